Source: an optimization exercise on an open RTL-to-GDS flow (aim: a short achievable clock period and few clock cycles). Production flows keep margins and buffers that such runs may drop. Where RTL was checked, it was by simulation tests only, not by an equivalence proof against the original. Order is by start time. A run may have started before the one above it ended, and the first run may already hold edits. Some runs may be left out. An edit can pass the tests and still lose a function that they never use. Only the layout flow was run in run 2; the RTL was not checked for function there. Power is estimated from default activity; no workload was simulated.

**config.mk**
```make
export PLATFORM = sky130hd
export DESIGN_NAME = proc_top
export DESIGN_NICKNAME = proc_top
export VERILOG_FILES = /design/flow/design.v
export SDC_FILE = /design/flow/constraint.sdc
export NUM_CORES = 4
export LEC_CHECK = 0
export CAP_MARGIN = 20
export CORE_MARGIN = 2
export CORE_UTILIZATION = 40
export SLEW_MARGIN = 20
```
**run.sh**
```bash
#!/bin/bash
# synth_recipe.tcl (not shown) runs the flow's synth.tcl, then flattens the netlist and writes it again
# the make line also repeats each setting of config.mk as NAME=value (left out here)
make -C /OpenROAD-flow-scripts/flow DESIGN_CONFIG=/design/flow/config.mk WORK_HOME=/design/flow/orfs CLKGATE_MAP_FILE= SYNTH_SCRIPT=/design/flow/synth_recipe.tcl finish
```
**design.v**
```verilog
`timescale 1ns/1ns
`default_nettype none
package proc_pkg;
    typedef logic [32-1:0]  word_t;
    typedef logic [5-1:0] reg_idx_t;
    typedef struct packed {
        logic [4:0]  opcode;     
        logic [4:0]  alu_op;     
        logic [4:0]  shamt;
        reg_idx_t    ra;         
        logic        ra_used;
        reg_idx_t    rb;         
        logic        rb_used;
        reg_idx_t    rd;         
        logic        rd_we;      
        word_t       imm;        
        logic [26:0] target;     
    } inst_dec_t;
    typedef struct packed {
        logic      valid;
        word_t     pc;
        inst_dec_t dec;
        word_t     res;          
        word_t     sdata;        
    } stage_t;
    typedef enum logic [1:0] {
        BYP_RF  = 2'd0,
        BYP_MEM = 2'd1,          
        BYP_WB  = 2'd2           
    } byp_src_e;
    typedef struct packed {
        byp_src_e a;
        byp_src_e b;
    } byp_sel_t;
    typedef struct packed {
        logic  cyc;
        logic  stb;
        logic  we;
        word_t adr;
        word_t dat;
    } wb_req_t;
    typedef struct packed {
        logic  ack;
        word_t dat;
    } wb_rsp_t;
    typedef struct packed {
        logic     we;
        reg_idx_t idx;
        word_t    data;
    } wr_port_t;
endpackage
`default_nettype wire
`timescale 1ns/1ns
`default_nettype none
module alu (
    input  logic [32-1:0] op_a,
    input  logic [32-1:0] op_b,
    input  logic [4:0]            alu_op,
    input  logic [4:0]            shamt,
    output logic [32-1:0] result,
    output logic                  not_equal,
    output logic                  less_than
);
    always_comb begin
        case (alu_op)
            5'b00001: result = op_a - op_b;
            5'b00010: result = op_a & op_b;
            5'b00011:  result = op_a | op_b;
            5'b00100: result = op_a << shamt;
            5'b00101: result = $signed(op_a) >>> shamt;    
            default:       result = op_a + op_b;                
        endcase
    end
    assign not_equal = op_a != op_b;
    assign less_than = $signed(op_a) < $signed(op_b);
endmodule
`default_nettype wire
`timescale 1ns/1ns
`default_nettype none
module regfile (
    input  logic     clock,
    input  logic     rst,
    input  proc_pkg::reg_idx_t rd_idx_a,
    input  proc_pkg::reg_idx_t rd_idx_b,
    output proc_pkg::word_t    rd_data_a,
    output proc_pkg::word_t    rd_data_b,
    input  proc_pkg::wr_port_t wr
);
    proc_pkg::word_t regs [0:(1 << 5)-1];
    always_ff @(posedge clock) begin
        if (!rst && wr.we && wr.idx != '0) begin
            regs[wr.idx] <= wr.data;
        end
    end
    assign rd_data_a = (rd_idx_a == '0) ? '0 :
                       (wr.we && wr.idx == rd_idx_a) ? wr.data : regs[rd_idx_a];
    assign rd_data_b = (rd_idx_b == '0) ? '0 :
                       (wr.we && wr.idx == rd_idx_b) ? wr.data : regs[rd_idx_b];
endmodule
`default_nettype wire
`timescale 1ns/1ns
`default_nettype none
module fetch_unit (
    input  logic                  clock,
    input  logic                  rst,
    input  logic                  hold,             
    input  logic                  redirect_taken,
    input  logic [32-1:0] redirect_pc,
    output logic [32-1:0] imem_addr,
    input  logic [32-1:0] imem_data,
    output logic                  fd_valid,
    output logic [32-1:0] fd_pc,
    output logic [32-1:0] fd_word
);
    logic [32-1:0] pc;
    assign imem_addr = pc;    
    always_ff @(posedge clock) begin
        if (rst) begin
            pc <= '0;
        end else if (redirect_taken) begin
            pc <= redirect_pc;            
        end else if (!hold) begin
            pc <= pc + 1'b1;              
        end
    end
    always_ff @(posedge clock) begin
        if (rst) begin
            fd_valid <= 1'b0;
        end else if (redirect_taken) begin
            fd_valid <= 1'b0;             
        end else if (!hold) begin
            fd_valid <= 1'b1;
            fd_pc    <= pc;
            fd_word  <= imem_data;
        end
    end
endmodule
`default_nettype wire
`timescale 1ns/1ns
`default_nettype none
module hazard_unit (
    input  proc_pkg::inst_dec_t fd_dec,
    input  logic      fd_valid,
    input  proc_pkg::stage_t    dx,
    input  proc_pkg::stage_t    xm,
    input  proc_pkg::wr_port_t  wr,
    output logic      load_stall,
    output proc_pkg::byp_sel_t  byp_sel
);
    logic dx_is_load;
    logic mem_fwd;
    assign dx_is_load = dx.valid && dx.dec.opcode == 5'b01000 && dx.dec.rd_we;
    assign load_stall = dx_is_load && fd_valid &&
                        ((fd_dec.ra_used && fd_dec.ra == dx.dec.rd) ||
                         (fd_dec.rb_used && fd_dec.rb == dx.dec.rd));
    assign mem_fwd = xm.valid && xm.dec.rd_we && xm.dec.opcode != 5'b01000;
    always_comb begin
        byp_sel.a = proc_pkg::BYP_RF;
        if (dx.dec.ra_used && dx.dec.ra != '0) begin
            if (mem_fwd && xm.dec.rd == dx.dec.ra) begin
                byp_sel.a = proc_pkg::BYP_MEM;
            end else if (wr.we && wr.idx == dx.dec.ra) begin
                byp_sel.a = proc_pkg::BYP_WB;
            end
        end
        byp_sel.b = proc_pkg::BYP_RF;
        if (dx.dec.rb_used && dx.dec.rb != '0) begin
            if (mem_fwd && xm.dec.rd == dx.dec.rb) begin
                byp_sel.b = proc_pkg::BYP_MEM;
            end else if (wr.we && wr.idx == dx.dec.rb) begin
                byp_sel.b = proc_pkg::BYP_WB;
            end
        end
    end
endmodule
`default_nettype wire
`timescale 1ns/1ns
`default_nettype none
module execute_unit (
    input  logic      clock,
    input  logic      rst,
    input  logic      hold,             
    input  logic      fd_valid,
    input  proc_pkg::word_t     fd_pc,
    input  proc_pkg::word_t     fd_word,
    output proc_pkg::reg_idx_t  rd_idx_a,
    output proc_pkg::reg_idx_t  rd_idx_b,
    input  proc_pkg::word_t     rd_data_a,
    input  proc_pkg::word_t     rd_data_b,
    output proc_pkg::inst_dec_t fd_dec,
    input  logic      load_stall,
    input  proc_pkg::byp_sel_t  byp_sel,
    input  proc_pkg::wr_port_t  wr,
    output proc_pkg::stage_t    dx,
    output proc_pkg::stage_t    xm,
    output logic      redirect_taken,
    output proc_pkg::word_t     redirect_pc
);
    logic [4:0] f_opc;
    proc_pkg::reg_idx_t   f_rd;
    proc_pkg::reg_idx_t   f_rs;
    proc_pkg::reg_idx_t   f_rt;
    logic       f_br;
    logic [4:0] x_opc;
    logic       x_rtype;
    logic       x_br;
    proc_pkg::word_t      byp_a;
    proc_pkg::word_t      byp_b;
    proc_pkg::word_t      op_a;
    proc_pkg::word_t      op_b;
    logic [4:0] alu_op;
    proc_pkg::word_t      alu_res;
    logic       not_equal;
    logic       less_than;
    logic       taken;
    assign f_opc = fd_word[31:27];
    assign f_rd  = fd_word[26:22];
    assign f_rs  = fd_word[21:17];
    assign f_rt  = fd_word[16:12];
    assign f_br  = (f_opc == 5'b00010) || (f_opc == 5'b00110);
    always_comb begin
        fd_dec         = '0;
        fd_dec.opcode  = f_opc;
        fd_dec.alu_op  = fd_word[6:2];
        fd_dec.shamt   = fd_word[11:7];
        fd_dec.imm     = {{(32-17){fd_word[16]}}, fd_word[16:0]};
        fd_dec.target  = fd_word[26:0];
        fd_dec.ra      = (f_br || f_opc == 5'b00100) ? f_rd : f_rs;    
        fd_dec.rb      = f_br ? f_rs : (f_opc == 5'b00000) ? f_rt : f_rd;
        fd_dec.ra_used = (f_opc == 5'b00000) || (f_opc == 5'b00101) ||
                         (f_opc == 5'b01000) || (f_opc == 5'b00111) ||
                         (f_opc == 5'b00010) || (f_opc == 5'b00110) ||
                         (f_opc == 5'b00100);
        fd_dec.rb_used = (f_opc == 5'b00000) || (f_opc == 5'b00111) ||
                         (f_opc == 5'b00010) || (f_opc == 5'b00110);
        fd_dec.rd      = (f_opc == 5'b00011) ? 5'd31 : f_rd;
        fd_dec.rd_we   = ((f_opc == 5'b00000) || (f_opc == 5'b00101) ||
                          (f_opc == 5'b01000) || (f_opc == 5'b00011)) && fd_dec.rd != '0;
    end
    assign rd_idx_a = fd_dec.ra;
    assign rd_idx_b = fd_dec.rb;
    always_ff @(posedge clock) begin
        if (rst) begin
            dx.valid <= 1'b0;
        end else if (!hold) begin
            dx.valid <= fd_valid && !load_stall && !redirect_taken;    
            dx.pc    <= fd_pc;
            dx.dec   <= fd_dec;
            dx.res   <= rd_data_a;    
            dx.sdata <= rd_data_b;    
        end
    end
    assign x_opc   = dx.dec.opcode;
    assign x_rtype = x_opc == 5'b00000;
    assign x_br    = (x_opc == 5'b00010) || (x_opc == 5'b00110);
    always_comb begin
        case (byp_sel.a)
            proc_pkg::BYP_MEM: byp_a = xm.res;
            proc_pkg::BYP_WB:  byp_a = wr.data;
            default: byp_a = dx.res;
        endcase
        case (byp_sel.b)
            proc_pkg::BYP_MEM: byp_b = xm.res;
            proc_pkg::BYP_WB:  byp_b = wr.data;
            default: byp_b = dx.sdata;
        endcase
    end
    assign op_a   = (x_opc == 5'b00011) ? dx.pc : byp_a;             
    assign op_b   = (x_rtype || x_br) ? byp_b :
                    (x_opc == 5'b00011) ? 32'(1) : dx.dec.imm;
    assign alu_op = x_rtype ? dx.dec.alu_op : 5'b00000;             
    alu u_alu (
        .op_a      (op_a),
        .op_b      (op_b),
        .alu_op    (alu_op),
        .shamt     (dx.dec.shamt),
        .result    (alu_res),
        .not_equal (not_equal),
        .less_than (less_than)
    );
    always_comb begin
        case (x_opc)
            5'b00010: taken = not_equal;
            5'b00110: taken = less_than;    
            5'b00001, 5'b00011, 5'b00100: taken = 1'b1;
            default: taken = 1'b0;
        endcase
        case (x_opc)
            5'b00001, 5'b00011: redirect_pc = {{(32-27){1'b0}}, dx.dec.target};
            5'b00100: redirect_pc = byp_a;
            default: redirect_pc = dx.pc + 1'b1 + dx.dec.imm;
        endcase
    end
    assign redirect_taken = dx.valid && taken && !hold;
    always_ff @(posedge clock) begin
        if (rst) begin
            xm.valid <= 1'b0;
        end else if (!hold) begin
            xm.valid <= dx.valid;
            xm.pc    <= dx.pc;
            xm.dec   <= dx.dec;
            xm.res   <= alu_res;
            xm.sdata <= byp_b;        
        end
    end
endmodule
`default_nettype wire
`timescale 1ns/1ns
`default_nettype none
module mem_wb_unit (
    input  logic     clock,
    input  logic     rst,
    input  proc_pkg::stage_t   xm,
    output proc_pkg::wb_req_t  dmem_req,
    input  proc_pkg::wb_rsp_t  dmem_rsp,
    output logic     mem_busy,
    output proc_pkg::wr_port_t wr
);
    logic   is_mem;
    logic   is_sw;
    proc_pkg::word_t  st_data;
    proc_pkg::stage_t mw;
    proc_pkg::word_t  ld_q;
    assign is_mem = xm.valid &&
                    (xm.dec.opcode == 5'b01000 || xm.dec.opcode == 5'b00111);
    assign is_sw  = xm.dec.opcode == 5'b00111;
    assign st_data = (wr.we && wr.idx == xm.dec.rb) ? wr.data : xm.sdata;
    always_comb begin
        dmem_req.cyc = is_mem;
        dmem_req.stb = is_mem;
        dmem_req.we  = is_mem && is_sw;
        dmem_req.adr = xm.res;
        dmem_req.dat = st_data;
    end
    assign mem_busy = is_mem && !dmem_rsp.ack;    
    always_ff @(posedge clock) begin
        if (rst) begin
            mw.valid <= 1'b0;
        end else if (!mem_busy) begin
            mw <= xm;
        end
    end
    always_ff @(posedge clock) begin
        if (is_mem && !is_sw && dmem_rsp.ack) begin
            ld_q <= dmem_rsp.dat;
        end
    end
    always_comb begin
        wr.we   = mw.valid && mw.dec.rd_we;
        wr.idx  = mw.dec.rd;
        wr.data = (mw.dec.opcode == 5'b01000) ? ld_q : mw.res;    
    end
endmodule
`default_nettype wire
`timescale 1ns/1ns
`default_nettype none
module proc_top (
    input  logic                  clock,
    input  logic                  rst,
    output logic [32-1:0] imem_addr,    
    input  logic [32-1:0] imem_data,
    output logic                  dmem_cyc,
    output logic                  dmem_stb,
    output logic                  dmem_we,
    output logic [32-1:0] dmem_adr,
    output logic [32-1:0] dmem_dat_w,
    input  logic                  dmem_ack,
    input  logic [32-1:0] dmem_dat_r
);
    proc_pkg::wb_req_t  dmem_req;
    proc_pkg::wb_rsp_t  dmem_rsp;
    assign dmem_cyc     = dmem_req.cyc;
    assign dmem_stb     = dmem_req.stb;
    assign dmem_we      = dmem_req.we;
    assign dmem_adr     = dmem_req.adr;
    assign dmem_dat_w   = dmem_req.dat;
    assign dmem_rsp.ack = dmem_ack;
    assign dmem_rsp.dat = dmem_dat_r;
    logic      fd_valid;
    proc_pkg::word_t     fd_pc;
    proc_pkg::word_t     fd_word;
    proc_pkg::inst_dec_t fd_dec;
    proc_pkg::reg_idx_t  rd_idx_a;
    proc_pkg::reg_idx_t  rd_idx_b;
    proc_pkg::word_t     rd_data_a;
    proc_pkg::word_t     rd_data_b;
    proc_pkg::stage_t    dx;
    proc_pkg::stage_t    xm;
    proc_pkg::wr_port_t  wr;
    proc_pkg::byp_sel_t  byp_sel;
    logic      load_stall;
    logic      mem_busy;
    logic      fetch_hold;
    logic      redirect_taken;
    proc_pkg::word_t     redirect_pc;
    assign fetch_hold = load_stall | mem_busy;    
    fetch_unit u_fetch (
        .clock          (clock),
        .rst            (rst),
        .hold           (fetch_hold),
        .redirect_taken (redirect_taken),
        .redirect_pc    (redirect_pc),
        .imem_addr      (imem_addr),
        .imem_data      (imem_data),
        .fd_valid       (fd_valid),
        .fd_pc          (fd_pc),
        .fd_word        (fd_word)
    );
    regfile u_regfile (
        .clock     (clock),
        .rst       (rst),
        .rd_idx_a  (rd_idx_a),
        .rd_idx_b  (rd_idx_b),
        .rd_data_a (rd_data_a),
        .rd_data_b (rd_data_b),
        .wr        (wr)
    );
    execute_unit u_execute (
        .clock          (clock),
        .rst            (rst),
        .hold           (mem_busy),
        .fd_valid       (fd_valid),
        .fd_pc          (fd_pc),
        .fd_word        (fd_word),
        .rd_idx_a       (rd_idx_a),
        .rd_idx_b       (rd_idx_b),
        .rd_data_a      (rd_data_a),
        .rd_data_b      (rd_data_b),
        .fd_dec         (fd_dec),
        .load_stall     (load_stall),
        .byp_sel        (byp_sel),
        .wr             (wr),
        .dx             (dx),
        .xm             (xm),
        .redirect_taken (redirect_taken),
        .redirect_pc    (redirect_pc)
    );
    hazard_unit u_hazard (
        .fd_dec     (fd_dec),
        .fd_valid   (fd_valid),
        .dx         (dx),
        .xm         (xm),
        .wr         (wr),
        .load_stall (load_stall),
        .byp_sel    (byp_sel)
    );
    mem_wb_unit u_mem_wb (
        .clock    (clock),
        .rst      (rst),
        .xm       (xm),
        .dmem_req (dmem_req),
        .dmem_rsp (dmem_rsp),
        .mem_busy (mem_busy),
        .wr       (wr)
    );
endmodule
`default_nettype wire
```
**constraint.sdc**
```tcl
create_clock -name core_clock -period 10.0 [get_ports {clock}]
set_input_delay 2.0000 -clock core_clock [delete_from_list [all_inputs] [get_ports {clock}]]
set_output_delay 2.0000 -clock core_clock [all_outputs]
set_load 0.01 [all_outputs]
```
==> impl_metrics.toml, run 1 <==
[clocking]
postCtsSetupBuffers = 0
clock-sinks = 1425
cts_resized = 0
clk_latency_ns = 0.83
cts_htree_levels = 4
clockRootBuffer = "clkbuf_16"
cts_buffer_depth = 3
postCtsHoldBufs = 0
path_clk_slew_ns = 0.06
tritoncts = "done"
cts_buffers = 160

[timing]
tightestPinTransition_ns = 1.124
finalSetupViolations = 0
slew_headroom_pct = 25.05
tns_ns = 0
fmax_mhz = 113.1
fin_crit_ns = 8.840
layout_setup_ws_ns = 1.160
fin_hold_ws_ns = 0.4067
clock_skew_ns = 0.05821
finalMaxSlewViolations = 0
grt_setup_unrepaired = "no"
finalCritPeriodShare_pct = 88.40
hold_viol_final = 0

[routing]
drt_iter0_markers = 8135
viasPerCell = 6.508
avgRoutedWirePerCell_um = 33.87
drc = 0
finalWirelength_mm = 311.5
ant_nets = 0
drtPass1Iterations = 8
dr_total_vias = 59850

[synth]
synth_seq_cells = 1425
synth-main-ff-cell = "edfxtp_1"
synth_cell_types = 102
yosysWarnings = 6
syn_area_um2 = 77560
synth_edf_count = 1389
synth_cells = 6525
avgSynthCellArea_um2 = 11.89
ys_seq_area_share_pct = 54.71
async_flop_share_pct = 0

[placement]
detailed_place.area_um2 = 82140
portBuffers = 165
place_congestion = 0.9786
place_worst_setup_slack_ns = 1.544
post-dp-hpwl_mm = 202.0

[die]
die_x_um = 444.3
die_y_um = 444.3
num_io_pins = 166
core_area_um2 = 192600
die_area_um2 = 197400
fp-row-count = 161
start_util_pct = 40.27

[setup_path]
crit_arrival_ns = 9.30
path_class = "flip-flop to flip-flop"
cp_data_required_time_ns = 10.46
end_kind = "flip-flop"
r2r_slack_ns = 1.16
cp-start-kind = "flip-flop"
cp_max_fo = 64

[global_route]
grt_first_pass_wirelength_mm = 434.3
grt_util_met2_pct = 48.28
grt_antenna_before_repair = 17
grt_pass1_vias = 56790
grt.overflow.total = 0
grt_max_degree = 151
top_usage_layer = "met2"
grtUsageTotal_pct = 30.82
grt_use_met1_pct = 39.89
grt_use_met3_pct = 6.308

[power]
p_leak_nw = 29.93
p_per_area_nw_per_um2 = 183.2
power.total_mw = 16.00
peakVddDrop_mv = 0.1880

[cells_and_area]
drive_above_1_share_pct = 13.88
layout_commonest_cell = "edfxtp_1"
final_cell_mix = "1389 x edfxtp_1, 1032 x nand2_1, 408 x nand3_1"
area_delta_synth_final_pct = 12.62
finish.net_count = 6742
fin_area_um2 = 87350

[run_status]
status = "no timing/DRC/antenna violations"

[run]
maxCapViolCount = 0

[hold_path]
hold_path_class = "flip-flop to flip-flop"
-- logic make-up (layout without fill, tap and decap cells) --
family                   count (synthesis)  after routing  synth area share [%]
AO/OA/AOI/OAI                         1434           1434                 12.46
XOR/XNOR                                80             80                0.9034
adder cells (fa/ha/maj)                136            136                 2.223
buffers and inverters                  693            802                 3.807
flip-flops                            1425           1425                 54.71
multiplexers                           623            623                 13.41
other                                    1             38              0.004835
AND/OR/NAND/NOR                       2133           2133                 12.48
-- report_power, final --
part	internal (mW)	switching (mW)	total [mW]
Sequential	6.88	0.240	7.12
Combinational	0.979	2.00	2.98
Clock	3.37	2.54	5.90
-- cell usage after synthesis, drive strengths merged (16+ instances only) --
cell type,number,share of area (%)
edfxtp,1389,54
nand2,1033,5.0
nand3,412,2.7
a21oi,362,2.3
mux4,324,9.4
clkbuf,306,1.5
nor2,266,1.3
o21ai,266,1.7
mux2i,218,2.8
buf,217,1.5
a211oi,182,1.8
inv,168,0.81
ha,133,2.1
a311oi,111,1.3
nor2b,87,0.70
and3,81,0.65
mux2,81,1.2
xnor2,57,0.64
a22oi,52,0.50
nor3,51,0.35
a31oi,48,0.40
nand2b,43,0.35
a21o,40,0.39
o211ai,40,0.39
dfxtp,36,0.93
o22ai,34,0.27
a2111oi,30,0.34
o221ai,29,0.33
nor4,28,0.23
a221oi,27,0.30
nand4,27,0.22
and2,23,0.19
o31ai,23,0.22
xor2,23,0.26
o21bai,16,0.15
-- per-stage QoR --
step / util (%) / std cells
after floorplan: - / 6556
after global placement: 42.64 / 8902
after detailed placement: 42.65 / 8903
after CTS: 45.35 / 9191
after global routing: 45.35 / 9193
final: 45.36 / 9197
-- critical path, cell delays in order (launching register included) --
cell,delay (ns)
edfxtp_1,0.40
nor4b_1,0.51
nand2b_1,0.12
nand3_1,0.15
nor4_1,0.09
nor4_1,0.55
ha_2,0.63
buf_4,0.52
a21oi_1,0.07
o21ai_0,0.10
o22ai_1,0.24
o21ai_1,0.75
ha_1,0.51
or3_1,0.48
or4_1,0.54
o31ai_1,0.66
a221o_1,0.32
o41a_1,0.54
nand2_1,0.61
nor2_4,0.26
buf_12,0.35
-- metal layers --
| layer | share of wire, % | wire length (um) |
|---|---|---|
| met4 | 6.5 | 20320 |
| met1 | 38 | 118000 |
| met3 | 9.8 | 30600 |
| met2 | 46 | 142500 |
| met5 | 0.034 | 105 |
-- worst paths after layout --
check | from | end | cells after the start
worst max-delay path | u_execute.xm[152]$_DFFE_PP_ | u_fetch.fd_word[20]$_DFFE_PP_ | 20
worst min-delay path | u_fetch.fd_pc[11]$_DFFE_PP_ | u_execute.dx[167]$_DFFE_PP_ | 0
worst max register to register | u_execute.xm[152]$_DFFE_PP_ | u_fetch.fd_word[20]$_DFFE_PP_ | 20
worst min register to register | u_fetch.fd_pc[11]$_DFFE_PP_ | u_execute.dx[167]$_DFFE_PP_ | 0
-- layout make-up --
class	instances	area, um2
Fill cell	17500	105200
Multi-Input combinational cell	4438	32720
Timing Repair Buffer	344	3169
Inverter	170	655.6
Clock buffer	201	4242
Sequential cell	1425	42430
Clock inverter	87	954.7
Antenna cell	6	15.01
Tap cell	2526	3161
-- state kept, by name (all words and copies together), names as in the netlist --
register	flops
u_execute.dx	147
u_execute.xm	81
u_fetch.fd_pc	32
u_fetch.fd_valid	1
u_fetch.fd_word	32
u_fetch.pc	32
u_mem_wb.ld_q	32
u_mem_wb.mw	44
u_regfile.regs	1024
Testbench counts, summed over its fixed seeds: cycles 209,402.
==> run 2, diff against run 1 <==
==> design.v (replaced) <==
`timescale 1ns/1ns
`default_nettype none
package proc_pkg;
    typedef logic [32-1:0]  word_t;
    typedef logic [5-1:0] reg_idx_t;
    typedef struct packed {
        logic [4:0]  opcode;     
        logic [4:0]  alu_op;     
        logic [4:0]  shamt;
        reg_idx_t    ra;         
        logic        ra_used;
        reg_idx_t    rb;         
        logic        rb_used;
        reg_idx_t    rd;         
        logic        rd_we;      
        word_t       imm;        
        logic [26:0] target;     
    } inst_dec_t;
    typedef struct packed {
        logic      valid;
        word_t     pc;
        inst_dec_t dec;
        word_t     res;          
        word_t     sdata;        
    } stage_t;
    typedef enum logic [1:0] {
        BYP_RF  = 2'd0,
        BYP_MEM = 2'd1,          
        BYP_WB  = 2'd2           
    } byp_src_e;
    typedef struct packed {
        byp_src_e a;
        byp_src_e b;
    } byp_sel_t;
    typedef struct packed {
        logic  cyc;
        logic  stb;
        logic  we;
        word_t adr;
        word_t dat;
    } wb_req_t;
    typedef struct packed {
        logic  ack;
        word_t dat;
    } wb_rsp_t;
    typedef struct packed {
        logic     we;
        reg_idx_t idx;
        word_t    data;
    } wr_port_t;
endpackage
`default_nettype wire
`timescale 1ns/1ns
`default_nettype none
module proc_top (
    input  logic                  clock,
    input  logic                  rst,
    output logic [32-1:0] imem_addr,    
    input  logic [32-1:0] imem_data,
    output logic                  dmem_cyc,
    output logic                  dmem_stb,
    output logic                  dmem_we,
    output logic [32-1:0] dmem_adr,
    output logic [32-1:0] dmem_dat_w,
    input  logic                  dmem_ack,
    input  logic [32-1:0] dmem_dat_r
);
    localparam int BI = 5;              
    localparam int BN = 1 << BI;        
    localparam int TW = 4;              
    localparam int GW = 12;             
    localparam int QN = 4;              
    logic [31:0] pc;
    logic [31:0] link_pred;
    logic        fd_v;
    logic [31:0] fd_pc;
    logic [31:0] fd_ir;
    logic [31:0] fd_pnpc;               
    logic        fd_pt;                 
    logic        fd_bhit;               
    logic        dx_v;
    logic [31:0] dx_pc;
    logic [31:0] dx_pc1;
    logic [31:0] dx_tgt;
    logic [31:0] dx_pnpc;
    logic [31:0] dx_imm;
    logic [31:0] dx_a;
    logic [31:0] dx_b;
    logic [4:0]  dx_srca;
    logic [4:0]  dx_srcb;
    logic [4:0]  dx_dst;
    logic [4:0]  dx_sh;
    logic        dx_ua, dx_ub;
    logic        dx_fxa, dx_fxb;        
    logic        dx_wxw;                
    logic        dx_wld;                
    logic        dx_mem, dx_sw;
    logic        dx_br, dx_bne, dx_imm0, dx_jr, dx_jal, dx_pt, dx_tgtok;
    logic        dx_rtype, dx_sub, dx_and, dx_or, dx_sll, dx_sra;
    logic        xw_we;
    logic [4:0]  xw_rd;
    logic [31:0] xw_res;
    logic        bv;
    logic        bwe;
    logic [31:0] badr;
    logic [31:0] bdat;
    logic [4:0]  brd;
    logic        bld;
    logic        qwe  [0:QN-1];
    logic [31:0] qadr [0:QN-1];
    logic [31:0] qdat [0:QN-1];
    logic [4:0]  qrd  [0:QN-1];
    logic        qld  [0:QN-1];
    logic [1:0]  qh, qt;
    logic [2:0]  qc;
    logic        ack_ld;
    logic        stall_r;               
    logic [31:0] pend;                  
    logic [BN-1:0] btb_v;
    logic [TW-1:0] btb_tag [0:BN-1];
    logic [GW-1:0] btb_tgt [0:BN-1];
    logic [1:0]    btb_ctr [0:BN-1];
    logic [31:0] rfv [0:31];
    assign imem_addr = pc;
    logic [4:0]    f_opc;
    logic          f_isj, f_isjr, f_isbr;
    logic [BI-1:0] f_idx;
    logic          f_bhit, f_pt;
    logic [31:0]   f_inc, f_npc;
    assign f_opc  = imem_data[31:27];
    assign f_isj  = (f_opc == 5'b00001) || (f_opc == 5'b00011);
    assign f_isjr = (f_opc == 5'b00100);
    assign f_isbr = (f_opc == 5'b00010) || (f_opc == 5'b00110);
    assign f_idx  = pc[BI-1:0];
    assign f_bhit = btb_v[f_idx] && (btb_tag[f_idx] == pc[BI+TW-1:BI]);
    assign f_pt   = f_isbr && f_bhit && btb_ctr[f_idx][1];
    assign f_inc  = pc + 32'd1;
    always_comb begin
        if (f_isj)       f_npc = {5'd0, imem_data[26:0]};
        else if (f_isjr) f_npc = link_pred;
        else if (f_pt)   f_npc = {pc[31:GW], btb_tgt[f_idx]};
        else             f_npc = f_inc;
    end
    logic [4:0]  d_opc, d_rd, d_rs, d_rt, d_srca, d_srcb, d_dst;
    logic        d_rtype, d_j, d_bne, d_jal, d_jr, d_addi, d_blt, d_sw, d_lw, d_br;
    logic        d_ua, d_ub, d_wxw, d_wld, d_redir;
    logic [31:0] d_imm, d_pc1, d_tgt, d_va, d_vb;
    logic [4:0]  d_aop;
    assign d_opc   = fd_ir[31:27];
    assign d_rd    = fd_ir[26:22];
    assign d_rs    = fd_ir[21:17];
    assign d_rt    = fd_ir[16:12];
    assign d_aop   = fd_ir[6:2];
    assign d_rtype = d_opc == 5'b00000;
    assign d_j     = d_opc == 5'b00001;
    assign d_bne   = d_opc == 5'b00010;
    assign d_jal   = d_opc == 5'b00011;
    assign d_jr    = d_opc == 5'b00100;
    assign d_addi  = d_opc == 5'b00101;
    assign d_blt   = d_opc == 5'b00110;
    assign d_sw    = d_opc == 5'b00111;
    assign d_lw    = d_opc == 5'b01000;
    assign d_br    = d_bne || d_blt;
    assign d_srca  = (d_br || d_jr) ? d_rd : d_rs;
    assign d_srcb  = d_br ? d_rs : d_rtype ? d_rt : d_rd;
    assign d_ua    = d_rtype || d_addi || d_lw || d_sw || d_br || d_jr;
    assign d_ub    = d_rtype || d_sw || d_br;
    assign d_dst   = d_jal ? 5'd31 : d_rd;
    assign d_wxw   = (d_rtype || d_addi || d_jal) && (d_dst != 5'd0);
    assign d_wld   = d_lw && (d_rd != 5'd0);
    assign d_imm   = {{15{fd_ir[16]}}, fd_ir[16:0]};
    assign d_pc1   = fd_pc + 32'd1;
    assign d_tgt   = d_pc1 + d_imm;
    assign d_redir = fd_v && d_br && !fd_bhit && fd_ir[16];
    always_comb begin
        if (d_srca == 5'd0)                       d_va = 32'd0;
        else if (xw_we && xw_rd == d_srca)        d_va = xw_res;
        else                                      d_va = rfv[d_srca];
        if (d_srcb == 5'd0)                       d_vb = 32'd0;
        else if (xw_we && xw_rd == d_srcb)        d_vb = xw_res;
        else                                      d_vb = rfv[d_srcb];
    end
    logic [31:0] x_a, x_b, x_bop, x_sum, x_res, x_rtgt;
    logic        x_ne, x_lt, x_taken, x_mis, stall_x, x_go, x_enq, redirect_x;
    assign x_a = dx_fxa ? xw_res : dx_a;
    assign x_b = dx_fxb ? xw_res : dx_b;
    assign stall_x = stall_r;
    assign x_go    = dx_v && !stall_x;
    assign x_bop = dx_rtype ? x_b : dx_imm;
    assign x_sum = x_a + (dx_sub ? ~x_bop : x_bop) + {31'd0, dx_sub};
    always_comb begin
        if (dx_jal)      x_res = dx_pc1;
        else if (dx_and) x_res = x_a & x_b;
        else if (dx_or)  x_res = x_a | x_b;
        else if (dx_sll) x_res = x_a << dx_sh;
        else if (dx_sra) x_res = $signed(x_a) >>> dx_sh;
        else             x_res = x_sum;
    end
    assign x_ne    = x_a != x_b;
    assign x_lt    = $signed(x_a) < $signed(x_b);
    assign x_taken = dx_bne ? x_ne : x_lt;
    assign x_mis   = (dx_br && (dx_pt ? (!x_taken || !dx_tgtok) : (x_taken && !dx_imm0))) ||
                     (dx_jr && (x_a != dx_pnpc));
    assign redirect_x = x_go && x_mis;
    assign x_rtgt  = dx_jr ? x_a : x_taken ? dx_tgt : dx_pc1;
    assign x_enq   = x_go && dx_mem;
    always_ff @(posedge clock) begin
        if (rst) begin
            pc <= 32'd0;
        end else if (redirect_x) begin
            pc <= x_rtgt;
        end else if (!stall_x) begin
            pc <= d_redir ? d_tgt : f_npc;
        end
    end
    always_ff @(posedge clock) begin
        if (!stall_x && fd_v && d_jal) begin
            link_pred <= d_pc1;
        end
    end
    always_ff @(posedge clock) begin
        if (rst) begin
            fd_v <= 1'b0;
        end else if (redirect_x || (!stall_x && d_redir)) begin
            fd_v <= 1'b0;
        end else if (!stall_x) begin
            fd_v <= 1'b1;
        end
    end
    always_ff @(posedge clock) begin
        if (!stall_x) begin
            fd_pc   <= pc;
            fd_ir   <= imem_data;
            fd_pnpc <= f_pt ? {pc[31:GW], btb_tgt[f_idx]} : link_pred;
            fd_pt   <= f_pt;
            fd_bhit <= f_bhit;
        end
    end
    always_ff @(posedge clock) begin
        if (rst) begin
            dx_v <= 1'b0;
        end else if (redirect_x) begin
            dx_v <= 1'b0;
        end else if (!stall_x) begin
            dx_v <= fd_v;
        end
    end
    always_ff @(posedge clock) begin
        if (!stall_x) begin
            dx_pc    <= fd_pc;
            dx_pc1   <= d_pc1;
            dx_tgt   <= d_tgt;
            dx_pnpc  <= fd_pnpc;
            dx_imm   <= d_imm;
            dx_srca  <= d_srca;
            dx_srcb  <= d_srcb;
            dx_dst   <= d_dst;
            dx_sh    <= fd_ir[11:7];
            dx_ua    <= d_ua;
            dx_ub    <= d_ub;
            dx_fxa   <= dx_v && dx_wxw && dx_dst == d_srca && d_srca != 5'd0;
            dx_fxb   <= dx_v && dx_wxw && dx_dst == d_srcb && d_srcb != 5'd0;
            dx_wxw   <= d_wxw;
            dx_wld   <= d_wld;
            dx_mem   <= d_lw || d_sw;
            dx_sw    <= d_sw;
            dx_br    <= d_br;
            dx_bne   <= d_bne;
            dx_imm0  <= fd_ir[16:0] == 17'd0;
            dx_jr    <= d_jr;
            dx_jal   <= d_jal;
            dx_pt    <= fd_pt || d_redir;
            dx_tgtok <= !fd_pt || (d_tgt == fd_pnpc);    
            dx_rtype <= d_rtype;
            dx_sub   <= d_rtype && d_aop == 5'b00001;
            dx_and   <= d_rtype && d_aop == 5'b00010;
            dx_or    <= d_rtype && d_aop == 5'b00011;
            dx_sll   <= d_rtype && d_aop == 5'b00100;
            dx_sra   <= d_rtype && d_aop == 5'b00101;
        end
    end
    logic [4:0] n_srca, n_srcb;
    assign n_srca = stall_x ? dx_srca : d_srca;
    assign n_srcb = stall_x ? dx_srcb : d_srcb;
    always_ff @(posedge clock) begin
        if (ack_ld && brd == n_srca) dx_a <= dmem_dat_r;
        else if (!stall_x)           dx_a <= d_va;
        if (ack_ld && brd == n_srcb) dx_b <= dmem_dat_r;
        else if (!stall_x)           dx_b <= d_vb;
    end
    logic [31:0] pend_n;
    logic        qfull_n, st_hold, st_new;
    always_comb begin
        pend_n = pend;
        if (ack_ld)            pend_n[brd] = 1'b0;
        if (x_enq && dx_wld)   pend_n[dx_dst] = 1'b1;
    end
    assign qfull_n = (qc + {2'd0, push} - {2'd0, pop}) == 3'(QN);
    assign st_hold = dx_v && ((dx_ua && pend_n[dx_srca]) || (dx_ub && pend_n[dx_srcb]) ||
                              ((dx_wxw || dx_wld) && pend_n[dx_dst]) || (dx_mem && qfull_n));
    assign st_new  = fd_v && ((d_ua && pend_n[d_srca]) || (d_ub && pend_n[d_srcb]) ||
                              ((d_wxw || d_wld) && pend_n[d_dst]) || ((d_lw || d_sw) && qfull_n));
    always_ff @(posedge clock) begin
        if (rst || redirect_x) stall_r <= 1'b0;
        else if (stall_x)      stall_r <= st_hold;
        else                   stall_r <= st_new;
    end
    always_ff @(posedge clock) begin
        if (rst) begin
            xw_we <= 1'b0;
        end else if (!stall_x) begin
            xw_we  <= dx_v && dx_wxw;
        end
    end
    always_ff @(posedge clock) begin
        if (!stall_x) begin
            xw_rd  <= dx_dst;
            xw_res <= x_res;
        end
    end
    assign rfv[0] = 32'd0;
    for (genvar i = 1; i < 32; i++) begin : g_rf
        logic [31:0] r;
        always_ff @(posedge clock) begin
            if (ack_ld && brd == 5'(i)) begin
                r <= dmem_dat_r;
            end else if (xw_we && xw_rd == 5'(i)) begin
                r <= xw_res;
            end
        end
        assign rfv[i] = r;
    end
    logic [BI-1:0] u_idx;
    logic          u_hit;
    logic [1:0]    u_ctr;
    logic [TW-1:0] u_tag;
    logic          bu_v, bu_taken;
    logic [BI-1:0] bu_idx;
    logic [TW-1:0] bu_tag;
    logic [GW-1:0] bu_tgt;
    always_ff @(posedge clock) begin
        if (rst) bu_v <= 1'b0;
        else     bu_v <= x_go && dx_br && !dx_imm0;
        bu_taken <= x_taken;
        bu_idx   <= dx_pc[BI-1:0];
        bu_tag   <= dx_pc[BI+TW-1:BI];
        bu_tgt   <= dx_tgt[GW-1:0];
    end
    assign u_idx = bu_idx;
    assign u_tag = bu_tag;
    assign u_hit = btb_v[u_idx] && (btb_tag[u_idx] == u_tag);
    assign u_ctr = btb_ctr[u_idx];
    always_ff @(posedge clock) begin
        if (rst) begin
            btb_v <= '0;
        end else if (bu_v && !u_hit && bu_taken) begin
            btb_v[u_idx] <= 1'b1;
        end
    end
    always_ff @(posedge clock) begin
        if (bu_v) begin
            if (u_hit) begin
                if (bu_taken && u_ctr != 2'd3)       btb_ctr[u_idx] <= u_ctr + 2'd1;
                else if (!bu_taken && u_ctr != 2'd0) btb_ctr[u_idx] <= u_ctr - 2'd1;
            end else if (bu_taken) begin
                btb_tag[u_idx] <= u_tag;
                btb_tgt[u_idx] <= bu_tgt;
                btb_ctr[u_idx] <= 2'd3;
            end
        end
    end
    logic bfree, push, pop;
    assign dmem_cyc   = bv;
    assign dmem_stb   = bv;
    assign dmem_we    = bwe;
    assign dmem_adr   = badr;
    assign dmem_dat_w = bdat;
    assign bfree = !bv || dmem_ack;
    assign pop   = bfree && qc != 3'd0;
    assign push  = x_enq && !(bfree && qc == 3'd0);
    always_ff @(posedge clock) begin
        if (rst)        bv <= 1'b0;
        else if (bfree) bv <= (qc != 3'd0) || x_enq;
    end
    always_ff @(posedge clock) begin
        if (bfree) begin
            if (qc != 3'd0) begin
                bwe  <= qwe[qh];
                badr <= qadr[qh];
                bdat <= qdat[qh];
                brd  <= qrd[qh];
                bld  <= qld[qh];
            end else begin
                bwe  <= dx_sw;
                badr <= x_sum;
                bdat <= x_b;
                brd  <= dx_dst;
                bld  <= dx_wld;
            end
        end
    end
    always_ff @(posedge clock) begin
        if (push) begin
            qwe[qt]  <= dx_sw;
            qadr[qt] <= x_sum;
            qdat[qt] <= x_b;
            qrd[qt]  <= dx_dst;
            qld[qt]  <= dx_wld;
        end
    end
    always_ff @(posedge clock) begin
        if (rst) begin
            qh <= 2'd0;
            qt <= 2'd0;
            qc <= 3'd0;
        end else begin
            if (push) qt <= qt + 2'd1;
            if (pop)  qh <= qh + 2'd1;
            qc <= qc + {2'd0, push} - {2'd0, pop};
        end
    end
    assign ack_ld = bv && dmem_ack && !bwe && bld;
    always_ff @(posedge clock) begin
        if (rst) pend <= '0;
        else     pend <= pend_n;
    end
endmodule
`default_nettype wire
--- a/config.mk
+++ b/config.mk
@@ -5,7 +5,9 @@
 export SDC_FILE = /design/flow/constraint.sdc
 export NUM_CORES = 4
 export LEC_CHECK = 0
+export ABC_CLOCK_PERIOD_IN_PS = 2500
 export CAP_MARGIN = 20
 export CORE_MARGIN = 2
 export CORE_UTILIZATION = 40
+export SETUP_SLACK_MARGIN = 5
 export SLEW_MARGIN = 20
==> run 2 against run 1 <==
Cell count up 54%; critical path depth decreased by 7; total power increased by 140%; highest routed layer unchanged; combinational power grew to 4.4 times the previous value; still clean on timing, DRC and antenna; non-clock buffer count up 278; largest cell class unchanged; utilization grew 0.80 points; final area grew 68%.
==> impl_metrics.toml, run 2 <==
[synth]
yosysTopAreaCell = "edfxtp_1"
synth-main-ff-cell = "edfxtp_1"
synth.area.top_cells = "edfxtp_1 54%, mux2_2 9.4%, mux4_2 6.0%, a22oi_1 2.5%, dfxtp_1 2.3%"
synth_seq_cells = 2450
synth_compound_gate_area_share_pct = 12.02
synth_cell_types = 101
synth_top_area_share_pct = 54.12
synthTopCellsByCount = "2302 x edfxtp_1, 1065 x mux2_2, 651 x clkbuf_1, 582 x nand2_1, 497 x nor2_1"
ys_seq_area_share_pct = 56.44
avgSynthCellArea_um2 = 13.19
yosysMostFrequentCell = "edfxtp_1"
synth_cells = 9685
synth_mux_area_share_pct = 17.36
yosysWarnings = 2
async_flop_share_pct = 0
synth_fa_ha_area_share_pct = 1.830
synth_comb_area_leader = "multiplexers"
synth_simple_gate_area_share_pct = 7.291
synthXorXnorAreaFrac_pct = 1.766
synth_edf_count = 2302
syn_area_um2 = 127700

[routing]
drc = 0
drt_iter0_markers = 20590
viasPerCell = 7.113
ant_nets = 0
dr_total_vias = 100600
drtPass1Iterations = 17
avgRoutedWirePerCell_um = 40.09
finalWirelength_mm = 567.1

[die]
start_util_pct = 40.19
die_x_um = 569.1
fp-row-count = 207
die_y_um = 569.1
die_area_um2 = 323800
num_io_pins = 166
core_area_um2 = 317800

[global_route]
grt_first_pass_wirelength_mm = 771.9
grt_antenna_before_repair = 48
grtUsageTotal_pct = 33.82
grt.overflow.total = 0
grt_pass1_vias = 95290
grt_max_degree = 161

[power]
p_sw_share_pct = 35.27
power_frac_seq_pct = 38.2
pwr-share-comb_pct = 34.4
power_frac_clock_pct = 27.4
p_leak_nw = 48.69
p_per_area_nw_per_um2 = 257.6
p_int_mw = 24.46
power_switching_mw = 13.32
peakVddDrop_mv = 0.1867
power.total_mw = 37.78

[clocking]
tritoncts = "done"
clk_latency_ns = 0.97
path_clk_slew_ns = 0.06
clockRootBuffer = "clkbuf_16"
clock-sinks = 2450
cts_htree_levels = 5
cts_buffers = 281
cts_buffer_depth = 4

[timing]
tightestPinTransition_ns = 1.257
clock_skew_ns = 0.1202
finalCritPeriodShare_pct = 51.92
fin_crit_ns = 5.192
slew_headroom_pct = 16.17
hold_viol_final = 0
finalMaxSlewViolations = 0
tns_ns = 0
finalSetupViolations = 0
fmax_mhz = 192.6
grt_setup_unrepaired = "yes"

[setup_path]
critical_path_cell_count = 13
r2r_cells = 13
path_buf_inv = 3
slowest_stage = "buf_4"
path_class = "flip-flop to flip-flop"
crit_top_cell = "buf_4"
cp_cell_sequence = "buf_4 -> or3b_2 -> a21oi_1 -> a21oi_4 -> buf_4 -> nor4_4 -> buf_4 -> a221oi_1 -> nand4_1 -> o22ai_1 -> o21ai_0 -> o21ai_0 -> o21ai_2"
cp_data_required_time_ns = 10.60
cp_max_fo = 32
cp-start-kind = "flip-flop"
path_delay_family = "compound AO/OA/AOI/OAI gates"
end_kind = "flip-flop"
max_stage_delay_ns = 0.84
crit_arrival_ns = 5.80

[hold_path]
hold_path_class = "flip-flop to flip-flop"
hold_depth = 0

[placement]
detailed_place.area_um2 = 135100
post-dp-hpwl_mm = 348.0
place_congestion = 1.001
portBuffers = 165

[cells_and_area]
regMostFlops = "g_rf.r"
final_cell_mix = "2302 x edfxtp_1, 1065 x mux2_2, 563 x nand2_1"
largest_reg_flops = 992
finish.net_count = 9968
area_delta_synth_final_pct = 14.85
fillers = 28020
drive_above_1_share_pct = 27.25
layout_commonest_cell = "edfxtp_1"
fin_area_um2 = 146700
top_regs = "g_rf.r: 992 flops, btb_tgt: 384 flops"

[run_status]
status = "no timing/DRC/antenna violations"

[run]
maxCapViolCount = 0
run 2: changes by cell type in the layout (fill, tap and decap cells not counted), sizes merged, moves of 121 or more:
cell    previous run  this run
a221oi            27       204
a222oi             4       125
a22o               2       157
a22oi             52       431
buf              180       467
clkbuf           201       357
edfxtp          1389      2302
mux2              81      1065
nand2           1033       582
nand3            412       127
nand4             27       204
nor2             266       498
run 2: stage by stage:
stage | util (%) | setup WS, ns | cells | hold slack (ns)
3_3_place_gp | 42.50 | 3.039 | 13520 | 0.3360
6_report | 46.16 | 4.808 | 14150 | 0.3443
3_5_place_dp | 42.52 | 3.369 | 13520 | 0.3269
5_1_grt | 46.13 | 4.959 | 14110 | 0.3564
2_1_floorplan | - | 5.019 | 9685 | 0.3233
4_1_cts | 45.78 | 4.734 | 14060 | 0.3355
run 2: cells by family after synthesis:
logic type	count (synthesis)
flip-flops	2450
AND/OR/NAND/NOR	1944
XOR/XNOR	256
adder cells (fa/ha/maj)	185
multiplexers	1642
buffers and inverters	1046
AO/OA/AOI/OAI	2162
run 2: final cells by class:
type	count	area (um2)	share of cell area [%]
timing repair buffer	622	5518	3.762
clock inverter	136	1334	0.9093
tap	4180	5230	3.566
sequential	2450	72120	49.17
antenna	42	105.1	0.07165
clock buffer	356	7657	5.221
multi-input combinational	6189	54040	36.84
inverter	172	673.1	0.4589
run 2: power by group through the flow:
stage / clock network, mW / registers, mW / logic (mW)
floorplan: 0 / 14.0 / 7.72
global placement: 0 / 14.7 / 11.6
detailed placement: 0 / 14.7 / 11.8
CTS: 10.4 / 14.4 / 12.3
global route: 10.8 / 14.5 / 13.5
finish: 10.4 / 14.4 / 13.0
run 2: timing repair:
item / CTS / global route
setup buffers: 46 / 37
hold buffers: 0 / 0
resized for setup: 180 / 116
endpoints found under the setup margin: 498 / 220
pin swaps: 13 / 15
cloned: 1 / 1
run 2: final timing paths:
check	slack, ns	start	to
max	4.81	fd_ir[28]$_DFFE_PN_	dx_b[20]$_DFFE_PP_
min	0.34	dx_pc[8]$_DFFE_PN_	bu_tag[3]$_DFF_P_
max reg2reg	4.81	fd_ir[28]$_DFFE_PN_	dx_b[20]$_DFFE_PP_
min reg2reg	0.34	dx_pc[8]$_DFFE_PN_	bu_tag[3]$_DFF_P_
run 2: metal layers:
layer  up-vias  share of wire [%]  routed length (um)  global-route usage (%)
met5         -               0.12                 681                   1.235
met4        45                7.6               43340                   20.07
met3      2556                 15               84880                   13.19
met2      9255                 41              231600                   47.56
met1     50240                 36              206700                   43.81
li1      38530                  -                   -                       -
run 2: worst reg2reg max path: stages (launching register included):
cell and delay (ns):
edfxtp_1 0.48, buf_4 0.21, or3b_2 0.50, a21oi_1 0.36, a21oi_4 0.04, buf_4 0.34, nor4_4 0.34, buf_4 0.84
a221oi_1 0.37, nand4_1 0.24, o22ai_1 0.10, o21ai_0 0.38, o21ai_0 0.20, o21ai_2 0.54
==> run 3, diff against run 2 <==
--- a/design.v
+++ b/design.v
@@ -78,6 +78,7 @@
     logic [31:0] fd_pnpc;               
     logic        fd_pt;                 
     logic        fd_bhit;               
+    logic [4:0]  fd_srca, fd_srcb;
     logic        dx_v;
     logic [31:0] dx_pc;
     logic [31:0] dx_pc1;
@@ -95,7 +96,7 @@
     logic        dx_wxw;                
     logic        dx_wld;                
     logic        dx_mem, dx_sw;
-    logic        dx_br, dx_bne, dx_imm0, dx_jr, dx_jal, dx_pt, dx_tgtok;
+    logic        dx_br, dx_bne, dx_imm0, dx_jr, dx_jal, dx_pt;
     logic        dx_rtype, dx_sub, dx_and, dx_or, dx_sll, dx_sra;
     logic        xw_we;
     logic [4:0]  xw_rd;
@@ -135,6 +136,11 @@
     assign f_bhit = btb_v[f_idx] && (btb_tag[f_idx] == pc[BI+TW-1:BI]);
     assign f_pt   = f_isbr && f_bhit && btb_ctr[f_idx][1];
     assign f_inc  = pc + 32'd1;
+    logic       f_rtype;
+    logic [4:0] f_srca, f_srcb;
+    assign f_rtype = f_opc == 5'b00000;
+    assign f_srca  = (f_isbr || f_isjr) ? imem_data[26:22] : imem_data[21:17];
+    assign f_srcb  = f_isbr ? imem_data[21:17] : f_rtype ? imem_data[16:12] : imem_data[26:22];
     always_comb begin
         if (f_isj)       f_npc = {5'd0, imem_data[26:0]};
         else if (f_isjr) f_npc = link_pred;
@@ -161,8 +167,8 @@
     assign d_sw    = d_opc == 5'b00111;
     assign d_lw    = d_opc == 5'b01000;
     assign d_br    = d_bne || d_blt;
-    assign d_srca  = (d_br || d_jr) ? d_rd : d_rs;
-    assign d_srcb  = d_br ? d_rs : d_rtype ? d_rt : d_rd;
+    assign d_srca  = fd_srca;
+    assign d_srcb  = fd_srcb;
     assign d_ua    = d_rtype || d_addi || d_lw || d_sw || d_br || d_jr;
     assign d_ub    = d_rtype || d_sw || d_br;
     assign d_dst   = d_jal ? 5'd31 : d_rd;
@@ -196,11 +202,22 @@
         else if (dx_sra) x_res = $signed(x_a) >>> dx_sh;
         else             x_res = x_sum;
     end
-    assign x_ne    = x_a != x_b;
-    assign x_lt    = $signed(x_a) < $signed(x_b);
+    logic ne00, ne10, ne01, lt00, lt10, lt01, jn0, jn1, x_tgtok, x_jmis;
+    assign ne00 = dx_a != dx_b;
+    assign ne10 = xw_res != dx_b;
+    assign ne01 = dx_a != xw_res;
+    assign lt00 = $signed(dx_a) < $signed(dx_b);
+    assign lt10 = $signed(xw_res) < $signed(dx_b);
+    assign lt01 = $signed(dx_a) < $signed(xw_res);
+    assign jn0  = dx_a != dx_pnpc;
+    assign jn1  = xw_res != dx_pnpc;
+    assign x_ne = dx_fxa ? (!dx_fxb && ne10) : (dx_fxb ? ne01 : ne00);
+    assign x_lt = dx_fxa ? (!dx_fxb && lt10) : (dx_fxb ? lt01 : lt00);
+    assign x_jmis  = dx_fxa ? jn1 : jn0;
+    assign x_tgtok = dx_tgt == dx_pnpc;            
     assign x_taken = dx_bne ? x_ne : x_lt;
-    assign x_mis   = (dx_br && (dx_pt ? (!x_taken || !dx_tgtok) : (x_taken && !dx_imm0))) ||
-                     (dx_jr && (x_a != dx_pnpc));
+    assign x_mis   = (dx_br && (dx_pt ? (!x_taken || !x_tgtok) : (x_taken && !dx_imm0))) ||
+                     (dx_jr && x_jmis);
     assign redirect_x = x_go && x_mis;
     assign x_rtgt  = dx_jr ? x_a : x_taken ? dx_tgt : dx_pc1;
     assign x_enq   = x_go && dx_mem;
@@ -234,6 +251,8 @@
             fd_pnpc <= f_pt ? {pc[31:GW], btb_tgt[f_idx]} : link_pred;
             fd_pt   <= f_pt;
             fd_bhit <= f_bhit;
+            fd_srca <= f_srca;
+            fd_srcb <= f_srcb;
         end
     end
     always_ff @(posedge clock) begin
@@ -250,7 +269,7 @@
             dx_pc    <= fd_pc;
             dx_pc1   <= d_pc1;
             dx_tgt   <= d_tgt;
-            dx_pnpc  <= fd_pnpc;
+            dx_pnpc  <= d_redir ? d_tgt : fd_pnpc;
             dx_imm   <= d_imm;
             dx_srca  <= d_srca;
             dx_srcb  <= d_srcb;
@@ -270,7 +289,6 @@
             dx_jr    <= d_jr;
             dx_jal   <= d_jal;
             dx_pt    <= fd_pt || d_redir;
-            dx_tgtok <= !fd_pt || (d_tgt == fd_pnpc);    
             dx_rtype <= d_rtype;
             dx_sub   <= d_rtype && d_aop == 5'b00001;
             dx_and   <= d_rtype && d_aop == 5'b00010;
@@ -295,7 +313,7 @@
         if (ack_ld)            pend_n[brd] = 1'b0;
         if (x_enq && dx_wld)   pend_n[dx_dst] = 1'b1;
     end
-    assign qfull_n = (qc + {2'd0, push} - {2'd0, pop}) == 3'(QN);
+    assign qfull_n = ((qc == 3'(QN)) && !pop) || ((qc == 3'(QN - 1)) && push && !pop);
     assign st_hold = dx_v && ((dx_ua && pend_n[dx_srca]) || (dx_ub && pend_n[dx_srcb]) ||
                               ((dx_wxw || dx_wld) && pend_n[dx_dst]) || (dx_mem && qfull_n));
     assign st_new  = fd_v && ((d_ua && pend_n[d_srca]) || (d_ub && pend_n[d_srcb]) ||
==> flow/run.sh (new file) <==
#!/bin/bash
# Standard ORFS layout, with the resizer free to change cell footprints and aiming further below the period.
set -o pipefail
bash standard.sh MATCH_CELL_FOOTPRINT=0 SETUP_SLACK_MARGIN=6.5 finish > make_finish.log 2>&1
==> standard.sh (new file) <==
#!/bin/bash
# synth_recipe.tcl (not shown) runs the flow's synth.tcl, then flattens the netlist and writes it again
# the make line also repeats each setting of config.mk as NAME=value (left out here)
make -C /OpenROAD-flow-scripts/flow DESIGN_CONFIG=/design/flow/config.mk WORK_HOME=/design/flow/orfs CLKGATE_MAP_FILE= SYNTH_SCRIPT=/design/flow/synth_recipe.tcl "${@:-finish}"
removed: run.sh
==> run 3 against run 2 <==
Still clean on timing, DRC and antenna; hold slack worse by 0.042 ns; synthesized area decreased by 0.59%; clock power about the same; non-clock buffer count is 516 higher; sequential power about the same; combinational power grew 19%; maximum frequency grew 8.9%; critical path type unchanged; largest power group is now combinational logic; highest routed layer unchanged.
==> impl_metrics.toml, run 3 <==
[placement]
post-dp-hpwl_mm = 378.8
place_congestion = 1.012
portBuffers = 165

[global_route]
grtUsageTotal_pct = 38.53
grt_antenna_before_repair = 57
grt_max_degree = 95
grt_use_met3_pct = 17.63
grt_pass1_vias = 99800
top_usage_layer = "met2"
grt_first_pass_wirelength_mm = 856.6
grt_use_met1_pct = 49.29
grt_util_met2_pct = 52.15
grt.overflow.total = 0

[synth]
yosysMostFrequentCell = "edfxtp_1"
synth_cells = 10250
synth.area.top_cells = "edfxtp_1 55%, mux4_2 6.1%, mux2_2 5.2%, o21ai_0 3.7%, nand2_1 3.1%"
yosysWarnings = 2
yosysTopAreaCell = "edfxtp_1"
syn_area_um2 = 127000
synth_top_area_share_pct = 54.54
ys_seq_area_share_pct = 56.88
synth-main-ff-cell = "edfxtp_1"
synth_cell_types = 93
synth_edf_count = 2306
synth_seq_cells = 2454
synthTopCellsByCount = "2306 x edfxtp_1, 1058 x nand2_1, 946 x o21ai_0, 679 x clkbuf_1, 589 x mux2_2"
async_flop_share_pct = 0
avgSynthCellArea_um2 = 12.39

[timing]
fin_crit_ns = 4.766
hold_viol_final = 0
fmax_mhz = 209.8
tightestPinTransition_ns = 1.334
clock_skew_ns = 0.1189
tns_ns = 0
finalCritPeriodShare_pct = 47.66
finalSetupViolations = 0
finalMaxSlewViolations = 0
grt_setup_unrepaired = "yes"
slew_headroom_pct = 11.09

[power]
power_switching_mw = 15.00
p_leak_nw = 53.38
power.total_mw = 40.53
power_frac_seq_pct = 35.9
pwr-share-comb_pct = 38.3
p_int_mw = 25.53
p_per_area_nw_per_um2 = 260.4
p_sw_share_pct = 37.01
peakVddDrop_mv = 0.1545
power_frac_clock_pct = 25.9

[routing]
viasPerCell = 7.270
avgRoutedWirePerCell_um = 43.16
finalWirelength_mm = 659.9
dr_total_vias = 111100
drc = 0
ant_nets = 0
drt_iter0_markers = 23030
drtPass1Iterations = 13

[die]
num_io_pins = 166
core_area_um2 = 315500
start_util_pct = 40.24
die_area_um2 = 321900
die_y_um = 567.4
die_x_um = 567.4
fp-row-count = 206

[setup_path]
end_kind = "flip-flop"
cp_cell_sequence = "mux2i_1 -> buf_4 -> inv_1 -> ha_2 -> a21o_1 -> a21o_1 -> a2111oi_4 -> o41ai_2 -> a221o_1 -> a21o_1 -> a221o_2 -> a311oi_2 -> xor2_2 -> a211oi_2 -> o21a_1"
cp_max_fo = 5
slowest_stage = "edfxtp_1"
path_class = "flip-flop to flip-flop"
crit_arrival_ns = 5.43
max_stage_delay_ns = 0.68
cp-start-kind = "flip-flop"
cp_data_required_time_ns = 10.67
crit_top_cell = "a21o_1"

[clocking]
clk_latency_ns = 0.99
tritoncts = "done"
cts_buffer_depth = 4
postCtsHoldBufs = 0
clock-sinks = 2454
cts_htree_levels = 5
cts_buffers = 281
path_clk_slew_ns = 0.07
clockRootBuffer = "clkbuf_16"

[cells_and_area]
finish.net_count = 11060
regMostFlops = "g_rf.r"
top_regs = "g_rf.r: 992 flops, btb_tgt: 384 flops"
final_cell_mix = "2306 x edfxtp_1, 1000 x nand2_1, 809 x o21ai_0"
drive_above_1_share_pct = 29.70
area_delta_synth_final_pct = 22.59
largest_reg_flops = 992
layout_commonest_cell = "edfxtp_1"
finish.utilization_pct = 49.33

[run]
maxCapViolCount = 0

[run_status]
status = "no timing/DRC/antenna violations"

[hold_path]
hold_path_class = "flip-flop to flip-flop"
==> run 3: cells by family (layout without fill, tap and decap cells) <==
group / Yosys count / after routing / synth area share, %
other cells: 0 / 95 / 0
mux: 1257 / 1257 / 13.89
compound gates: 2749 / 2754 / 14.32
simple gates: 2263 / 2270 / 8.052
fa+ha+maj: 180 / 180 / 1.792
buf+inv: 1089 / 1866 / 3.319
flops: 2454 / 2454 / 56.88
xor+xnor: 253 / 253 / 1.745
==> run 3: layout make-up <==
class | instances | area, um2
Sequential cell | 2454 | 72370
Inverter | 222 | 1056
Clock inverter | 155 | 1590
Antenna cell | 95 | 237.7
Clock buffer | 351 | 7472
Fill cell | 27400 | 159800
Multi-Input combinational cell | 6714 | 55850
Tap cell | 4160 | 5205
Timing Repair Buffer | 1138 | 11850
==> run 3: path summary, 6_finish.rpt <==
path,cells past startpoint,end,slack [ns],startpoint
max,15,xw_res[29]$_DFFE_PN_,5.23,dx_a[7]$_DFFE_PP_
min reg2reg,0,bu_tag[1]$_DFF_P_,0.30,dx_pc[6]$_DFFE_PN_
min,0,bu_tag[1]$_DFF_P_,0.30,dx_pc[6]$_DFFE_PN_
max reg2reg,15,xw_res[29]$_DFFE_PN_,5.23,dx_a[7]$_DFFE_PP_
==> run 3: timing repair <==
action / in CTS / in global routing
hold endpoints to repair: 0 / 0
setup buffers: 357 / 185
resized for setup: 1211 / 521
endpoints found under the setup margin: 3499 / 1211
pin swaps: 193 / 172
gates cloned: 29 / 29
==> run 3: metrics by stage <==
step	cell area [um2]	hold WS [ns]	worst slack (ns)	cells
final	155600	0.3019	5.234	15290
after global routing	155400	0.3186	5.239	15210
after CTS	151100	0.3091	5.460	14980
after detailed placement	134700	0.3347	3.413	14090
after global placement	134600	0.3327	3.286	14080
after floorplan	127500	0.3233	5.599	10250
==> run 3: critical path, delay by kind of cell, from the launching register on <==
kind | cells | cell delay (ns)
AO/OA/AOI/OAI | 10 | 2.42
XOR/XNOR | 1 | 0.30
adder cells (fa/ha/maj) | 1 | 0.29
buffers and inverters | 2 | 0.44
flip-flops | 1 | 0.68
multiplexers | 1 | 0.29
==> run 3: power groups by stage <==
| stage | clock (mW) | sequential [mW] | combinational [mW] |
|---|---|---|---|
| 2_1_floorplan | 0 | 14.1 | 7.07 |
| 3_3_place_gp | 0 | 14.8 | 11.2 |
| 3_5_place_dp | 0 | 14.8 | 11.4 |
| 4_1_cts | 10.5 | 14.5 | 13.5 |
| 5_1_grt | 10.8 | 14.6 | 16.0 |
| 6_report | 10.5 | 14.5 | 15.5 |
==> run 3: per-layer routing <==
metal	up-vias	part of all wire, %
met2	11460	39
li1	41370	-
met4	57	8.9
met5	-	0.14
met1	54910	35
met3	3358	16
Testbench counts for the RTL of run 3, summed over its fixed seeds: cycles 147,597.
==> run 4, diff against run 3 <==
--- a/design.v
+++ b/design.v
@@ -79,6 +79,11 @@
     logic        fd_pt;                 
     logic        fd_bhit;               
     logic [4:0]  fd_srca, fd_srcb;
+    logic [31:1] fd_oha, fd_ohb;        
+    logic [1:0]  fd_ctr;                
+    logic [4:0]  fd_cnt, fd_trip;
+    logic        fd_conf;
+    logic [31:0] fd_pc1;
     logic        dx_v;
     logic [31:0] dx_pc;
     logic [31:0] dx_pc1;
@@ -97,10 +102,15 @@
     logic        dx_wld;                
     logic        dx_mem, dx_sw;
     logic        dx_br, dx_bne, dx_imm0, dx_jr, dx_jal, dx_pt;
-    logic        dx_rtype, dx_sub, dx_and, dx_or, dx_sll, dx_sra;
+    logic        dx_rtype, dx_sub, dx_subx, dx_and, dx_or, dx_sll, dx_sra, dx_usum;
+    logic [31:0] dx_ob0;
+    logic        dx_bhit, dx_conf;
+    logic [1:0]  dx_ctr;
+    logic [4:0]  dx_cnt, dx_trip;
     logic        xw_we;
     logic [4:0]  xw_rd;
     logic [31:0] xw_res;
+    logic [31:0] xw_inv;
     logic        bv;
     logic        bwe;
     logic [31:0] badr;
@@ -121,32 +131,33 @@
     logic [TW-1:0] btb_tag [0:BN-1];
     logic [GW-1:0] btb_tgt [0:BN-1];
     logic [1:0]    btb_ctr [0:BN-1];
+    logic [4:0]    btb_cnt  [0:BN-1];
+    logic [4:0]    btb_trip [0:BN-1];
+    logic          btb_conf [0:BN-1];
+    logic          btb_px   [0:BN-1];
     logic [31:0] rfv [0:31];
     assign imem_addr = pc;
     logic [4:0]    f_opc;
     logic          f_isj, f_isjr, f_isbr;
     logic [BI-1:0] f_idx;
-    logic          f_bhit, f_pt;
-    logic [31:0]   f_inc, f_npc;
+    logic          f_bhit, f_pt, f_bt;
+    logic [31:0]   f_btgt;
+    logic [31:0]   f_inc;
     assign f_opc  = imem_data[31:27];
     assign f_isj  = (f_opc == 5'b00001) || (f_opc == 5'b00011);
     assign f_isjr = (f_opc == 5'b00100);
     assign f_isbr = (f_opc == 5'b00010) || (f_opc == 5'b00110);
     assign f_idx  = pc[BI-1:0];
     assign f_bhit = btb_v[f_idx] && (btb_tag[f_idx] == pc[BI+TW-1:BI]);
-    assign f_pt   = f_isbr && f_bhit && btb_ctr[f_idx][1];
+    assign f_bt   = f_bhit && btb_ctr[f_idx][1] && !btb_px[f_idx];    
+    assign f_pt   = f_isbr && f_bt;
+    assign f_btgt = {pc[31:GW], btb_tgt[f_idx]};
     assign f_inc  = pc + 32'd1;
     logic       f_rtype;
     logic [4:0] f_srca, f_srcb;
     assign f_rtype = f_opc == 5'b00000;
     assign f_srca  = (f_isbr || f_isjr) ? imem_data[26:22] : imem_data[21:17];
     assign f_srcb  = f_isbr ? imem_data[21:17] : f_rtype ? imem_data[16:12] : imem_data[26:22];
-    always_comb begin
-        if (f_isj)       f_npc = {5'd0, imem_data[26:0]};
-        else if (f_isjr) f_npc = link_pred;
-        else if (f_pt)   f_npc = {pc[31:GW], btb_tgt[f_idx]};
-        else             f_npc = f_inc;
-    end
     logic [4:0]  d_opc, d_rd, d_rs, d_rt, d_srca, d_srcb, d_dst;
     logic        d_rtype, d_j, d_bne, d_jal, d_jr, d_addi, d_blt, d_sw, d_lw, d_br;
     logic        d_ua, d_ub, d_wxw, d_wld, d_redir;
@@ -175,33 +186,49 @@
     assign d_wxw   = (d_rtype || d_addi || d_jal) && (d_dst != 5'd0);
     assign d_wld   = d_lw && (d_rd != 5'd0);
     assign d_imm   = {{15{fd_ir[16]}}, fd_ir[16:0]};
-    assign d_pc1   = fd_pc + 32'd1;
+    assign d_pc1   = fd_pc1;
     assign d_tgt   = d_pc1 + d_imm;
     assign d_redir = fd_v && d_br && !fd_bhit && fd_ir[16];
+    logic d_sub, d_fxb;
+    assign d_sub = d_rtype && d_aop == 5'b00001;
+    assign d_fxb = dx_v && dx_wxw && dx_dst == d_srcb && d_srcb != 5'd0;
+    logic [31:0] rf_a, rf_b;
     always_comb begin
-        if (d_srca == 5'd0)                       d_va = 32'd0;
-        else if (xw_we && xw_rd == d_srca)        d_va = xw_res;
-        else                                      d_va = rfv[d_srca];
-        if (d_srcb == 5'd0)                       d_vb = 32'd0;
-        else if (xw_we && xw_rd == d_srcb)        d_vb = xw_res;
-        else                                      d_vb = rfv[d_srcb];
+        rf_a = 32'd0;
+        rf_b = 32'd0;
+        for (int i = 1; i < 32; i++) begin
+            rf_a = rf_a | ({32{fd_oha[i]}} & rfv[i]);
+            rf_b = rf_b | ({32{fd_ohb[i]}} & rfv[i]);
+        end
+        d_va = (xw_we && xw_rd == d_srca && d_srca != 5'd0) ? xw_res : rf_a;
+        d_vb = (xw_we && xw_rd == d_srcb && d_srcb != 5'd0) ? xw_res : rf_b;
     end
-    logic [31:0] x_a, x_b, x_bop, x_sum, x_res, x_rtgt;
+    logic [31:0] x_a, x_b, x_sum, x_oth, x_res, x_rtgt;
     logic        x_ne, x_lt, x_taken, x_mis, stall_x, x_go, x_enq, redirect_x;
+    logic        mis_r;                 
+    logic [31:0] rtgt_r;
     assign x_a = dx_fxa ? xw_res : dx_a;
     assign x_b = dx_fxb ? xw_res : dx_b;
     assign stall_x = stall_r;
-    assign x_go    = dx_v && !stall_x;
-    assign x_bop = dx_rtype ? x_b : dx_imm;
-    assign x_sum = x_a + (dx_sub ? ~x_bop : x_bop) + {31'd0, dx_sub};
-    always_comb begin
-        if (dx_jal)      x_res = dx_pc1;
-        else if (dx_and) x_res = x_a & x_b;
-        else if (dx_or)  x_res = x_a | x_b;
-        else if (dx_sll) x_res = x_a << dx_sh;
-        else if (dx_sra) x_res = $signed(x_a) >>> dx_sh;
-        else             x_res = x_sum;
-    end
+    assign x_go    = dx_v && !stall_x && !mis_r;
+    logic [31:0] s00, s10, s01a, s01s, s11;
+    logic        bfx;
+    assign bfx  = dx_rtype && dx_fxb;
+    assign s00  = dx_a + dx_ob0 + {31'd0, dx_sub};
+    assign s10  = xw_res + dx_ob0 + {31'd0, dx_sub};
+    assign s01a = dx_a + xw_res;
+    assign s01s = dx_a + xw_inv + 32'd1;
+    assign s11  = dx_subx ? 32'd0 : {xw_res[30:0], 1'b0};    
+    assign x_sum = dx_fxa ? (bfx ? s11 : s10) : (bfx ? (dx_subx ? s01s : s01a) : s00);
+    logic [31:0] x_sll, x_sra;
+    assign x_sll = x_a << dx_sh;
+    assign x_sra = $signed(x_a) >>> dx_sh;
+    assign x_oth = ({32{dx_and}} & (x_a & x_b)) |
+                   ({32{dx_or}}  & (x_a | x_b)) |
+                   ({32{dx_sll}} & x_sll) |
+                   ({32{dx_sra}} & x_sra) |
+                   ({32{dx_jal}} & dx_pc1);
+    assign x_res = dx_usum ? x_sum : x_oth;
     logic ne00, ne10, ne01, lt00, lt10, lt01, jn0, jn1, x_tgtok, x_jmis;
     assign ne00 = dx_a != dx_b;
     assign ne10 = xw_res != dx_b;
@@ -222,13 +249,25 @@
     assign x_rtgt  = dx_jr ? x_a : x_taken ? dx_tgt : dx_pc1;
     assign x_enq   = x_go && dx_mem;
     always_ff @(posedge clock) begin
-        if (rst) begin
-            pc <= 32'd0;
-        end else if (redirect_x) begin
-            pc <= x_rtgt;
-        end else if (!stall_x) begin
-            pc <= d_redir ? d_tgt : f_npc;
-        end
+        if (rst) mis_r <= 1'b0;
+        else     mis_r <= redirect_x;
+        rtgt_r <= x_rtgt;
+    end
+    logic        pc_usef, sj, sr, sb, sn;
+    logic [31:0] pc_oth, pc_brn, pc_non, pc_n;
+    assign pc_usef = !mis_r && !stall_x && !d_redir;
+    assign pc_oth  = mis_r ? rtgt_r : stall_x ? pc : d_tgt;
+    assign pc_brn  = f_bt ? f_btgt : f_inc;
+    assign pc_non  = pc_usef ? f_inc : pc_oth;
+    assign sj = pc_usef && f_isj;
+    assign sr = pc_usef && f_isjr;
+    assign sb = pc_usef && f_isbr;
+    assign sn = !(sj || sr || sb);
+    assign pc_n = ({32{sj}} & {5'd0, imem_data[26:0]}) | ({32{sr}} & link_pred) |
+                  ({32{sb}} & pc_brn) | ({32{sn}} & pc_non);
+    always_ff @(posedge clock) begin
+        if (rst) pc <= 32'd0;
+        else     pc <= pc_n;
     end
     always_ff @(posedge clock) begin
         if (!stall_x && fd_v && d_jal) begin
@@ -238,7 +277,7 @@
     always_ff @(posedge clock) begin
         if (rst) begin
             fd_v <= 1'b0;
-        end else if (redirect_x || (!stall_x && d_redir)) begin
+        end else if (mis_r || (!stall_x && d_redir)) begin
             fd_v <= 1'b0;
         end else if (!stall_x) begin
             fd_v <= 1'b1;
@@ -247,18 +286,27 @@
     always_ff @(posedge clock) begin
         if (!stall_x) begin
             fd_pc   <= pc;
+            fd_pc1  <= f_inc;
             fd_ir   <= imem_data;
-            fd_pnpc <= f_pt ? {pc[31:GW], btb_tgt[f_idx]} : link_pred;
+            fd_pnpc <= f_pt ? f_btgt : link_pred;
             fd_pt   <= f_pt;
             fd_bhit <= f_bhit;
             fd_srca <= f_srca;
+            for (int i = 1; i < 32; i++) begin
+                fd_oha[i] <= f_srca == 5'(i);
+                fd_ohb[i] <= f_srcb == 5'(i);
+            end
+            fd_ctr  <= btb_ctr[f_idx];
+            fd_cnt  <= btb_cnt[f_idx];
+            fd_trip <= btb_trip[f_idx];
+            fd_conf <= btb_conf[f_idx];
             fd_srcb <= f_srcb;
         end
     end
     always_ff @(posedge clock) begin
         if (rst) begin
             dx_v <= 1'b0;
-        end else if (redirect_x) begin
+        end else if (mis_r) begin
             dx_v <= 1'b0;
         end else if (!stall_x) begin
             dx_v <= fd_v;
@@ -278,7 +326,13 @@
             dx_ua    <= d_ua;
             dx_ub    <= d_ub;
             dx_fxa   <= dx_v && dx_wxw && dx_dst == d_srca && d_srca != 5'd0;
-            dx_fxb   <= dx_v && dx_wxw && dx_dst == d_srcb && d_srcb != 5'd0;
+            dx_fxb   <= d_fxb;
+            dx_subx  <= d_sub && d_fxb;
+            dx_bhit  <= fd_bhit;
+            dx_ctr   <= fd_ctr;
+            dx_cnt   <= fd_cnt;
+            dx_trip  <= fd_trip;
+            dx_conf  <= fd_conf;
             dx_wxw   <= d_wxw;
             dx_wld   <= d_wld;
             dx_mem   <= d_lw || d_sw;
@@ -290,36 +344,51 @@
             dx_jal   <= d_jal;
             dx_pt    <= fd_pt || d_redir;
             dx_rtype <= d_rtype;
-            dx_sub   <= d_rtype && d_aop == 5'b00001;
+            dx_sub   <= d_sub;
             dx_and   <= d_rtype && d_aop == 5'b00010;
             dx_or    <= d_rtype && d_aop == 5'b00011;
             dx_sll   <= d_rtype && d_aop == 5'b00100;
             dx_sra   <= d_rtype && d_aop == 5'b00101;
+            dx_usum  <= !d_jal && !(d_rtype && (d_aop == 5'b00010 || d_aop == 5'b00011 ||
+                                                d_aop == 5'b00100 || d_aop == 5'b00101));
         end
     end
     logic [4:0] n_srca, n_srcb;
     assign n_srca = stall_x ? dx_srca : d_srca;
     assign n_srcb = stall_x ? dx_srcb : d_srcb;
+    logic n_rt, n_sub;
+    assign n_rt  = stall_x ? dx_rtype : d_rtype;
+    assign n_sub = stall_x ? dx_sub : d_sub;
     always_ff @(posedge clock) begin
         if (ack_ld && brd == n_srca) dx_a <= dmem_dat_r;
         else if (!stall_x)           dx_a <= d_va;
         if (ack_ld && brd == n_srcb) dx_b <= dmem_dat_r;
         else if (!stall_x)           dx_b <= d_vb;
+        if (ack_ld && brd == n_srcb && n_rt) dx_ob0 <= dmem_dat_r ^ {32{n_sub}};
+        else if (!stall_x)                   dx_ob0 <= (d_rtype ? d_vb : d_imm) ^ {32{d_sub}};
     end
     logic [31:0] pend_n;
-    logic        qfull_n, st_hold, st_new;
+    logic        qfull_n, st_hold, st_new, setv;
+    logic        hp_a, hp_b, hp_d, np_a, np_b, np_d;
+    assign setv = x_enq && dx_wld;
     always_comb begin
         pend_n = pend;
-        if (ack_ld)            pend_n[brd] = 1'b0;
-        if (x_enq && dx_wld)   pend_n[dx_dst] = 1'b1;
+        if (ack_ld) pend_n[brd] = 1'b0;
+        if (setv)   pend_n[dx_dst] = 1'b1;
     end
+    assign hp_a = pend[dx_srca] && !(ack_ld && brd == dx_srca);
+    assign hp_b = pend[dx_srcb] && !(ack_ld && brd == dx_srcb);
+    assign hp_d = pend[dx_dst]  && !(ack_ld && brd == dx_dst);
+    assign np_a = (pend[d_srca] && !(ack_ld && brd == d_srca)) || (setv && dx_dst == d_srca);
+    assign np_b = (pend[d_srcb] && !(ack_ld && brd == d_srcb)) || (setv && dx_dst == d_srcb);
+    assign np_d = (pend[d_dst]  && !(ack_ld && brd == d_dst))  || (setv && dx_dst == d_dst);
     assign qfull_n = ((qc == 3'(QN)) && !pop) || ((qc == 3'(QN - 1)) && push && !pop);
-    assign st_hold = dx_v && ((dx_ua && pend_n[dx_srca]) || (dx_ub && pend_n[dx_srcb]) ||
-                              ((dx_wxw || dx_wld) && pend_n[dx_dst]) || (dx_mem && qfull_n));
-    assign st_new  = fd_v && ((d_ua && pend_n[d_srca]) || (d_ub && pend_n[d_srcb]) ||
-                              ((d_wxw || d_wld) && pend_n[d_dst]) || ((d_lw || d_sw) && qfull_n));
+    assign st_hold = dx_v && ((dx_ua && hp_a) || (dx_ub && hp_b) ||
+                              ((dx_wxw || dx_wld) && hp_d) || (dx_mem && qfull_n));
+    assign st_new  = fd_v && ((d_ua && np_a) || (d_ub && np_b) ||
+                              ((d_wxw || d_wld) && np_d) || ((d_lw || d_sw) && qfull_n));
     always_ff @(posedge clock) begin
-        if (rst || redirect_x) stall_r <= 1'b0;
+        if (rst || mis_r)      stall_r <= 1'b0;
         else if (stall_x)      stall_r <= st_hold;
         else                   stall_r <= st_new;
     end
@@ -327,13 +396,14 @@
         if (rst) begin
             xw_we <= 1'b0;
         end else if (!stall_x) begin
-            xw_we  <= dx_v && dx_wxw;
+            xw_we  <= x_go && dx_wxw;
         end
     end
     always_ff @(posedge clock) begin
         if (!stall_x) begin
             xw_rd  <= dx_dst;
             xw_res <= x_res;
+            xw_inv <= ~x_res;
         end
     end
     assign rfv[0] = 32'd0;
@@ -352,7 +422,9 @@
     logic          u_hit;
     logic [1:0]    u_ctr;
     logic [TW-1:0] u_tag;
-    logic          bu_v, bu_taken;
+    logic          bu_v, bu_taken, bu_bk, bu_hit, bu_conf;
+    logic [1:0]    bu_ctr;
+    logic [4:0]    bu_cnt, bu_trip;
     logic [BI-1:0] bu_idx;
     logic [TW-1:0] bu_tag;
     logic [GW-1:0] bu_tgt;
@@ -360,14 +432,20 @@
         if (rst) bu_v <= 1'b0;
         else     bu_v <= x_go && dx_br && !dx_imm0;
         bu_taken <= x_taken;
+        bu_bk    <= dx_imm[31];
+        bu_hit   <= dx_bhit;
+        bu_ctr   <= dx_ctr;
+        bu_cnt   <= dx_cnt;
+        bu_trip  <= dx_trip;
+        bu_conf  <= dx_conf;
         bu_idx   <= dx_pc[BI-1:0];
         bu_tag   <= dx_pc[BI+TW-1:BI];
         bu_tgt   <= dx_tgt[GW-1:0];
     end
     assign u_idx = bu_idx;
     assign u_tag = bu_tag;
-    assign u_hit = btb_v[u_idx] && (btb_tag[u_idx] == u_tag);
-    assign u_ctr = btb_ctr[u_idx];
+    assign u_hit = bu_hit;
+    assign u_ctr = bu_ctr;
     always_ff @(posedge clock) begin
         if (rst) begin
             btb_v <= '0;
@@ -375,6 +453,37 @@
             btb_v[u_idx] <= 1'b1;
         end
     end
+    logic [4:0] u_cnt, u_trip, l_cnt, l_trip;
+    logic       u_conf, l_conf;
+    assign u_cnt  = bu_cnt;
+    assign u_trip = bu_trip;
+    assign u_conf = bu_conf;
+    always_comb begin
+        if (bu_taken) begin
+            l_cnt  = (u_cnt == 5'd31) ? u_cnt : u_cnt + 5'd1;
+            l_trip = u_trip;
+            l_conf = u_conf;
+        end else begin
+            l_cnt  = 5'd0;
+            l_trip = u_cnt;
+            l_conf = u_cnt == u_trip;
+        end
+    end
+    always_ff @(posedge clock) begin
+        if (bu_v) begin
+            if (u_hit) begin
+                btb_cnt[u_idx]  <= l_cnt;
+                btb_trip[u_idx] <= l_trip;
+                btb_conf[u_idx] <= l_conf;
+                btb_px[u_idx]   <= bu_bk && l_conf && (l_cnt == l_trip);
+            end else if (bu_taken) begin
+                btb_cnt[u_idx]  <= 5'd1;
+                btb_trip[u_idx] <= 5'd0;
+                btb_conf[u_idx] <= 1'b0;
+                btb_px[u_idx]   <= 1'b0;
+            end
+        end
+    end
     always_ff @(posedge clock) begin
         if (bu_v) begin
             if (u_hit) begin
==> flow/run.sh (replaced) <==
#!/bin/bash
# Standard ORFS layout, with the resizer free to change cell footprints and aiming further below the period.
set -o pipefail
bash standard.sh MATCH_CELL_FOOTPRINT=0 SETUP_SLACK_MARGIN=7 finish > make_finish.log 2>&1
==> run 4 against run 3 <==
Still clean on timing, DRC and antenna; maximum frequency up 21%; clock skew down 0.028 ns; cell count grew 20%; global-route usage shrank 1.0 points; sequential power rose by 15%; synthesized cell count grew 19%; routed wire length grew 16%; utilization up 0.72 points; flip-flop and latch count is 580 higher; critical path depth unchanged; sequential share of layout area grew 0.56 points; first-iteration DRC count grew 8.3%; critical path type unchanged; critical endpoint is now badr[30]$_DFFE_PP_; largest power group unchanged.
==> impl_metrics.toml, run 4 <==
[synth]
synth-main-ff-cell = "edfxtp_1"
synth.area.top_cells = "edfxtp_1 56%, mux2_2 4.9%, mux4_2 4.3%, o21ai_0 3.4%, nand2_1 3.1%"
ys_seq_area_share_pct = 58.45
synth_cell_types = 98
yosysTopAreaCell = "edfxtp_1"
synth_top_area_share_pct = 55.92
yosysMostFrequentCell = "edfxtp_1"
synth_edf_count = 2841
async_flop_share_pct = 0
synthTopCellsByCount = "2841 x edfxtp_1, 1255 x nand2_1, 1032 x o21ai_0, 851 x clkbuf_1, 667 x mux2_2"
syn_area_um2 = 152600
synth_cells = 12210
avgSynthCellArea_um2 = 12.50
yosysWarnings = 2
synth_seq_cells = 3034

[timing]
tightestPinTransition_ns = 1.318
layout_setup_ws_ns = 6.074
fin_hold_ws_ns = 0.3407
slew_headroom_pct = 12.15
fin_crit_ns = 3.926
finalMaxSlewViolations = 0
grt_setup_unrepaired = "yes"
tns_ns = 0
clock_skew_ns = 0.09048
fmax_mhz = 254.7
finalCritPeriodShare_pct = 39.26
hold_viol_final = 0
finalSetupViolations = 0

[global_route]
grtUsageTotal_pct = 37.48
grt_max_degree = 147
grt.overflow.total = 0
grt_first_pass_wirelength_mm = 1004
grt_use_met1_pct = 47.19
grt_util_met2_pct = 51.97
grt_use_met3_pct = 16.67
grt_antenna_before_repair = 67
top_usage_layer = "met2"
grt_pass1_vias = 118300

[clocking]
path_clk_slew_ns = 0.06
tritoncts = "done"
cts_buffer_depth = 4
cts_htree_levels = 5
clock-sinks = 3034
clk_latency_ns = 1.01
clockRootBuffer = "clkbuf_16"
postCtsHoldBufs = 0
cts_buffers = 332

[routing]
finalWirelength_mm = 765.9
dr_total_vias = 129500
viasPerCell = 7.045
drc = 0
ant_nets = 0
drt_iter0_markers = 24930
drtPass1Iterations = 17
avgRoutedWirePerCell_um = 41.68

[cells_and_area]
stdcell_count = 18380
final_cell_mix = "2841 x edfxtp_1, 1178 x nand2_1, 873 x o21ai_0"
largest_reg_flops = 992
layout_commonest_cell = "edfxtp_1"
drive_above_1_share_pct = 29.34
top_regs = "g_rf.r: 992 flops, btb_tgt: 384 flops"
area_delta_synth_final_pct = 24.41
finish.net_count = 13350
regMostFlops = "g_rf.r"

[placement]
dp_cells = 16800
portBuffers = 165
post-dp-hpwl_mm = 428.5
place_congestion = 1.025
place_worst_setup_slack_ns = 3.252

[power]
pwr-share-comb_pct = 38.6
power_switching_mw = 17.34
p_sw_share_pct = 36.42
power_frac_clock_pct = 26.4
peakVddDrop_mv = 0.1987
power.total_mw = 47.62
power_frac_seq_pct = 35.0
p_per_area_nw_per_um2 = 250.9
p_leak_nw = 64.83
p_int_mw = 30.27

[setup_path]
cp_data_required_time_ns = 10.65
end_kind = "flip-flop"
cp-start-kind = "flip-flop"
r2r-start = "dx_a[0]$_DFFE_PP_"
r2r_slack_ns = 6.07
cp_cell_sequence = "buf_12 -> ha_4 -> fa_2 -> nor2b_4 -> o311a_4 -> o21ai_4 -> a31oi_4 -> o31a_1 -> buf_6 -> o21ai_4 -> o31ai_2 -> mux2_4 -> o211ai_1 -> buf_4 -> o21ai_2"
path_delay_family = "compound AO/OA/AOI/OAI gates"
worst_r2r_endpoint = "badr[30]$_DFFE_PP_"
path_class = "flip-flop to flip-flop"
path_buf_inv = 3
slowest_stage = "edfxtp_1"
crit_top_cell = "o21ai_4"
r2r_cells = 15
max_stage_delay_ns = 0.41
cp_max_fo = 4
crit_arrival_ns = 4.57

[die]
fp-row-count = 226
die_area_um2 = 386400
die_x_um = 621.6
core_area_um2 = 379200
start_util_pct = 40.23
die_y_um = 621.6
num_io_pins = 166

[hold_path]
hold_depth = 0
whs_endpoint = "bu_idx[4]$_DFF_P_"
hold_path_class = "flip-flop to flip-flop"
min-delay-start = "dx_pc[4]$_DFFE_PN_"

[run_status]
status = "no timing/DRC/antenna violations"

[run]
maxCapViolCount = 0
run 4: cell count changes in the layout (fill, tap and decap cells not counted), moves of 61 or more:
cell / delta
edfxtp_1: +535
nand2_1: +178
buf_4: +164
buf_12: +134
xor2_1: +103
clkbuf_16: +94
o221ai_1: +87
a21oi_1: +77
o22ai_1: -68
nand3_1: +65
o21ai_0: +64
a22oi_1: +61
run 4: routing by layer:
metal | part of all wire, % | up-vias
met5 | 0.13 | -
met4 | 8.9 | 40
met3 | 16 | 3547
met2 | 40 | 12340
met1 | 36 | 64140
li1 | - | 49410
run 4: cell families after synthesis:
| family | after synthesis | share of synthesized area (%) |
|---|---|---|
| DFF | 3034 | 58.45 |
| and+or+nand+nor | 2638 | 7.766 |
| xor gates and xnor gates | 387 | 2.227 |
| adders and majority gates | 278 | 2.319 |
| AOI/OAI and AO/OA | 3292 | 14.46 |
| buffers and inverters | 1269 | 3.232 |
| muxes | 1311 | 11.55 |
run 4: what timing repair did:
action                                  in CTS  in global routing
resized for setup                         1899                565
gates cloned                                94                 29
pin swaps                                  299                242
endpoints found under the setup margin    3162               1644
setup buffers                              552                209
run 4: layout make-up:
cell class,instances,area (um2)
clock buffer,413,8810
timing repair inverter,1,5.005
tap,5016,6276
multi-input combinational,7932,65360
fill,32170,189400
clock inverter,194,1998
inverter,255,1175
antenna,83,207.7
sequential,3034,89320
timing repair buffer,1449,16650
run 4: worst register-to-register path, stage by stage (launching register included):
cell	delay, ns
edfxtp_1	0.41
buf_12	0.19
ha_4	0.17
fa_2	0.36
nor2b_4	0.15
o311a_4	0.35
o21ai_4	0.19
a31oi_4	0.11
o31a_1	0.37
buf_6	0.16
o21ai_4	0.22
o31ai_2	0.11
mux2_4	0.31
o211ai_1	0.18
buf_4	0.21
o21ai_2	0.07
run 4: how the worst max path moves through the flow:
| stage | from | endpoint | slack [ns] | depth (start not counted) |
|---|---|---|---|---|
| 4_1_cts | dx_a[0]$_DFFE_PP_ | badr[30]$_DFFE_PP_ | 6.18 | 15 |
| 2_1_floorplan | dmem_ack | stall_r$_SDFF_PP0_ | 6.13 | 7 |
| 5_1_grt | dx_a[0]$_DFFE_PP_ | xw_inv[30]$_DFFE_PN_ | 6.03 | 18 |
| 3_5_place_dp | dmem_ack | g_rf[11].r[16]$_DFFE_PP_ | 3.25 | 7 |
| 3_3_place_gp | dmem_ack | g_rf[11].r[4]$_DFFE_PP_ | 3.38 | 7 |
| 6_report | dx_a[0]$_DFFE_PP_ | badr[30]$_DFFE_PP_ | 6.07 | 15 |
run 4: power by group through the flow:
stage / Combinational, mW / Clock (mW) / Sequential (mW)
3_5_place_dp: 12.6 / 0 / 17.1
5_1_grt: 18.9 / 13.0 / 16.7
6_report: 18.4 / 12.6 / 16.7
3_3_place_gp: 12.4 / 0 / 17.1
4_1_cts: 16.7 / 12.6 / 16.6
2_1_floorplan: 7.93 / 0 / 16.7
run 4: metrics by stage:
step | utilization (%) | area (um2)
after detailed placement | 42.43 | 160900
after CTS | 48.70 | 184700
after global routing | 50.01 | 189600
after global placement | 42.42 | 160800
after floorplan | - | 153400
final | 50.06 | 189800
Testbench counts for the RTL of run 4, summed over its fixed seeds: cycles 146,976.

static timing again, ports no longer ideal:
The results above use ideal ports. As a check the final layouts listed here were re-extracted and re-timed, cells and wires unchanged.
Step 1, drivers: a clkbuf_16 drives clock and a buf_2 each remaining input, both assumed.
Step 2 also shifts input and output timing later by t, the mid clock arrival at the registers, as if the neighbouring blocks saw the same clock.
Three values: ideal, step 1, step 2; two values: the first two.
run	t (ns)	slack for setup (ns)	worst slew at a driven data input, ns	cell pins on the clock port's net
run 1	0.888	1.160 / 1.160 / 1.160	0.12	1
run 2	1.001	4.808 / 4.783 / 3.783	0.32	1
run 3	1.037	5.234 / 5.234 / 4.866	0.18	1
run 4	1.072	6.074 / 6.074 / 5.876	0.17	1
After both steps every run listed still meets setup and hold. For run 2, which loses most, drivers alone change the setup slack by -0.025 ns; drivers and shift together by -1.025 ns.
